This is an optimization exercise on Yosys and OpenROAD, whose aim is small area, not a production implementation.
The RTL was checked by simulation tests, not by an equivalence proof against the original design.
The runs stand in the order in which they began. Some may have run side by side, so a run need not build on the results above it, and the first need not be the original design.
Some runs may be left out. An edit can pass the tests and still lose a function that they never use.
Power and IR drop assume default switching activity.

**design.v**
```verilog
`default_nettype none
package lrb_pkg;
   localparam int NumSections = 6;
   localparam int ByteW       = 8;
   localparam int SecW        = 3;
   localparam int LedW        = 6;
   localparam int RingW       = 40;
   localparam int ShiftBits   = NumSections * ByteW;
   localparam int CntW        = 6;
   localparam logic [3:0] OP_WRITE     = 4'd0;
   localparam logic [3:0] OP_OR        = 4'd1;
   localparam logic [3:0] OP_AND       = 4'd2;
   localparam logic [3:0] OP_LOAD      = 4'd3;
   localparam logic [3:0] OP_SET_LED   = 4'd4;
   localparam logic [3:0] OP_ROTATE    = 4'd5;
   localparam logic [3:0] OP_READ_SEC  = 4'd6;
   localparam logic [3:0] OP_READ_LED  = 4'd7;
   localparam logic [3:0] OP_CLEAR     = 4'd8;
   localparam logic [3:0] OP_REFRESH   = 4'd9;
endpackage
`default_nettype wire
`default_nettype none
module led_ring_buffer_shift_driver_unit (
   input  wire logic                       clock,
   input  wire logic                       reset,
   input  wire logic                       start,
   output logic                            busy,
   input  wire logic [3:0]                 req_op,
   input  wire logic [lrb_pkg::SecW-1:0]   req_section,
   input  wire logic [7:0]                 req_data_byte,
   input  wire logic [lrb_pkg::LedW-1:0]   req_led_number,
   input  wire logic                       req_direction,
   input  wire logic [5:0]                 req_steps,
   input  wire logic                       req_do_refresh,
   input  wire logic [lrb_pkg::RingW-1:0]  req_wheel_bits,
   output logic                            rsp_valid,
   output logic                            rsp_kind,
   output logic                            rsp_serial_bit,
   output logic                            rsp_latch_enable,
   output logic [7:0]                      rsp_read_data,
   output logic                            rsp_last
);
   localparam logic [1:0] ST_IDLE = 2'd0, ST_SHIFT = 2'd1, ST_ASEC = 2'd2, ST_ALED = 2'd3;
   logic [39:0] ring_ff;
   logic [7:0]  sec0_ff;
   logic [5:0]  cnt_ff;
   logic [1:0]  st_ff;
   logic        enable_ff;
   logic        idle, shift, apply, last_bit;
   logic        op_wr, op_or, op_and, op_load, op_set, op_rot, op_rsec, op_rled, op_clr, op_ref;
   logic        led_ok;
   logic [2:0]  led_sec;
   logic [5:0]  sec_sel;
   logic [7:0]  keep_b, set_b, mask;
   logic [47:0] keepv, setv;
   logic [5:0]  s_mod, amt;
   logic [39:0] r0, r1, r2, r3, r4, r5, r6;
   logic [7:0]  sec0_base;
   always_comb begin
      idle     = (st_ff == ST_IDLE);
      shift    = (st_ff == ST_SHIFT);
      apply    = idle & start;
      last_bit = (cnt_ff == 6'd47);
      op_wr   = (req_op == 4'd0);
      op_or   = (req_op == 4'd1);
      op_and  = (req_op == 4'd2);
      op_load = (req_op == 4'd3);
      op_set  = (req_op == 4'd4);
      op_rot  = (req_op == 4'd5);
      op_rsec = (req_op == 4'd6);
      op_rled = (req_op == 4'd7);
      op_clr  = (req_op == 4'd8);
      op_ref  = (req_op == 4'd9);
      case (req_led_number[5:3])
         3'd0:    led_sec = 3'd3;
         3'd1:    led_sec = 3'd2;
         3'd2:    led_sec = 3'd1;
         3'd3:    led_sec = 3'd5;
         3'd4:    led_sec = 3'd4;
         default: led_sec = 3'd6;
      endcase
      led_ok = (req_led_number < 6'd40);
      mask   = 8'h80 >> req_led_number[2:0];
      for (int j = 0; j < 6; j++) begin
         sec_sel[j] = ((op_wr | op_or | op_and) & (req_section == 3'(j))) |
                      (op_set & (led_sec == 3'(j)));
      end
      keep_b = op_or ? 8'hFF : op_and ? req_data_byte : op_set ? ~mask : 8'h00;
      set_b  = (op_wr | op_or) ? req_data_byte :
               (op_set & (req_data_byte != 8'h00)) ? mask : 8'h00;
      for (int j = 0; j < 6; j++) begin
         for (int b = 0; b < 8; b++) begin
            if (reset || (apply && op_clr)) begin
               keepv[8*j+b] = 1'b0;
               setv[8*j+b]  = 1'b0;
            end else if (apply && op_load && j > 0) begin
               keepv[8*j+b] = 1'b0;
               setv[8*j+b]  = req_wheel_bits[8*(j-1)+b];
            end else if (apply && sec_sel[j]) begin
               keepv[8*j+b] = keep_b[b];
               setv[8*j+b]  = set_b[b];
            end else begin
               keepv[8*j+b] = 1'b1;
               setv[8*j+b]  = 1'b0;
            end
         end
      end
      s_mod = (req_steps >= 6'd40) ? req_steps - 6'd40 : req_steps;
      if (apply && op_rot)
         amt = req_direction ? s_mod : ((s_mod == 6'd0) ? 6'd0 : 6'd40 - s_mod);
      else if (shift)
         amt = 6'd1;
      else
         amt = 6'd0;
      r0 = ring_ff;
      for (int i = 0; i < 40; i++)
         r1[i] = amt[0] ? ((i == 0) ? (shift ? sec0_ff[7] : r0[39]) : r0[i-1]) : r0[i];
      for (int i = 0; i < 40; i++) r2[i] = amt[1] ? r1[(i + 40 - 2)  % 40] : r1[i];
      for (int i = 0; i < 40; i++) r3[i] = amt[2] ? r2[(i + 40 - 4)  % 40] : r2[i];
      for (int i = 0; i < 40; i++) r4[i] = amt[3] ? r3[(i + 40 - 8)  % 40] : r3[i];
      for (int i = 0; i < 40; i++) r5[i] = amt[4] ? r4[(i + 40 - 16) % 40] : r4[i];
      for (int i = 0; i < 40; i++) r6[i] = amt[5] ? r5[(i + 40 - 32) % 40] : r5[i];
      sec0_base = shift ? {sec0_ff[6:0], ring_ff[39]} : sec0_ff;
   end
   logic [7:0] rd_byte;
   logic       rd_bit;
   always_comb begin
      case (cnt_ff[5:3])
         3'd0:    rd_byte = sec0_ff;
         3'd1:    rd_byte = ring_ff[7:0];
         3'd2:    rd_byte = ring_ff[15:8];
         3'd3:    rd_byte = ring_ff[23:16];
         3'd4:    rd_byte = ring_ff[31:24];
         3'd5:    rd_byte = ring_ff[39:32];
         default: rd_byte = 8'h00;
      endcase
      rd_bit = rd_byte[3'd7 - cnt_ff[2:0]];
   end
   always_ff @(posedge clock) begin
      ring_ff <= (r6 & keepv[47:8]) | setv[47:8];
      sec0_ff <= (sec0_base & keepv[7:0]) | setv[7:0];
   end
   always_ff @(posedge clock) begin
      if (reset) begin
         st_ff     <= ST_IDLE;
         enable_ff <= 1'b0;
      end else if (apply) begin
         cnt_ff <= 6'd0;
         if (op_rsec) begin
            st_ff  <= ST_ASEC;
            cnt_ff <= {req_section, 3'd0};
         end else if (op_rled) begin
            st_ff  <= ST_ALED;
            cnt_ff <= {led_sec, req_led_number[2:0]};
         end else if (op_load | op_clr | op_ref |
                      ((op_wr | op_or | op_and | op_set | op_rot) & req_do_refresh)) begin
            st_ff  <= ST_SHIFT;
         end
      end else if (shift) begin
         cnt_ff <= cnt_ff + 6'd1;
         if (last_bit) begin
            st_ff     <= ST_IDLE;
            enable_ff <= 1'b1;
         end
      end else if (!idle) begin
         st_ff <= ST_IDLE;
      end
   end
   always_comb begin
      busy             = !idle;
      rsp_valid        = !idle;
      rsp_kind         = st_ff[1];
      rsp_serial_bit   = shift & ring_ff[39];
      rsp_latch_enable = shift ? last_bit : enable_ff;
      rsp_last         = st_ff[1] | (shift & last_bit);
      rsp_read_data    = (st_ff == ST_ASEC) ? rd_byte :
                         (st_ff == ST_ALED) ? {7'd0, rd_bit} : 8'h00;
   end
endmodule
`default_nettype wire
```
**run.sh**
```bash
#!/bin/bash
# synth_recipe.tcl (not shown) runs the flow's synth.tcl, then flattens the netlist and writes it again
# the make line also repeats each setting of config.mk as NAME=value (left out here)
make -C /OpenROAD-flow-scripts/flow DESIGN_CONFIG=/design/flow/config.mk WORK_HOME=/design/flow/orfs CLKGATE_MAP_FILE= SYNTH_SCRIPT=/design/flow/synth_recipe.tcl finish
```
**config.mk**
```make
export PLATFORM = sky130hd
export DESIGN_NAME = led_ring_buffer_shift_driver_unit
export DESIGN_NICKNAME = led_ring_buffer_shift_driver_unit
export VERILOG_FILES = /design/flow/design.v
export SDC_FILE = /design/flow/constraint.sdc
export NUM_CORES = 4
export LEC_CHECK = 0
export ABC_AREA = 1
export CAP_MARGIN = 20
export CORE_MARGIN = 2
export CORE_UTILIZATION = 40
export SLEW_MARGIN = 20
```
**constraint.sdc**
```tcl
create_clock -name core_clock -period 5.5 [get_ports {clock}]
set_input_delay 1.1000 -clock core_clock [delete_from_list [all_inputs] [get_ports {clock}]]
set_output_delay 1.1000 -clock core_clock [all_outputs]
set_load 0.01 [all_outputs]
```
==> impl_metrics.toml, run 1 <==
[logic_synthesis]
synth_edf_count = 6
synth_nets = 1411
synth_area_leaders = "nand3_1, dfxtp_1, nand2_1"
synth_flop_cell = "dfxtp_1"
synthCells = 1336
synth_area_mm2 = 0.007134
yosysWarningCount = 9
synth_top_area_share_pct = 31.71
ys_seq_area_share_pct = 16.84
syn_area_per_cell_um2 = 5.340
postSynth.asyncResetShare_pct = 0
ys_types = 39
synth_top_area_cell = "nand3_1"
ys_seq_elements = 57

[detailed_routing]
via_count = 9609
drc = 0
avgViaCountPerCell = 6.006
first_pass_iters = 5
ant_nets = 0
wl_per_cell_um = 19.31
wl_um = 30900
drt_iter0_drc = 1542

[timing]
skew_ps = 8.980
rsz0062_at_grt = "no"
fmax_mhz = 245.4
hold_viol_final = 0
slew_viol_final = 0
fin_crit_sh_pct = 74.08
final.setup.tns_ps = 0
slew_headroom_pct = 23.08
finalCriticalPeriod_ps = 4075
worst_hold_slack_ps = 458.3
tightest_slew_ps = 1146
setup_violations = 0

[setup_path]
cp.required_ps = 4400
critical_path_class = "reg -> out"
cp-end-kind = "output pin"
slowest_delay_ps = 560
r2r.worst_path.cells = 13
cpMaxStageDelayCell = "nor3_1"
arrival_ps = 2970
start_kind = "register"
path_depth = 11
crit_fanout = 6
critPathBufInv = 3
timing.rr.start = "st_ff[0]$_SDFFE_PP0P_"
reg2reg_slack_ps = 1970
critPathTopFamily = "buffers and inverters"
r2r-end = "ring_ff[28]$_DFF_P_"
path_cells = "inv_1 > nor3_1 > inv_1 > o22ai_1 > nor3_1 > nand2_1 > o211ai_1 > nand2_1 > nand3_1 > o22ai_1 > clkdlybuf4s50_1"

[power_and_ir_drop]
ir_worst_vdd_v = 0.0001369
clkPwrFrac_pct = 32.2
total_power_w = 0.001625
p_per_area_mw_per_mm2 = 194.6
combinationalPowerShare_pct = 38.6
p_sw_share_pct = 40.23
seqPwrFrac_pct = 29.2
power.net_switching_w = 0.0006538
p_int_w = 0.0009714
p_leak_nw = 3.846

[hold_path]
hold_end = "enable_ff$_SDFFE_PP0P_"
min_path_type = "reg -> reg"
hold-path-cell-count = 2
min_from = "enable_ff$_SDFFE_PP0P_"

[grt]
grt_max_degree = 69
grt_use_total_pct = 32.76
grt_pass1_wl_um = 47090
grt_pass1_vias = 8225
antenna_found_initial = 0
grt-ovfl-total = 0

[clock_tree]
root_buffer = "clkbuf_16"
cts.clk_slew.worst_paths_ps = 60
cts_tree = "done"
htree_levels = 3
hold_buffers = 0
insertion_delay_ps = 350
cts-resized-gates = 0
postCtsSetupBuffers = 0
numCtsBuffers = 9
cts_buffer_depth = 2
cts.sinks = 57

[cells_and_area]
regArea_mm2 = 0.001201
drive_gt1_share_pct = 3.491
multi_input_area_mm2 = 0.005007
final_nets = 1445
fin_util_pct = 48.13
stdcell_area_mm2 = 0.008353
diodes = 0
n_fill_cell = 1882
area_growth_pct = 17.08

[place]
place_area_mm2 = 0.008080
portBuffers = 85
place.gp.congestion = 0.9963
dp_hpwl_um = 24190

[die]
std_cell_rows = 48
dieArea_mm2 = 0.01892
die_y_um = 137.6
start_util_pct = 41.10
coreArea_mm2 = 0.01736
fp.dieW_um = 137.6
pin_count = 86

[status]
status = "no timing/DRC/antenna violations"

[run]
maxCapViolations = 0
-- power by group through the flow --
| stage | sequential, W | clock (W) | combinational [W] |
|---|---|---|---|
| after global placement | 0.000482 | 0 | 0.000610 |
| after detailed placement | 0.000483 | 0 | 0.000606 |
| after CTS | 0.000474 | 0.000526 | 0.000608 |
| after floorplan | 0.000477 | 0 | 0.000408 |
| final | 0.000475 | 0.000524 | 0.000627 |
| after global routing | 0.000478 | 0.000540 | 0.000689 |
-- layout make-up --
class,count,area share [%]
tap,225,3.370
sequential,57,14.38
inverter,163,7.325
clock inverter,7,0.5692
timing repair buffer,102,11.71
multi-input combinational,1037,59.95
clock buffer,9,2.696
-- placed cells by master (no fill, tap or decap), drive strengths merged, types with 3 or more instances in the layout --
cell type / n
a32o: 4
nand2: 269
dfxtp: 51
inv: 163
o211ai: 4
a21oi: 20
xor2: 6
clkinv: 3
clkbuf: 9
nand3: 453
nor4: 6
buf: 17
nor2: 95
a31oi: 4
clkinvlp: 4
o22ai: 63
edfxtp: 6
o21ai: 71
clkdlybuf4s50: 85
ha: 3
nor3: 27
a22oi: 3
-- flip-flops by register name, indices dropped and copies added, names as in the netlist --
| name | cells |
|---|---|
| ring_ff | 40 |
| st_ff | 2 |
| enable_ff | 1 |
| cnt_ff | 6 |
| sec0_ff | 8 |
-- worst max path at each step --
stage / slack [ps] / startpoint / to
final: 1430 / cnt_ff[3]$_DFFE_PP_ / rsp_read_data[0]
after global routing: 1250 / cnt_ff[3]$_DFFE_PP_ / rsp_read_data[0]
after floorplan: 2670 / req_steps[3] / ring_ff[0]$_DFF_P_
after global placement: 1120 / req_op[1] / ring_ff[28]$_DFF_P_
after detailed placement: 1080 / req_op[1] / ring_ff[29]$_DFF_P_
after CTS: 1430 / req_op[1] / ring_ff[29]$_DFF_P_
-- cells by family (layout without fill, tap and decap cells) --
group	count (synthesis)	in the layout	share of synthesized area [%]
and+or+nand+nor	852	852	54.03
buffers and inverters	242	281	13.45
AOI/OAI and AO/OA	175	175	14.29
DFF	57	57	16.84
xor gates and xnor gates	7	7	0.8594
adders and majority gates	3	3	0.5262
-- through the flow --
step	worst slack [ps]	std cells
floorplan	2668	1336
global placement	1119	1584
detailed placement	1084	1584
CTS	1435	1600
global route	1253	1600
finish	1425	1600
-- worst min-delay path: cells and delay by family, from the launching register on --
kind | cells | cell delay [ps]
flops | 1 | 300
buf+inv | 1 | 60
compound gates | 1 | 60
-- cell usage after synthesis (all sizes together) (3+ instances only) --
cell type and count:
nand3 453, nand2 269, inv 162, nor2 95, o21ai 71, o22ai 63
dfxtp 51, clkbuf 48, buf 31, nor3 27, a21oi 20, edfxtp 6
nor4 6, xor2 6, a31oi 4, a32o 4, o211ai 4, a22oi 3
ha 3
-- per-layer routing --
metal	GRT usage, %	vias up	wire, um
li1	-	4643	-
met1	48.18	4302	13760
met2	46.08	613	12560
met3	8.683	51	3862
met4	9.908	0	713
met5	0	-	0
==> run 2, diff against run 1 <==
--- a/design.v
+++ b/design.v
@@ -60,7 +60,7 @@
       idle     = (st_ff == ST_IDLE);
       shift    = (st_ff == ST_SHIFT);
       apply    = idle & start;
-      last_bit = (cnt_ff == 6'd47);
+      last_bit = (cnt_ff == 6'd34);   
       op_wr   = (req_op == 4'd0);
       op_or   = (req_op == 4'd1);
       op_and  = (req_op == 4'd2);
@@ -141,29 +141,31 @@
       sec0_ff <= (sec0_base & keepv[7:0]) | setv[7:0];
    end
    always_ff @(posedge clock) begin
+      if (apply) begin
+         if (op_rsec)      cnt_ff <= {req_section, 3'd0};
+         else if (op_rled) cnt_ff <= {led_sec, req_led_number[2:0]};
+         else              cnt_ff <= 6'd0;
+      end else begin
+         cnt_ff <= {cnt_ff[4:0], ~(cnt_ff[5] ^ cnt_ff[4])};
+      end
+   end
+   always_ff @(posedge clock) begin
       if (reset) begin
          st_ff     <= ST_IDLE;
          enable_ff <= 1'b0;
-      end else if (apply) begin
-         cnt_ff <= 6'd0;
-         if (op_rsec) begin
-            st_ff  <= ST_ASEC;
-            cnt_ff <= {req_section, 3'd0};
-         end else if (op_rled) begin
-            st_ff  <= ST_ALED;
-            cnt_ff <= {led_sec, req_led_number[2:0]};
-         end else if (op_load | op_clr | op_ref |
-                      ((op_wr | op_or | op_and | op_set | op_rot) & req_do_refresh)) begin
-            st_ff  <= ST_SHIFT;
+      end else begin
+         if (shift & last_bit) enable_ff <= 1'b1;
+         if (apply) begin
+            if (op_rsec)
+               st_ff <= ST_ASEC;
+            else if (op_rled)
+               st_ff <= ST_ALED;
+            else if (op_load | op_clr | op_ref |
+                     ((op_wr | op_or | op_and | op_set | op_rot) & req_do_refresh))
+               st_ff <= ST_SHIFT;
+         end else if (!shift | last_bit) begin
+            st_ff <= ST_IDLE;
          end
-      end else if (shift) begin
-         cnt_ff <= cnt_ff + 6'd1;
-         if (last_bit) begin
-            st_ff     <= ST_IDLE;
-            enable_ff <= 1'b1;
-         end
-      end else if (!idle) begin
-         st_ff <= ST_IDLE;
       end
    end
    always_comb begin
==> flow/run.sh (new file) <==
#!/bin/bash
# Own flow: the standard synthesis, then the combinational logic between
# the registers is mapped again by ABC for area (amap), keeping every register
# cell and its name, then the standard layout from floorplan to finish.
set -euo pipefail
W=$(pwd)
R=$W/orfs/results/$FLOW_PLATFORM/led_ring_buffer_shift_driver_unit/base
L=$W/orfs/logs/$FLOW_PLATFORM/led_ring_buffer_shift_driver_unit/base
O=$W/orfs/objects/$FLOW_PLATFORM/led_ring_buffer_shift_driver_unit/base

bash standard.sh synth > $W/synth_standard.log 2>&1

LIB=$(ls $FLOW_HOME/platforms/$FLOW_PLATFORM/lib/sky130_fd_sc_hd__tt_025C_1v80.lib)
DU=$(grep -m1 -o -- '-dont_use .* -constr' $L/1_2_yosys.log | sed 's/ -constr$//')
cp $R/1_2_yosys.v $W/standard_1_2_yosys.v

yosys -p "
read_liberty -ignore_miss_func $LIB
read_verilog -overwrite $W/standard_1_2_yosys.v
hierarchy -top $FLOW_TOP
setattr -mod -set keep_hierarchy 1 sky130_fd_sc_hd__df* sky130_fd_sc_hd__edf* sky130_fd_sc_hd__sdf* sky130_fd_sc_hd__dl*
setattr -mod -set keep_hierarchy 1 sky130_fd_sc_hd__conb_1
flatten -noscopeinfo
rename -hide w:*.*
opt_clean
select $FLOW_TOP
abc -script $W/flow/area.abc -liberty $LIB $DU -constr $O/abc.constr -D 5500
read_liberty -lib -ignore_redef $LIB
setundef -zero
splitnets
opt_clean
hilomap -singleton -hicell sky130_fd_sc_hd__conb_1 HI -locell sky130_fd_sc_hd__conb_1 LO
opt_clean
tee -o $W/remap_stat.txt stat -liberty $LIB
check -assert -mapped
write_verilog -noattr -nohex -nodec -selected $W/remap_1_2_yosys.v
" > $W/remap_yosys.log 2>&1

cp $W/remap_1_2_yosys.v $R/1_2_yosys.v
bash standard.sh finish > $W/layout_standard.log 2>&1
==> flow/area.abc (new file) <==
strash
ifraig
dch
amap
strash
dch
amap
==> standard.sh (new file) <==
#!/bin/bash
# synth_recipe.tcl (not shown) runs the flow's synth.tcl, then flattens the netlist and writes it again
# the make line also repeats each setting of config.mk as NAME=value (left out here)
make -C /OpenROAD-flow-scripts/flow DESIGN_CONFIG=/design/flow/config.mk WORK_HOME=/design/flow/orfs CLKGATE_MAP_FILE= SYNTH_SCRIPT=/design/flow/synth_recipe.tcl "${@:-finish}"
removed: run.sh
==> run 2 against run 1 <==
Net effect: synthesized cell count shrank 46%; combinational power grew 1%; hold slack lost 17 ps; first-iteration DRC count shrank 30%; sequential power grew about 10%; non-clock buffer count grew 9; routed wire length shrank 21%.
==> impl_metrics.toml, run 2 <==
[timing]
hold_viol_final = 0
tightest_slew_ps = 1084
fin_crit_sh_pct = 85.66
fin_ws_ps = 788.9
slew_viol_final = 0
final.setup.tns_ps = 0
fmax_mhz = 212.3
rsz0062_at_grt = "no"
skew_ps = 6.622
finalCriticalPeriod_ps = 4711
setup_violations = 0
slew_headroom_pct = 26.98

[grt]
grt_busiest_layer = "met2"
grt_use_total_pct = 35.86
antenna_found_initial = 0
grt-ovfl-total = 0
met3_usage_pct = 5.544
grt_pass1_vias = 6503
use_met1_pct = 49.19
grtUsageMet2_pct = 55.40
grt_pass1_wl_um = 36180
grt_max_degree = 49

[setup_path]
cp.required_ps = 5690
arrival_ps = 4900
timing.rr.start = "st_ff[1]$_SDFFE_PP0P_"
r2r-end = "ring_ff[31]$_DFF_P_"
start_kind = "primary input"
critical_path_class = "in -> reg"
crit_fanout = 38
cp-end-kind = "register"
reg2reg_slack_ps = 1460
r2r.worst_path.cells = 16

[logic_synthesis]
syn_area_per_cell_um2 = 6.924
synth_nets = 795
synthCells = 723
yosysWarningCount = 9
synth_area_mm2 = 0.005006

[clock_tree]
cts.sinks = 57
cts-resized-gates = 0
root_buffer = "clkbuf_16"
hold_buffers = 0
cts_tree = "done"
insertion_delay_ps = 340
cts.clk_slew.worst_paths_ps = 50
htree_levels = 3
cts_buffer_depth = 2
postCtsSetupBuffers = 0
numCtsBuffers = 9

[hold_path]
min_path_type = "reg -> reg"
hold_end = "enable_ff$_SDFFE_PP0P_"
hold-path-cell-count = 2
min_from = "enable_ff$_SDFFE_PP0P_"

[place]
portBuffers = 85
place.gp.congestion = 0.9800
dp_slack_ps = 555.2
dp_hpwl_um = 17690
placed_cells = 1002

[die]
start_util_pct = 41.33
pin_count = 86
dieArea_mm2 = 0.01343
fp.dieW_um = 115.9
std_cell_rows = 40
coreArea_mm2 = 0.01211
die_y_um = 115.9

[cells_and_area]
mostFrequentLayoutCells = "o22ai_1, nor2_1, clkdlybuf4s50_1"
top_register = "ring_ff"
n_fill_cell = 1245
diodes = 0
drive_gt1_share_pct = 5.313
fin_cells = 1015
mostFrequentLayoutCell = "o22ai_1"
area_growth_pct = 31.12
final_nets = 917
largest_reg_flops = 40
biggestRegsByFlops = "ring_ff x40, sec0_ff x8, cnt_ff x6"

[power_and_ir_drop]
p_per_area_mw_per_mm2 = 254.5
total_power_w = 0.001670
ir_worst_vdd_v = 0.0001216
p_leak_nw = 1.928

[detailed_routing]
wl_um = 24520
wl_per_cell_um = 24.16
first_pass_iters = 6
ant_nets = 0
drc = 0
via_count = 7185
avgViaCountPerCell = 7.079
drt_iter0_drc = 1087

[status]
status = "no timing/DRC/antenna violations"

[run]
maxCapViolations = 0
==> run 2: through the flow <==
stage	hold slack (ps)	instance area, um2	utilization [%]
finish	440.8	6564	54.19
CTS	445.7	6559	54.15
floorplan	410.9	5034	-
global placement	426.7	6307	52.08
global route	464.2	6564	54.19
detailed placement	439.0	6307	52.08
==> run 2: worst max-delay path by stage <==
stage                            start                   to  slack, ps  cells after the start
after detailed placement     req_op[3]  ring_ff[33]$_DFF_P_        560                     16
final                        req_op[3]  ring_ff[31]$_DFF_P_        790                     16
after floorplan           req_steps[2]   ring_ff[4]$_DFF_P_         70                      9
after global placement       req_op[3]   ring_ff[4]$_DFF_P_        540                     17
after CTS                    req_op[3]  ring_ff[33]$_DFF_P_        900                     16
after global routing         req_op[3]   ring_ff[7]$_DFF_P_        510                     16
==> run 2: layout make-up <==
class,count,area [um2],area share [%]
inverters,43,161.4,2.459
clock buffers,12,246.5,3.755
flip-flops and latches,57,1141,17.38
clock inverters,1,5.005,0.07625
multi-input cells,623,3754,57.19
well taps,168,210.2,3.202
repair buffers,111,1046,15.94
==> run 2: metal layers <==
layer,share of wire [%],up-vias
met5,0,-
met4,4.0,0
met3,10,84
met2,44,474
met1,42,3348
li1,-,3279
==> run 2: report_power, final <==
| group | total, W | internal [W] | switching (W) | leakage (nW) |
|---|---|---|---|---|
| Combinational | 0.000634 | 0.000266 | 0.000369 | 1.34 |
| Sequential | 0.000524 | 0.000458 | 0.0000659 | 0.467 |
| Clock | 0.000512 | 0.000309 | 0.000203 | 0.124 |
| Total | 0.00167 | 0.00103 | 0.000638 | 1.93 |
==> run 2: critical path: stages <==
cell,delay (ps)
clkdlybuf4s50_1,480
clkinv_1,160
nand2_1,120
nor4_1,50
buf_4,150
clkinv_1,100
nor2_1,80
nor2_2,100
clkinv_1,760
o22ai_1,670
o22ai_1,190
o22ai_1,270
o22ai_1,130
o22a_1,240
o221ai_1,170
o22ai_1,110
==> run 3, diff against run 2 <==
--- a/flow/run.sh
+++ b/flow/run.sh
@@ -37,4 +37,8 @@
 " > $W/remap_yosys.log 2>&1
 
 cp $W/remap_1_2_yosys.v $R/1_2_yosys.v
+# Port buffers: the smallest buffer instead of the default pick. Clock tree:
+# small clock buffers and no dummy loads.
+export BUFFER_PORTS_ARGS="-buffer_cell sky130_fd_sc_hd__buf_1"
+export CTS_ARGS="-sink_clustering_enable -repair_clock_nets -dont_use_dummy_load -buf_list {sky130_fd_sc_hd__clkbuf_1 sky130_fd_sc_hd__clkbuf_2 sky130_fd_sc_hd__clkbuf_4}"
 bash standard.sh finish > $W/layout_standard.log 2>&1
--- a/config.mk
+++ b/config.mk
@@ -8,5 +8,5 @@
 export ABC_AREA = 1
 export CAP_MARGIN = 20
 export CORE_MARGIN = 2
-export CORE_UTILIZATION = 40
+export CORE_UTILIZATION = 45
 export SLEW_MARGIN = 20
==> run 3 against run 2 <==
Net effect: register-to-register slack got worse by 30 ps; clock power fell by 54%; first-iteration DRC count is 9.7% lower; core utilization fell by 0.81 points; clock skew increased by 25 ps; area after synthesis unchanged; maximum frequency up 5.5%; critical endpoint is now ring_ff[4]$_DFF_P_; highest routed layer unchanged.
==> impl_metrics.toml, run 3 <==
[grt]
grt_max_degree = 50
grt_pass1_vias = 6211
grt_use_total_pct = 38.51
grt-ovfl-total = 0
antenna_found_initial = 0
grt_pass1_wl_um = 34640

[detailed_routing]
wl_um = 23370
first_pass_iters = 8
drt_iter0_drc = 982
wl_per_cell_um = 23.84
avgViaCountPerCell = 7.284
drc = 0
ant_nets = 0
via_count = 7138

[logic_synthesis]
synth_area_mm2 = 0.005006
syn_area_per_cell_um2 = 6.924
yosysWarningCount = 9
synthCells = 723
synth_nets = 795

[timing]
tightest_slew_ps = 1097
skew_ps = 31.95
finalCriticalPeriod_ps = 4464
worst_hold_slack_ps = 450.3
fin_crit_sh_pct = 81.17
slew_viol_final = 0
fmax_mhz = 224.0
rsz0062_at_grt = "no"
setup_violations = 0
slew_headroom_pct = 26.86
final.setup.tns_ps = 0
hold_viol_final = 0

[setup_path]
crit_fanout = 38
arrival_ps = 4840
cp-end-kind = "register"
cpMaxStageDelayCell = "nor4_1"
timing.rr.start = "st_ff[1]$_SDFFE_PP0P_"
r2r.worst_path.cells = 16
critical_path_class = "in -> reg"
critPathTopFamily = "compound AO/OA/AOI/OAI gates"
critPathBufInv = 4
reg2reg_slack_ps = 1430
slowest_delay_ps = 680
cp.required_ps = 5870
path_cells = "buf_1 > clkinv_1 > nor4_1 > clkinv_1 > nor2_1 > nor2_2 > clkinv_1 > o22ai_1 > o22ai_1 > o22ai_1 > o22ai_1 > o22a_1 > o221a_1 > o21ai_0 > o21ai_0"
path_common_cell = "o22ai_1"
r2r-end = "ring_ff[4]$_DFF_P_"
start_kind = "primary input"

[die]
std_cell_rows = 38
start_util_pct = 46.18
dieArea_mm2 = 0.01198
fp.dieW_um = 109.5
die_y_um = 109.5
coreArea_mm2 = 0.01084
pin_count = 86

[clock_tree]
root_buffer = "clkbuf_4"
cts.clk_slew.worst_paths_ps = 120
htree_levels = 3
hold_buffers = 0
cts.sinks = 57
postCtsSetupBuffers = 0
cts_buffer_depth = 2
cts-resized-gates = 0
cts_tree = "done"
numCtsBuffers = 9
insertion_delay_ps = 450

[place]
place_area_mm2 = 0.005714
dp_hpwl_um = 16800
portBuffers = 85
place.gp.congestion = 1.033

[power_and_ir_drop]
total_power_w = 0.001353
p_per_area_mw_per_mm2 = 233.8
p_leak_nw = 1.605
ir_worst_vdd_v = 0.0001221

[cells_and_area]
mostFrequentLayoutCell = "o22ai_1"
biggestRegsByFlops = "ring_ff x40, sec0_ff x8, cnt_ff x6"
mostFrequentLayoutCells = "o22ai_1, nor2_1, buf_1"
area_growth_pct = 15.60
drive_gt1_share_pct = 4.762
final_nets = 914
stdcell_area_mm2 = 0.005787
fin_util_pct = 53.38
top_register = "ring_ff"
diodes = 0
largest_reg_flops = 40

[hold_path]
min_path_type = "reg -> reg"
hold_end = "enable_ff$_SDFFE_PP0P_"
hold-path-cell-count = 2
min_from = "enable_ff$_SDFFE_PP0P_"

[status]
status = "no timing/DRC/antenna violations"

[run]
maxCapViolations = 0
-- run 3: how the worst max path moves through the flow --
stage	startpoint	end	slack (ps)	cells after the start
floorplan	req_steps[2]	ring_ff[4]$_DFF_P_	70	9
global placement	req_op[1]	ring_ff[4]$_DFF_P_	900	14
detailed placement	req_op[0]	ring_ff[4]$_DFF_P_	800	15
CTS	req_op[0]	ring_ff[4]$_DFF_P_	1250	15
global route	req_op[0]	ring_ff[4]$_DFF_P_	780	15
finish	req_op[0]	ring_ff[4]$_DFF_P_	1040	15
-- run 3: cell type report --
cell class | count | area (um2)
well taps | 140 | 175.2
fillers | 1148 | 5054
repair buffers | 108 | 489.2
multi-input cells | 623 | 3752
inverters | 43 | 161.4
flip-flops and latches | 57 | 1141
clock buffers | 9 | 67.56
-- run 3: per-stage QoR --
| stage | setup slack (ps) | std cells |
|---|---|---|
| 2_1_floorplan | 74.77 | 723 |
| 3_5_place_dp | 804.4 | 970 |
| 4_1_cts | 1254 | 979 |
| 6_report | 1036 | 980 |
| 3_3_place_gp | 898.1 | 970 |
| 5_1_grt | 782.9 | 980 |
-- run 3: layer usage --
layer	global-route usage (%)	vias up	routed length (um)
met5	0	-	0
met4	15.10	0	834
met3	9.662	78	2768
met2	59.22	492	10250
met1	51.61	3289	9516
li1	-	3279	-
-- run 3: worst reg2reg max path, stage by stage (launching register included) --
cell,delay [ps]
dfxtp_1,430
clkinv_1,140
nand3_1,110
buf_4,210
nor4_1,140
clkinv_1,160
nor2_1,90
nor2_2,110
clkinv_1,740
o22ai_1,610
o22ai_1,170
o22ai_1,290
o22ai_1,140
o22a_1,210
o221a_1,210
o21ai_0,70
o21ai_0,120
-- run 3: where the power goes --
| group | internal, W | switching, W |
|---|---|---|
| Clock | 0.0000757 | 0.000162 |
| Sequential | 0.000457 | 0.0000701 |
| Combinational | 0.000229 | 0.000360 |
==> run 4, diff against run 3 <==
--- a/flow/run.sh
+++ b/flow/run.sh
@@ -40,5 +40,5 @@
 # Port buffers: the smallest buffer instead of the default pick. Clock tree:
 # small clock buffers and no dummy loads.
 export BUFFER_PORTS_ARGS="-buffer_cell sky130_fd_sc_hd__buf_1"
-export CTS_ARGS="-sink_clustering_enable -repair_clock_nets -dont_use_dummy_load -buf_list {sky130_fd_sc_hd__clkbuf_1 sky130_fd_sc_hd__clkbuf_2 sky130_fd_sc_hd__clkbuf_4}"
+export CTS_ARGS="-sink_clustering_enable -repair_clock_nets -dont_use_dummy_load -root_buf sky130_fd_sc_hd__clkbuf_8 -buf_list {sky130_fd_sc_hd__clkbuf_4 sky130_fd_sc_hd__clkbuf_8}"
 bash standard.sh finish > $W/layout_standard.log 2>&1
==> run 4 against run 3 <==
Net effect: still clean; clock skew decreased by 14 ps; cell area increased by 0.89%; flip-flop and latch count unchanged; critical path type unchanged; highest routed layer is now met5.
==> impl_metrics.toml, run 4 <==
[status]
status = "no timing/DRC/antenna violations"

[timing]
slew_headroom_pct = 28.28
finalCriticalPeriod_ps = 4466
hold_viol_final = 0
final.setup.tns_ps = 0
setup_violations = 0
slew_viol_final = 0
fin_crit_sh_pct = 81.19
fin_ws_ps = 1034
fmax_mhz = 223.9
skew_ps = 18.20
tightest_slew_ps = 1076
rsz0062_at_grt = "no"

[die]
std_cell_rows = 38
die_y_um = 109.5
dieArea_mm2 = 0.01198
start_util_pct = 46.18
fp.dieW_um = 109.5
pin_count = 86
coreArea_mm2 = 0.01084

[cells_and_area]
mostFrequentLayoutCells = "o22ai_1, nor2_1, buf_1"
drive_gt1_share_pct = 4.648
biggestRegsByFlops = "ring_ff x40, sec0_ff x8, cnt_ff x6"
largest_reg_flops = 40
mostFrequentLayoutCell = "o22ai_1"
area_growth_pct = 16.62
diodes = 0
fin_util_pct = 53.86
top_register = "ring_ff"
final_nets = 913

[logic_synthesis]
synth_nets = 795
yosysWarningCount = 9
syn_area_per_cell_um2 = 6.924
synth_area_mm2 = 0.005006
synthCells = 723

[grt]
antenna_found_initial = 1
grt-ovfl-total = 0
grt_max_degree = 50
grt_use_total_pct = 38.67
grt_pass1_wl_um = 34710
grt_pass1_vias = 6226

[setup_path]
cp-end-kind = "register"
crit_fanout = 38
startpoint = "req_op[0]"
critical_path_class = "in -> reg"
arrival_ps = 4760
r2r.worst_path.cells = 16
start_kind = "primary input"
cp.required_ps = 5790
timing.rr.start = "st_ff[1]$_SDFFE_PP0P_"

[hold_path]
hold-path-cell-count = 2
min_from = "enable_ff$_SDFFE_PP0P_"
min_path_type = "reg -> reg"

[clock_tree]
cts_buffer_depth = 2
cts-resized-gates = 0
htree_levels = 3
hold_buffers = 0
numCtsBuffers = 9
root_buffer = "clkbuf_8"
cts.sinks = 57
cts_tree = "done"
cts.clk_slew.worst_paths_ps = 70
postCtsSetupBuffers = 0
insertion_delay_ps = 370

[detailed_routing]
wl_per_cell_um = 23.85
wl_met1_um = 9592
first_pass_iters = 9
wl_um = 23350
avgViaCountPerCell = 7.303
wl_met3_um = 2582
wl_met2_um = 10410
drc = 0
dr.max_layer_used = "met5"
via_count = 7150
ant_nets = 0
drt_iter0_drc = 909

[place]
dp_hpwl_um = 16800
portBuffers = 85
dp_slack_ps = 804.4
place.gp.congestion = 1.033

[run]
maxCapViolations = 0

[power_and_ir_drop]
p_leak_nw = 1.624
ir_worst_vdd_v = 0.0001734
p_per_area_mw_per_mm2 = 245.9
-- run 4: worst max-delay path, stage by stage --
cell and delay [ps]:
buf_1 160, clkinv_1 200, nor4_1 620, clkinv_1 320, nor2_1 270, nor2_2 60
clkinv_1 530, o22ai_1 220, o22ai_1 300, o22ai_1 160, o22ai_1 250, o22a_1 190
o221a_1 170, o21ai_0 80, o21ai_0 100
-- run 4: layout make-up --
cell class	count	area, um2
multi-input combinational	623	3752
timing repair buffer	107	484.2
inverter	43	161.4
fill	1135	5002
tap	140	175.2
clock buffer	9	123.9
sequential	57	1141
-- run 4: power by group --
| part | internal (W) | switching [W] | total (W) |
|---|---|---|---|
| Sequential | 0.000457 | 0.0000702 | 0.000527 |
| Combinational | 0.000229 | 0.000361 | 0.000589 |
| Clock | 0.000146 | 0.000173 | 0.000319 |
-- run 4: per-stage QoR --
step / hold slack, ps / cells / total power [W] / instance area, um2
after floorplan: 410.9 / 723 / 0.0009058 / 5034
after global placement: 441.1 / 970 / 0.001085 / 5714
after detailed placement: 431.3 / 970 / 0.001093 / 5714
after CTS: 444.2 / 979 / 0.001408 / 5838
after global routing: 461.6 / 979 / 0.001498 / 5838
final: 443.1 / 979 / 0.001435 / 5838
-- run 4: per-layer routing --
metal / track usage, % / up-vias
li1: - / 3264
met1: 51.10 / 3333
met2: 59.61 / 473
met3: 10.55 / 78
met4: 15.37 / 2
met5: 0 / -
-- run 4: worst paths after layout --
kind / slack, ps / endpoint
worst max register to register: 1430 / ring_ff[4]$_DFF_P_
worst min register to register: 440 / enable_ff$_SDFFE_PP0P_
worst max-delay path: 1030 / ring_ff[4]$_DFF_P_
worst min-delay path: 440 / enable_ff$_SDFFE_PP0P_
==> run 5, diff against run 4 <==
--- a/flow/run.sh
+++ b/flow/run.sh
@@ -40,5 +40,5 @@
 # Port buffers: the smallest buffer instead of the default pick. Clock tree:
 # small clock buffers and no dummy loads.
 export BUFFER_PORTS_ARGS="-buffer_cell sky130_fd_sc_hd__buf_1"
-export CTS_ARGS="-sink_clustering_enable -repair_clock_nets -dont_use_dummy_load -root_buf sky130_fd_sc_hd__clkbuf_8 -buf_list {sky130_fd_sc_hd__clkbuf_4 sky130_fd_sc_hd__clkbuf_8}"
+export CTS_ARGS="-sink_clustering_enable -repair_clock_nets -dont_use_dummy_load -buf_list {sky130_fd_sc_hd__clkbuf_1 sky130_fd_sc_hd__clkbuf_2 sky130_fd_sc_hd__clkbuf_4}"
 bash standard.sh finish > $W/layout_standard.log 2>&1
--- a/config.mk
+++ b/config.mk
@@ -9,4 +9,5 @@
 export CAP_MARGIN = 20
 export CORE_MARGIN = 2
 export CORE_UTILIZATION = 45
+export GPL_TIMING_DRIVEN = 0
 export SLEW_MARGIN = 20
==> run 5 against run 4 <==
Net effect: still clean; cell area up 2.6%; sequential share of layout area decreased by 0.49 points; largest power group unchanged; area after synthesis unchanged; maximum frequency decreased by 11%; clock-buffer cell count did not move; critical endpoint is now ring_ff[6]$_DFF_P_; highest routed layer is now met4; largest cell class unchanged; critical path type unchanged.
==> impl_metrics.toml, run 5 <==
[logic_synthesis]
synth_area_mm2 = 0.005006
syn_area_per_cell_um2 = 6.924
yosysWarningCount = 9
synthCells = 723
synth_nets = 795

[clock_tree]
cts_tree = "done"
cts.clk_slew.worst_paths_ps = 100
hold_buffers = 0
cts_buffer_depth = 2
insertion_delay_ps = 450
numCtsBuffers = 9
htree_levels = 3
root_buffer = "clkbuf_4"
cts.sinks = 57

[die]
dieArea_mm2 = 0.01198
die_y_um = 109.5
std_cell_rows = 38
pin_count = 86
coreArea_mm2 = 0.01084
start_util_pct = 46.18
fp.dieW_um = 109.5

[setup_path]
arrival_ps = 5350
critical_path_class = "in -> reg"
cp-end-kind = "register"
startpoint = "req_op[1]"
reg2reg_slack_ps = 570
crit_fanout = 42
r2r-end = "ring_ff[6]$_DFF_P_"
crit_path_end = "ring_ff[6]$_DFF_P_"
r2r.worst_path.cells = 14
cp.required_ps = 5840
timing.rr.start = "st_ff[1]$_SDFFE_PP0P_"
start_kind = "primary input"

[detailed_routing]
drt_iter0_drc = 1153
avgViaCountPerCell = 7.320
first_pass_iters = 6
wl_um = 22690
via_count = 7137
drc = 0
wl_per_cell_um = 23.28
ant_nets = 0

[cells_and_area]
drive_gt1_share_pct = 5.269
diodes = 0
biggestRegsByFlops = "ring_ff x40, sec0_ff x8, cnt_ff x6"
mostFrequentLayoutCell = "o22ai_1"
fin_util_pct = 55.25
mostFrequentLayoutCells = "o22ai_1, nor2_1, buf_1"
largest_reg_flops = 40
top_register = "ring_ff"
n_fill_cell = 1074
final_nets = 909
area_growth_pct = 19.65

[hold_path]
min_path_type = "reg -> reg"
min_from = "enable_ff$_SDFFE_PP0P_"

[grt]
grt_max_degree = 43
grt_pass1_vias = 6201
grt_pass1_wl_um = 33750
grt-ovfl-total = 0
grt_use_total_pct = 37.68
antenna_found_initial = 0

[timing]
slew_headroom_pct = 20.49
finalCriticalPeriod_ps = 5015
fin_crit_sh_pct = 91.19
skew_ps = 19.63
setup_violations = 0
slew_viol_final = 0
rsz0062_at_grt = "no"
fmax_mhz = 199.4
hold_viol_final = 0
tightest_slew_ps = 1163

[power_and_ir_drop]
total_power_w = 0.001347
p_per_area_mw_per_mm2 = 224.9
p_leak_nw = 1.651
ir_worst_vdd_v = 0.0001507

[place]
place.gp.congestion = 1.024
portBuffers = 85
dp_hpwl_um = 17200

[run]
maxCapViolations = 0

[status]
status = "no timing/DRC/antenna violations"
==> run 5: final cells by class <==
class / instances / area [um2] / area share, %
clock buffers: 9 / 67.56 / 1.128
inverters: 43 / 168.9 / 2.820
multi-input cells: 623 / 3801 / 63.46
flip-flops and latches: 57 / 1141 / 19.05
well taps: 140 / 175.2 / 2.925
repair buffers: 103 / 635.6 / 10.61
==> run 5: how the worst min path moves through the flow <==
| stage | end | slack, ps | cells after the start |
|---|---|---|---|
| final | enable_ff$_SDFFE_PP0P_ | 450 | 2 |
| after CTS | enable_ff$_SDFFE_PP0P_ | 450 | 2 |
| after detailed placement | enable_ff$_SDFFE_PP0P_ | 440 | 2 |
| after global placement | enable_ff$_SDFFE_PP0P_ | 430 | 2 |
| after floorplan | enable_ff$_SDFFE_PP0P_ | 410 | 2 |
| after global routing | enable_ff$_SDFFE_PP0P_ | 480 | 2 |
==> run 5: per-stage QoR <==
| stage | setup TNS, ps | std cells | area [um2] | hold slack [ps] | setup WS, ps |
|---|---|---|---|---|---|
| CTS | 0 | 973 | 5924 | 452.3 | 389.7 |
| floorplan | 0 | 723 | 5034 | 410.9 | 74.77 |
| global placement | -69350 | 948 | 5528 | 434.6 | -2223 |
| detailed placement | -303.8 | 964 | 5857 | 438.8 | -108.6 |
| finish | 0 | 975 | 5989 | 450.2 | 484.8 |
| global route | 0 | 975 | 5989 | 479.4 | 173.8 |
==> run 5: metal layers <==
metal / share of wire, % / GRT usage (%) / vias up
li1: - / - / 3269
met1: 41 / 49.82 / 3300
met2: 43 / 55.86 / 474
met3: 11 / 9.544 / 94
met4: 4.7 / 20.61 / 0
met5: 0 / 0 / -
==> run 5: repair_timing <==
action,4_1_cts,5_1_grt
resized for setup,0,2
endpoints found under the setup margin,0,33
setup buffers,0,0
==> run 5: power by group <==
group	switching [W]	total [W]	internal (W)
combinational	0.000363	0.000595	0.000232
sequential	0.0000652	0.000522	0.000457
clock	0.000155	0.000231	0.0000755
total	0.000584	0.00135	0.000764
==> run 5: critical path, stage by stage <==
cell and delay (ps):
buf_1 470, nor4_1 240, clkinv_1 190, nor2_1 120
nor2_4 680, clkinvlp_4 800, o22ai_1 450, o22ai_1 150
o22ai_1 320, o22ai_1 150, o22a_1 280, o221ai_1 240
o21ai_0 130
==> run 6, diff against run 5 <==
--- a/flow/run.sh
+++ b/flow/run.sh
@@ -40,5 +40,5 @@
 # Port buffers: the smallest buffer instead of the default pick. Clock tree:
 # small clock buffers and no dummy loads.
 export BUFFER_PORTS_ARGS="-buffer_cell sky130_fd_sc_hd__buf_1"
-export CTS_ARGS="-sink_clustering_enable -repair_clock_nets -dont_use_dummy_load -buf_list {sky130_fd_sc_hd__clkbuf_1 sky130_fd_sc_hd__clkbuf_2 sky130_fd_sc_hd__clkbuf_4}"
+export CTS_ARGS="-sink_clustering_enable -repair_clock_nets -dont_use_dummy_load -sink_clustering_size 20 -sink_clustering_max_diameter 100 -root_buf sky130_fd_sc_hd__clkbuf_8 -buf_list {sky130_fd_sc_hd__clkbuf_4}"
 bash standard.sh finish > $W/layout_standard.log 2>&1
==> run 6 against run 5 <==
Net effect: still clean; sequential power hardly changed; register-to-register slack lost 20 ps; clock power up 34%; combinational power about the same; cell area is 0.94% higher; global-route usage about the same; area after synthesis unchanged; highest routed layer unchanged.
==> impl_metrics.toml, run 6 <==
[status]
status = "no timing/DRC/antenna violations"

[logic_synthesis]
synthCells = 723
synth_area_mm2 = 0.005006
yosysWarningCount = 9
synth_nets = 795
syn_area_per_cell_um2 = 6.924

[detailed_routing]
via_count = 7131
ant_nets = 0
drc = 0
wl_um = 22750
wl_per_cell_um = 23.33
first_pass_iters = 6
avgViaCountPerCell = 7.314
drt_iter0_drc = 1073

[setup_path]
cp-end-kind = "register"
crit_fanout = 42
r2r-end = "ring_ff[6]$_DFF_P_"
arrival_ps = 5370
critical_path_class = "in -> reg"
r2r.worst_path.cells = 14
cp.required_ps = 5750
timing.rr.start = "st_ff[1]$_SDFFE_PP0P_"
start_kind = "primary input"
reg2reg_slack_ps = 550

[cells_and_area]
final_nets = 909
top_register = "ring_ff"
mostFrequentLayoutCells = "o22ai_1, nor2_1, buf_1"
mostFrequentLayoutCell = "o22ai_1"
fin_cells = 975
largest_reg_flops = 40
drive_gt1_share_pct = 5.269
area_growth_pct = 20.77
diodes = 0
biggestRegsByFlops = "ring_ff x40, sec0_ff x8, cnt_ff x6"

[grt]
grt_pass1_vias = 6163
grt_max_degree = 43
antenna_found_initial = 0
grt_pass1_wl_um = 33830
grt-ovfl-total = 0
grt_use_total_pct = 37.72

[timing]
tightest_slew_ps = 1073
slew_viol_final = 0
rsz0062_at_grt = "no"
setup_violations = 0
fin_ws_ps = 378.6
hold_viol_final = 0
fmax_mhz = 195.3
slew_headroom_pct = 26.60
skew_ps = 12.86
fin_crit_sh_pct = 93.12
finalCriticalPeriod_ps = 5121
worst_hold_slack_ps = 445.9

[clock_tree]
insertion_delay_ps = 370
cts_tree = "done"
cts.clk_slew.worst_paths_ps = 70
htree_levels = 3
cts_buffer_depth = 2
root_buffer = "clkbuf_8"
cts.sinks = 57
numCtsBuffers = 9

[die]
start_util_pct = 46.18
dieArea_mm2 = 0.01198
die_y_um = 109.5
coreArea_mm2 = 0.01084
fp.dieW_um = 109.5
pin_count = 86
std_cell_rows = 38

[power_and_ir_drop]
ir_worst_vdd_v = 0.0001591
p_per_area_mw_per_mm2 = 236.3
total_power_w = 0.001429
p_leak_nw = 1.674

[hold_path]
min_from = "enable_ff$_SDFFE_PP0P_"
min_path_type = "reg -> reg"
hold_end = "enable_ff$_SDFFE_PP0P_"
hold-path-cell-count = 2

[place]
portBuffers = 85
dp_slack_ps = -108.6
place.gp.congestion = 1.024
placed_cells = 964
dp_hpwl_um = 17200

[run]
maxCapViolations = 0
==> run 6: worst max-delay path by stage <==
stage	startpoint	endpoint	slack, ps
2_1_floorplan	req_steps[2]	ring_ff[4]$_DFF_P_	70
3_3_place_gp	req_op[1]	ring_ff[6]$_DFF_P_	-2220
3_5_place_dp	start	ring_ff[4]$_DFF_P_	-110
4_1_cts	start	ring_ff[4]$_DFF_P_	290
5_1_grt	req_op[1]	ring_ff[4]$_DFF_P_	80
6_report	req_op[1]	ring_ff[6]$_DFF_P_	380
==> run 6: layer usage <==
layer | routed length [um] | track usage [%] | up-vias
li1 | - | - | 3265
met1 | 9229 | 50.14 | 3271
met2 | 9822 | 56.13 | 517
met3 | 2683 | 9.366 | 78
met4 | 1015 | 19.80 | 0
met5 | 0 | 0 | -
==> run 6: area by class of cell <==
class | count | area, um2
Clock buffer | 9 | 123.9
Fill cell | 1068 | 4795
Inverter | 43 | 168.9
Multi-Input combinational cell | 623 | 3801
Sequential cell | 57 | 1141
Tap cell | 140 | 175.2
Timing Repair Buffer | 103 | 635.6
==> run 6: timing repair <==
item | in CTS | in global routing
setup endpoints to repair | 0 | 40
setup buffers | 0 | 0
gates resized for setup | 0 | 2
hold buffers | 0 | 0
==> run 6: report_power, final <==
group          total (W)  internal, W  switching (W)  leakage (nW)
clock network   0.000310     0.000145       0.000165        0.0647
registers       0.000523     0.000457      0.0000652         0.467
logic           0.000596     0.000232       0.000364          1.14
total            0.00143     0.000834       0.000594          1.67
==> run 6: per-stage QoR <==
stage	setup TNS, ps	instance area, um2	utilization [%]
final	0	6046	55.77
after global routing	0	6046	55.77
after CTS	0	5981	55.17
after detailed placement	-303.8	5857	54.03
after global placement	-69350	5528	50.99
after floorplan	0	5034	-
==> run 6: critical path, cell delays in order <==
cell and delay, ps:
buf_1 460, nor4_1 240, clkinv_1 190, nor2_1 120, nor2_4 680, clkinvlp_4 820, o22ai_1 450, o22ai_1 150
o22ai_1 330, o22ai_1 150, o22a_1 270, o221ai_1 250, o21ai_0 120
==> run 7, diff against run 6 <==
--- a/flow/run.sh
+++ b/flow/run.sh
@@ -40,5 +40,5 @@
 # Port buffers: the smallest buffer instead of the default pick. Clock tree:
 # small clock buffers and no dummy loads.
 export BUFFER_PORTS_ARGS="-buffer_cell sky130_fd_sc_hd__buf_1"
-export CTS_ARGS="-sink_clustering_enable -repair_clock_nets -dont_use_dummy_load -sink_clustering_size 20 -sink_clustering_max_diameter 100 -root_buf sky130_fd_sc_hd__clkbuf_8 -buf_list {sky130_fd_sc_hd__clkbuf_4}"
+export CTS_ARGS="-sink_clustering_enable -repair_clock_nets -dont_use_dummy_load -buf_list {sky130_fd_sc_hd__clkbuf_1 sky130_fd_sc_hd__clkbuf_2 sky130_fd_sc_hd__clkbuf_4}"
 bash standard.sh finish > $W/layout_standard.log 2>&1
--- a/config.mk
+++ b/config.mk
@@ -6,8 +6,7 @@
 export NUM_CORES = 4
 export LEC_CHECK = 0
 export ABC_AREA = 1
-export CAP_MARGIN = 20
+export CAP_MARGIN = 0
 export CORE_MARGIN = 2
 export CORE_UTILIZATION = 45
-export GPL_TIMING_DRIVEN = 0
-export SLEW_MARGIN = 20
+export SLEW_MARGIN = 0
==> run 7 against run 6 <==
Net effect: core utilization is 2.4 points lower; largest cell class unchanged; sequential power rose by 0.8%; combinational power is 1% lower; routed wire length is 2.6% higher; clock skew is 15 ps higher; clock-buffer cell count unchanged.
==> impl_metrics.toml, run 7 <==
[setup_path]
crit_fanout = 38
timing.rr.start = "st_ff[1]$_SDFFE_PP0P_"
critical_path_class = "in -> reg"
reg2reg_slack_ps = 1450
start_kind = "primary input"
cp-end-kind = "register"
arrival_ps = 4800
cp.required_ps = 5870
r2r.worst_path.cells = 16
r2r-end = "ring_ff[4]$_DFF_P_"

[grt]
grt_pass1_vias = 6211
grt_use_total_pct = 38.51
antenna_found_initial = 0
grt_pass1_wl_um = 34640
grt-ovfl-total = 0
grt_max_degree = 50

[clock_tree]
numCtsBuffers = 9
htree_levels = 3
cts.sinks = 57
cts_tree = "done"
postCtsSetupBuffers = 0
cts-resized-gates = 0
insertion_delay_ps = 450
cts.clk_slew.worst_paths_ps = 110
root_buffer = "clkbuf_4"
cts_buffer_depth = 2
hold_buffers = 0

[status]
status = "no timing/DRC/antenna violations"

[detailed_routing]
wl_um = 23340
wl_per_cell_um = 23.84
drt_iter0_drc = 965
drc = 0
avgViaCountPerCell = 7.342
ant_nets = 0
first_pass_iters = 7
via_count = 7188

[die]
std_cell_rows = 38
coreArea_mm2 = 0.01084
die_y_um = 109.5
fp.dieW_um = 109.5
start_util_pct = 46.18
dieArea_mm2 = 0.01198
pin_count = 86

[timing]
rsz0062_at_grt = "no"
slew_viol_final = 0
skew_ps = 27.70
fin_crit_sh_pct = 80.57
fin_ws_ps = 1068
hold_viol_final = 0
setup_violations = 0
tightest_slew_ps = 1159
final.setup.tns_ps = 0
finalCriticalPeriod_ps = 4432
slew_headroom_pct = 21.91
fmax_mhz = 225.7

[cells_and_area]
drive_gt1_share_pct = 4.648
final_nets = 913
largest_reg_flops = 40
biggestRegsByFlops = "ring_ff x40, sec0_ff x8, cnt_ff x6"
mostFrequentLayoutCells = "o22ai_1, nor2_1, buf_1"
top_register = "ring_ff"
diodes = 0
n_fill_cell = 1147
mostFrequentLayoutCell = "o22ai_1"
area_growth_pct = 15.50

[logic_synthesis]
synth_nets = 795
synth_area_mm2 = 0.005006
syn_area_per_cell_um2 = 6.924
yosysWarningCount = 9
synthCells = 723

[hold_path]
hold-path-cell-count = 2
min_path_type = "reg -> reg"
hold_end = "enable_ff$_SDFFE_PP0P_"
min_from = "enable_ff$_SDFFE_PP0P_"

[power_and_ir_drop]
ir_worst_vdd_v = 0.0001211
p_per_area_mw_per_mm2 = 233.9
p_leak_nw = 1.600

[place]
dp_hpwl_um = 16800
portBuffers = 85
place.gp.congestion = 1.033
dp_slack_ps = 804.4

[run]
maxCapViolations = 0
run 7: worst max-delay path by stage:
stage	start	endpoint	slack [ps]	depth (start not counted)
global route	req_op[0]	ring_ff[4]$_DFF_P_	780	15
finish	req_op[0]	ring_ff[4]$_DFF_P_	1070	15
detailed placement	req_op[0]	ring_ff[4]$_DFF_P_	800	15
CTS	req_op[0]	ring_ff[4]$_DFF_P_	1250	15
global placement	req_op[1]	ring_ff[4]$_DFF_P_	900	14
floorplan	req_steps[2]	ring_ff[4]$_DFF_P_	70	9
run 7: where the power goes:
| group | internal [W] | total (W) | switching (W) | leakage [nW] |
|---|---|---|---|---|
| Combinational | 0.000229 | 0.000589 | 0.000360 | 1.09 |
| Sequential | 0.000457 | 0.000527 | 0.0000704 | 0.467 |
| Clock | 0.0000757 | 0.000236 | 0.000161 | 0.0414 |
| Total | 0.000761 | 0.00135 | 0.000591 | 1.60 |
run 7: layout make-up:
class | count | area, um2 | share of cell area (%)
clock buffer | 9 | 67.56 | 1.169
inverter | 43 | 161.4 | 2.792
multi-input combinational | 623 | 3752 | 64.90
sequential | 57 | 1141 | 19.74
tap | 140 | 175.2 | 3.030
timing repair buffer | 107 | 484.2 | 8.375
run 7: metal layers:
layer  GRT usage [%]  part of all wire, %  up-vias
met3           9.662                   11       66
met5               0                    0        -
met1           51.61                   41     3342
li1                -                    -     3287
met4           15.10                  2.8        0
met2           59.22                   45      493
run 7: metrics by stage:
| stage | total power, W | area [um2] | cells | util [%] | hold slack [ps] |
|---|---|---|---|---|---|
| after floorplan | 0.0009058 | 5034 | 723 | - | 410.9 |
| after global placement | 0.001085 | 5714 | 970 | 52.71 | 441.1 |
| after detailed placement | 0.001093 | 5714 | 970 | 52.71 | 431.3 |
| after CTS | 0.001325 | 5782 | 979 | 53.34 | 449.5 |
| after global routing | 0.001417 | 5782 | 979 | 53.34 | 467.8 |
| final | 0.001352 | 5782 | 979 | 53.34 | 448.9 |
run 7: critical path, cell delays in order:
cell and delay [ps]:
buf_1 150, clkinv_1 200, nor4_1 680, clkinv_1 330, nor2_1 270, nor2_2 60
clkinv_1 520, o22ai_1 230, o22ai_1 300, o22ai_1 150, o22ai_1 240, o22a_1 180
o221a_1 180, o21ai_0 80, o21ai_0 110
==> run 8, diff against run 7 <==
--- a/design.v
+++ b/design.v
@@ -43,24 +43,25 @@
    localparam logic [1:0] ST_IDLE = 2'd0, ST_SHIFT = 2'd1, ST_ASEC = 2'd2, ST_ALED = 2'd3;
    logic [39:0] ring_ff;
    logic [7:0]  sec0_ff;
+   logic [2:0]  q_ff;
    logic [5:0]  cnt_ff;
    logic [1:0]  st_ff;
    logic        enable_ff;
-   logic        idle, shift, apply, last_bit;
+   logic        idle, shift, apply, last_bit, phase2;
    logic        op_wr, op_or, op_and, op_load, op_set, op_rot, op_rsec, op_rled, op_clr, op_ref;
-   logic        led_ok;
-   logic [2:0]  led_sec;
-   logic [5:0]  sec_sel;
+   logic        led_op, led_ok, sec_ok, tgt_ring, tgt_sec0, ring_access, top_write, sec0_write;
+   logic [2:0]  led_sec, tgt, m, q_next;
    logic [7:0]  keep_b, set_b, mask;
-   logic [47:0] keepv, setv;
    logic [5:0]  s_mod, amt;
    logic [39:0] r0, r1, r2, r3, r4, r5, r6;
-   logic [7:0]  sec0_base;
+   logic        tap_bit;
+   logic        zl, ld;
    always_comb begin
       idle     = (st_ff == ST_IDLE);
       shift    = (st_ff == ST_SHIFT);
       apply    = idle & start;
-      last_bit = (cnt_ff == 6'd34);   
+      last_bit = (cnt_ff == 6'd47);
+      phase2   = cnt_ff[5] & cnt_ff[3];    
       op_wr   = (req_op == 4'd0);
       op_or   = (req_op == 4'd1);
       op_and  = (req_op == 4'd2);
@@ -77,76 +78,77 @@
          3'd2:    led_sec = 3'd1;
          3'd3:    led_sec = 3'd5;
          3'd4:    led_sec = 3'd4;
-         default: led_sec = 3'd6;
+         default: led_sec = 3'd0;
       endcase
       led_ok = (req_led_number < 6'd40);
+      sec_ok = (req_section < 3'd6);
       mask   = 8'h80 >> req_led_number[2:0];
-      for (int j = 0; j < 6; j++) begin
-         sec_sel[j] = ((op_wr | op_or | op_and) & (req_section == 3'(j))) |
-                      (op_set & (led_sec == 3'(j)));
-      end
+      led_op   = op_set | op_rled;
+      tgt      = led_op ? led_sec : req_section;
+      tgt_ring = led_op ? led_ok : (sec_ok && req_section != 3'd0);
+      tgt_sec0 = !led_op && (req_section == 3'd0);
+      ring_access = apply & tgt_ring & (op_wr | op_or | op_and | op_set | op_rsec | op_rled);
+      top_write   = apply & ~reset & tgt_ring & (op_wr | op_or | op_and | op_set);
+      sec0_write  = apply & tgt_sec0 & (op_wr | op_or | op_and);
       keep_b = op_or ? 8'hFF : op_and ? req_data_byte : op_set ? ~mask : 8'h00;
       set_b  = (op_wr | op_or) ? req_data_byte :
                (op_set & (req_data_byte != 8'h00)) ? mask : 8'h00;
-      for (int j = 0; j < 6; j++) begin
-         for (int b = 0; b < 8; b++) begin
-            if (reset || (apply && op_clr)) begin
-               keepv[8*j+b] = 1'b0;
-               setv[8*j+b]  = 1'b0;
-            end else if (apply && op_load && j > 0) begin
-               keepv[8*j+b] = 1'b0;
-               setv[8*j+b]  = req_wheel_bits[8*(j-1)+b];
-            end else if (apply && sec_sel[j]) begin
-               keepv[8*j+b] = keep_b[b];
-               setv[8*j+b]  = set_b[b];
-            end else begin
-               keepv[8*j+b] = 1'b1;
-               setv[8*j+b]  = 1'b0;
-            end
-         end
-      end
+      m = 3'((4'd5 - {1'b0, tgt} + {1'b0, q_ff}) % 4'd5);
+      q_next = (tgt == 3'd5) ? 3'd0 : tgt;
       s_mod = (req_steps >= 6'd40) ? req_steps - 6'd40 : req_steps;
       if (apply && op_rot)
          amt = req_direction ? s_mod : ((s_mod == 6'd0) ? 6'd0 : 6'd40 - s_mod);
-      else if (shift)
+      else if (ring_access)
+         amt = {m, 3'd0};
+      else if (shift && !phase2)
          amt = 6'd1;
       else
          amt = 6'd0;
+      zl = reset | (apply & (op_clr | op_load));
+      ld = apply & op_load & ~reset;
       r0 = ring_ff;
       for (int i = 0; i < 40; i++)
-         r1[i] = amt[0] ? ((i == 0) ? (shift ? sec0_ff[7] : r0[39]) : r0[i-1]) : r0[i];
+         r1[i] = (amt[0] & ~zl & r0[(i + 40 - 1) % 40]) | (~amt[0] & ~zl & r0[i]) |
+                 (ld & req_wheel_bits[i]);
       for (int i = 0; i < 40; i++) r2[i] = amt[1] ? r1[(i + 40 - 2)  % 40] : r1[i];
       for (int i = 0; i < 40; i++) r3[i] = amt[2] ? r2[(i + 40 - 4)  % 40] : r2[i];
       for (int i = 0; i < 40; i++) r4[i] = amt[3] ? r3[(i + 40 - 8)  % 40] : r3[i];
       for (int i = 0; i < 40; i++) r5[i] = amt[4] ? r4[(i + 40 - 16) % 40] : r4[i];
       for (int i = 0; i < 40; i++) r6[i] = amt[5] ? r5[(i + 40 - 32) % 40] : r5[i];
-      sec0_base = shift ? {sec0_ff[6:0], ring_ff[39]} : sec0_ff;
-   end
-   logic [7:0] rd_byte;
-   logic       rd_bit;
-   always_comb begin
-      case (cnt_ff[5:3])
-         3'd0:    rd_byte = sec0_ff;
-         3'd1:    rd_byte = ring_ff[7:0];
-         3'd2:    rd_byte = ring_ff[15:8];
-         3'd3:    rd_byte = ring_ff[23:16];
-         3'd4:    rd_byte = ring_ff[31:24];
-         3'd5:    rd_byte = ring_ff[39:32];
-         default: rd_byte = 8'h00;
+      case (q_ff)
+         3'd0:    tap_bit = ring_ff[39];
+         3'd1:    tap_bit = ring_ff[31];
+         3'd2:    tap_bit = ring_ff[23];
+         3'd3:    tap_bit = ring_ff[15];
+         default: tap_bit = ring_ff[7];
       endcase
-      rd_bit = rd_byte[3'd7 - cnt_ff[2:0]];
    end
    always_ff @(posedge clock) begin
-      ring_ff <= (r6 & keepv[47:8]) | setv[47:8];
-      sec0_ff <= (sec0_base & keepv[7:0]) | setv[7:0];
+      if (top_write)
+         ring_ff <= {(r6[39:32] & keep_b) | set_b, r6[31:0]};
+      else
+         ring_ff <= r6;
+      if (reset || (apply && op_clr))
+         sec0_ff <= '0;
+      else if (sec0_write)
+         sec0_ff <= (sec0_ff & keep_b) | set_b;
+      else if (shift)
+         sec0_ff <= {sec0_ff[6:0], sec0_ff[7]};
+      if (reset || (apply && op_load))
+         q_ff <= 3'd0;
+      else if (ring_access)
+         q_ff <= q_next;
    end
    always_ff @(posedge clock) begin
       if (apply) begin
-         if (op_rsec)      cnt_ff <= {req_section, 3'd0};
-         else if (op_rled) cnt_ff <= {led_sec, req_led_number[2:0]};
-         else              cnt_ff <= 6'd0;
+         if (op_rsec)
+            cnt_ff <= {1'b0, tgt_sec0, !tgt_ring && !tgt_sec0, 3'd0};
+         else if (op_rled)
+            cnt_ff <= {2'b00, !led_ok, req_led_number[2:0]};
+         else
+            cnt_ff <= 6'd0;
       end else begin
-         cnt_ff <= {cnt_ff[4:0], ~(cnt_ff[5] ^ cnt_ff[4])};
+         cnt_ff <= cnt_ff + 6'd1;
       end
    end
    always_ff @(posedge clock) begin
@@ -168,15 +170,21 @@
          end
       end
    end
+   logic [7:0] top;
    always_comb begin
+      top              = ring_ff[39:32];
       busy             = !idle;
       rsp_valid        = !idle;
       rsp_kind         = st_ff[1];
-      rsp_serial_bit   = shift & ring_ff[39];
+      rsp_serial_bit   = shift & (phase2 ? sec0_ff[7] : tap_bit);
       rsp_latch_enable = shift ? last_bit : enable_ff;
       rsp_last         = st_ff[1] | (shift & last_bit);
-      rsp_read_data    = (st_ff == ST_ASEC) ? rd_byte :
-                         (st_ff == ST_ALED) ? {7'd0, rd_bit} : 8'h00;
+      if (st_ff == ST_ASEC)
+         rsp_read_data = cnt_ff[3] ? 8'h00 : cnt_ff[4] ? sec0_ff : top;
+      else if (st_ff == ST_ALED)
+         rsp_read_data = {7'd0, !cnt_ff[3] & top[3'd7 - cnt_ff[2:0]]};
+      else
+         rsp_read_data = 8'h00;
    end
 endmodule
 `default_nettype wire
--- a/config.mk
+++ b/config.mk
@@ -6,7 +6,7 @@
 export NUM_CORES = 4
 export LEC_CHECK = 0
 export ABC_AREA = 1
-export CAP_MARGIN = 0
+export CAP_MARGIN = 20
 export CORE_MARGIN = 2
 export CORE_UTILIZATION = 45
-export SLEW_MARGIN = 0
+export SLEW_MARGIN = 20
==> run 8 against run 7 <==
Net effect: highest routed layer unchanged; cell area shrank 0.76%; via count shrank 5.3%; combinational power grew 17%; global-route usage down 3.4 points; critical path type unchanged; non-clock buffer count shrank 2; worst setup slack worse by 560 ps.
==> impl_metrics.toml, run 8 <==
[timing]
rsz0062_at_grt = "no"
fmax_mhz = 200.3
slew_headroom_pct = 38.05
hold_viol_final = 0
slew_viol_final = 0
finalCriticalPeriod_ps = 4991
skew_ps = 29.46
fin_crit_sh_pct = 90.75
final.setup.tns_ps = 0
setup_violations = 0
tightest_slew_ps = 923.6

[hold_path]
min_path_type = "reg -> reg"
hold-path-cell-count = 2
hold_end = "enable_ff$_SDFFE_PP0P_"
min_from = "enable_ff$_SDFFE_PP0P_"

[logic_synthesis]
synthCells = 739
yosysWarningCount = 1
synth_nets = 811
syn_area_per_cell_um2 = 6.537
synth_area_mm2 = 0.004831

[clock_tree]
cts_tree = "done"
cts.sinks = 60
postCtsSetupBuffers = 0
htree_levels = 3
root_buffer = "clkbuf_4"
hold_buffers = 0
cts.clk_slew.worst_paths_ps = 100
cts-resized-gates = 0
insertion_delay_ps = 450
cts_buffer_depth = 2
numCtsBuffers = 9

[detailed_routing]
avgViaCountPerCell = 6.882
wl_um = 20440
drt_iter0_drc = 883
ant_nets = 0
via_count = 6806
wl_per_cell_um = 20.66
first_pass_iters = 5
drc = 0

[die]
dieArea_mm2 = 0.01158
coreArea_mm2 = 0.01037
std_cell_rows = 37
fp.dieW_um = 107.6
die_y_um = 107.6
pin_count = 86
start_util_pct = 46.59

[setup_path]
timing.rr.start = "st_ff[0]$_SDFFE_PP0P_"
cp.required_ps = 5780
critical_path_class = "in -> reg"
start_kind = "primary input"
r2r-end = "ring_ff[34]$_DFF_P_"
r2r.worst_path.cells = 16
arrival_ps = 5270
crit_fanout = 40
reg2reg_slack_ps = 1680
cp-end-kind = "register"

[grt]
met3_usage_pct = 6.780
grt_pass1_vias = 5931
grt_pass1_wl_um = 31460
grtUsageMet2_pct = 52.47
antenna_found_initial = 0
grt_use_total_pct = 35.08
use_met1_pct = 49.69
grt_max_degree = 41
grt_busiest_layer = "met2"
grt-ovfl-total = 0

[cells_and_area]
top_register = "ring_ff"
fin_util_pct = 55.33
area_growth_pct = 18.78
largest_reg_flops = 40
drive_gt1_share_pct = 6.682
mostFrequentLayoutCell = "o22ai_1"
mostFrequentLayoutCells = "o22ai_1, nor2_1, buf_1"
diodes = 0
biggestRegsByFlops = "ring_ff x40, sec0_ff x8, cnt_ff x6"
final_nets = 927

[power_and_ir_drop]
ir_worst_vdd_v = 0.0001387
p_per_area_mw_per_mm2 = 266.5
p_leak_nw = 1.755

[place]
dp_hpwl_um = 15140
portBuffers = 85
place.gp.congestion = 1.012

[status]
status = "no timing/DRC/antenna violations"

[run]
maxCapViolations = 0
## run 8: power by group
group / switching [W] / total, W / internal, W
logic: 0.000436 / 0.000689 / 0.000254
clock network: 0.000163 / 0.000239 / 0.0000757
registers: 0.0000833 / 0.000601 / 0.000518
## run 8: cell type report
| cell class | count | area [um2] |
|---|---|---|
| tap | 136 | 170.2 |
| sequential | 60 | 1201 |
| fill | 1071 | 4632 |
| timing repair buffer | 105 | 485.5 |
| multi-input combinational | 603 | 3491 |
| clock buffer | 9 | 67.56 |
| inverter | 76 | 322.8 |
## run 8: critical path: stages
cell       delay (ps)
buf_1             150
nand2_2           140
nor3_4            260
clkinv_2          190
o21ai_2           120
clkinv_2          130
or2_0             240
nor2_1            100
a21oi_1            60
clkinv_1           80
nand2_1            80
o21ai_0           110
nand2_1           150
o21ai_2           190
nor2_1             70
a21oi_2           160
nor2_2             80
a22oi_2           200
a211oi_2          110
o21ai_1           190
o31a_1            210
o32ai_4           100
bufinv_16         330
o22ai_1           150
o22ai_2           240
clkinv_1           90
o32ai_1           110
o22ai_1           110
## run 8: per-layer routing
| metal | share of wire (%) | routed length (um) | vias to the layer above |
|---|---|---|---|
| li1 | - | - | 3207 |
| met1 | 42 | 8604 | 3149 |
| met2 | 43 | 8813 | 408 |
| met3 | 12 | 2411 | 42 |
| met4 | 3.0 | 608 | 0 |
| met5 | 0 | 0 | - |
## run 8: worst max path at each step
stage                                endpoint  slack [ps]      start
after floorplan           ring_ff[35]$_DFF_P_          20  req_op[3]
after global placement    ring_ff[37]$_DFF_P_         190  req_op[3]
after detailed placement  ring_ff[35]$_DFF_P_        0.06  req_op[2]
after CTS                 ring_ff[35]$_DFF_P_         400  req_op[2]
after global routing      ring_ff[39]$_DFF_P_          90  req_op[2]
final                     ring_ff[35]$_DFF_P_         510  req_op[2]
## run 8: through the flow
step                setup WS, ps  hold WS, ps  std cells  power [W]  instance area, um2
CTS                        395.7        455.0        989   0.001493                5708
floorplan                  16.33        410.9        739   0.001052                4979
global route               85.98        477.2        989   0.001615                5738
finish                     508.5        454.0        989   0.001529                5738
global placement           189.0        427.4        980   0.001262                5640
detailed placement       0.06350        438.6        980   0.001265                5640
==> run 9, diff against run 8 <==
--- a/config.mk
+++ b/config.mk
@@ -8,5 +8,5 @@
 export ABC_AREA = 1
 export CAP_MARGIN = 20
 export CORE_MARGIN = 2
-export CORE_UTILIZATION = 45
+export CORE_UTILIZATION = 40
 export SLEW_MARGIN = 20
==> run 9 against run 8 <==
Net effect: core utilization is 7.2 points lower; global-route usage is 3.0 points lower; die area is 12% higher; critical path depth is 3 lower; register-to-register slack worse by 160 ps; synthesized cell count stayed put; still clean on timing, DRC and antenna; area after synthesis stayed put; critical endpoint is now ring_ff[33]$_DFF_P_; final cell count is 0.91% higher; maximum frequency is 1.5% lower; highest routed layer is now met5; flip-flop and latch count stayed put.
==> impl_metrics.toml, run 9 <==
[status]
status = "no timing/DRC/antenna violations"

[grt]
grt-ovfl-total = 0
grt_use_total_pct = 32.07
grt_busiest_layer = "met2"
met3_usage_pct = 5.632
use_met1_pct = 40.35
antenna_found_initial = 2
grt_max_degree = 42
grtUsageMet2_pct = 52.93
grt_pass1_wl_um = 32230
grt_pass1_vias = 6041

[timing]
setup_violations = 0
worst_hold_slack_ps = 466.9
fmax_mhz = 197.4
fin_ws_ps = 434.0
slew_headroom_pct = 35.17
slew_viol_final = 0
hold_viol_final = 0
final.setup.tns_ps = 0
tightest_slew_ps = 966.5
fin_crit_sh_pct = 92.11
finalCriticalPeriod_ps = 5066
skew_ps = 20.95
rsz0062_at_grt = "no"

[logic_synthesis]
synth_nets = 811
yosysWarningCount = 1
synthCells = 739
syn_area_per_cell_um2 = 6.537
synth_area_mm2 = 0.004831

[detailed_routing]
ant_nets = 0
first_pass_iters = 6
drc = 0
avgViaCountPerCell = 6.690
wl_um = 21000
wl_per_cell_um = 21.05
drt_iter0_drc = 727
via_count = 6677

[place]
portBuffers = 85
dp_hpwl_um = 15960
place.gp.congestion = 0.9707
dp_slack_ps = -24.27

[clock_tree]
cts.clk_slew.worst_paths_ps = 110
cts-resized-gates = 0
cts.sinks = 60
cts_buffer_depth = 2
postCtsSetupBuffers = 0
root_buffer = "clkbuf_4"
cts_tree = "done"
hold_buffers = 0
htree_levels = 3
insertion_delay_ps = 440
numCtsBuffers = 9

[setup_path]
crit_fanout = 40
slowest_delay_ps = 340
critPathBufInv = 5
r2r.worst_path.cells = 16
critPathTopFamily = "compound AO/OA/AOI/OAI gates"
r2r-end = "ring_ff[35]$_DFF_P_"
reg2reg_slack_ps = 1520
path_common_cell = "nor2_1"
cp.required_ps = 5790
cp-end-kind = "register"
arrival_ps = 5350
cpMaxStageDelayCell = "nor3_4"
start_kind = "primary input"
timing.rr.start = "st_ff[0]$_SDFFE_PP0P_"
critical_path_class = "in -> reg"

[power_and_ir_drop]
p_per_area_mw_per_mm2 = 267.4
total_power_w = 0.001534
p_leak_nw = 1.742
ir_worst_vdd_v = 0.0001244

[die]
pin_count = 86
std_cell_rows = 40
dieArea_mm2 = 0.01297
start_util_pct = 40.56
coreArea_mm2 = 0.01191
fp.dieW_um = 113.9
die_y_um = 113.9

[cells_and_area]
final_nets = 924
biggestRegsByFlops = "ring_ff x40, sec0_ff x8, cnt_ff x6"
drive_gt1_share_pct = 6.235
top_register = "ring_ff"
mostFrequentLayoutCells = "o22ai_1, nor2_1, buf_1"
fin_util_pct = 48.17
largest_reg_flops = 40
area_growth_pct = 18.78
mostFrequentLayoutCell = "o22ai_1"

[hold_path]
min_path_type = "reg -> reg"
hold_end = "enable_ff$_SDFFE_PP0P_"
min_from = "enable_ff$_SDFFE_PP0P_"
hold-path-cell-count = 2

[run]
maxCapViolations = 0
[run 9: worst max path at each step]
| stage | from | to | slack [ps] | depth (start not counted) |
|---|---|---|---|---|
| final | req_op[2] | ring_ff[33]$_DFF_P_ | 430 | 25 |
| after CTS | req_op[0] | ring_ff[33]$_DFF_P_ | 420 | 25 |
| after detailed placement | req_op[1] | ring_ff[33]$_DFF_P_ | -20 | 25 |
| after floorplan | req_op[3] | ring_ff[35]$_DFF_P_ | 20 | 28 |
| after global routing | req_op[0] | ring_ff[33]$_DFF_P_ | 40 | 28 |
| after global placement | req_op[2] | ring_ff[33]$_DFF_P_ | 170 | 26 |
[run 9: stage by stage]
stage               instances  area, um2
floorplan                 739       4979
global placement          988       5632
detailed placement        988       5632
CTS                       997       5699
global route              997       5736
finish                    998       5738
[run 9: power breakdown]
part	internal [W]	switching [W]	total, W
registers	0.000518	0.0000771	0.000595
logic	0.000253	0.000444	0.000697
clock network	0.0000759	0.000166	0.000242
total	0.000848	0.000687	0.00153
[run 9: worst reg2reg max path, cell delays in order (launching register included)]
cell and delay [ps]:
dfxtp_1 330, clkinv_1 100, nand3_1 220, clkinv_1 300, nand2_1 200, o21ai_2 190, clkinv_1 370, buf_4 380
nor2_1 350, nor3_1 90, a31oi_1 230, o22ai_1 150, o22ai_1 200, o22ai_1 150, o22ai_1 260, nor2b_1 210
o22ai_1 110
[run 9: cell type report]
class	count	area (um2)
diodes	1	2.502
clock buffers	9	67.56
fillers	1290	6173
inverters	76	322.8
multi-input cells	603	3493
flip-flops and latches	60	1201
well taps	147	183.9
repair buffers	102	466.7
[run 9: metal layers]
metal  vias to the layer above  share of wire, %
met4                         2               4.6
li1                       3202                 -
met1                      3064                42
met5                         -             0.071
met2                       348                46
met3                        61               7.0
==> run 10, diff against run 9 <==
--- a/flow/run.sh
+++ b/flow/run.sh
@@ -39,6 +39,9 @@
 cp $W/remap_1_2_yosys.v $R/1_2_yosys.v
 # Port buffers: the smallest buffer instead of the default pick. Clock tree:
 # small clock buffers and no dummy loads.
+# No setup repair at floorplan, before the high-fanout nets are buffered:
+# that only upsizes their drivers. Timing is repaired after placement.
+export REMOVE_ABC_BUFFERS=1
 export BUFFER_PORTS_ARGS="-buffer_cell sky130_fd_sc_hd__buf_1"
 export CTS_ARGS="-sink_clustering_enable -repair_clock_nets -dont_use_dummy_load -buf_list {sky130_fd_sc_hd__clkbuf_1 sky130_fd_sc_hd__clkbuf_2 sky130_fd_sc_hd__clkbuf_4}"
 bash standard.sh finish > $W/layout_standard.log 2>&1
--- a/config.mk
+++ b/config.mk
@@ -8,5 +8,5 @@
 export ABC_AREA = 1
 export CAP_MARGIN = 20
 export CORE_MARGIN = 2
-export CORE_UTILIZATION = 40
+export CORE_UTILIZATION = 45
 export SLEW_MARGIN = 20
==> run 10 against run 9 <==
Net effect: clock-buffer cell count unchanged; worst setup slack improved by 180 ps; critical path depth rose by 5; routed wire length shrank 3.2%; still clean; highest routed layer unchanged; combinational power shrank 0.6%.
==> impl_metrics.toml, run 10 <==
[cells_and_area]
regArea_mm2 = 0.001201
n_fill_cell = 1075
top_register = "ring_ff"
drive_gt1_share_pct = 5.116
biggestRegsByFlops = "ring_ff x40, sec0_ff x8, cnt_ff x6"
diodes = 0
area_growth_pct = 18.00
mostFrequentLayoutCell = "o22ai_1"
mostFrequentLayoutCells = "o22ai_1, nor2_1, buf_1"
final_nets = 934
largest_reg_flops = 40
multi_input_area_mm2 = 0.003392
fin_util_pct = 54.97

[clock_tree]
root_buffer = "clkbuf_4"
numCtsBuffers = 9
htree_levels = 3
cts_tree = "done"
cts.sinks = 60
cts_buffer_depth = 2
cts.clk_slew.worst_paths_ps = 90
insertion_delay_ps = 440

[grt]
grt_pass1_vias = 5836
antenna_found_initial = 1
grt-ovfl-total = 0
grt_use_total_pct = 34.89
grt_pass1_wl_um = 31060
grt_max_degree = 41

[setup_path]
cp-end-kind = "register"
slowest_delay_ps = 240
arrival_ps = 5160
r2r-end = "ring_ff[37]$_DFF_P_"
r2r.worst_path.cells = 14
cpMaxStageDelayCell = "nor3_1"
critical_path_class = "in -> reg"
path_common_cell = "clkinv_1"
reg2reg_slack_ps = 1310
crit_fanout = 40
timing.rr.start = "st_ff[0]$_SDFFE_PP0P_"
cp.required_ps = 5770
start_kind = "primary input"

[detailed_routing]
via_count = 6764
drt_iter0_drc = 751
wl_um = 20330
first_pass_iters = 5
drc = 0
ant_nets = 0
wl_per_cell_um = 20.41
avgViaCountPerCell = 6.791

[timing]
fin_ws_ps = 611.5
rsz0062_at_grt = "no"
fin_crit_sh_pct = 88.88
worst_hold_slack_ps = 447.8
tightest_slew_ps = 960.3
slew_viol_final = 0
fmax_mhz = 204.6
setup_violations = 0
final.setup.tns_ps = 0
finalCriticalPeriod_ps = 4888
hold_viol_final = 0
slew_headroom_pct = 35.49
skew_ps = 28.65

[place]
place.gp.congestion = 0.9773
dp_hpwl_um = 15430
portBuffers = 85
dp_slack_ps = -79.22

[run]
maxCapViolations = 0

[hold_path]
min_path_type = "reg -> reg"
min_from = "enable_ff$_SDFFE_PP0P_"
hold-path-cell-count = 2
hold_end = "enable_ff$_SDFFE_PP0P_"

[power_and_ir_drop]
p_per_area_mw_per_mm2 = 266.6
p_leak_nw = 1.755
combinationalPowerShare_pct = 45.6
seqPwrFrac_pct = 39.2
power.net_switching_w = 0.0006725
total_power_w = 0.001520
clkPwrFrac_pct = 15.2
p_sw_share_pct = 44.25
ir_worst_vdd_v = 0.0001408
p_int_w = 0.0008473

[die]
dieArea_mm2 = 0.01158
std_cell_rows = 37
pin_count = 86
start_util_pct = 46.59
die_y_um = 107.6
fp.dieW_um = 107.6
coreArea_mm2 = 0.01037

[logic_synthesis]
syn_area_per_cell_um2 = 6.537
synthCells = 739
synth_area_mm2 = 0.004831
yosysWarningCount = 1

[status]
status = "no timing/DRC/antenna violations"
run 10: cell count changes in the layout (fill, tap and decap cells not counted), sizes merged:
cell / delta
buf: +10
bufinv: -1
clkinv: +1
diode: -1
run 10: final cells by class:
class                           count  area share [%]
Tap cell                          136           2.985
Clock buffer                        9           1.185
Multi-Input combinational cell    603           59.50
Sequential cell                    60           21.07
Inverter                           76           5.004
Timing Repair Buffer              112           10.25
run 10: metrics by stage:
step	area, um2	cells
after global placement	5633	987
final	5700	996
after CTS	5700	996
after detailed placement	5633	987
after floorplan	4831	739
after global routing	5700	996
run 10: worst max-delay path, delay by kind of cell:
family	cells	cell delay, ps
AO/OA/AOI/OAI	13	1990
buffers and inverters	8	920
AND/OR/NAND/NOR	9	1130
run 10: worst max-delay path by stage:
stage | start | end | slack (ps) | cells past startpoint
2_1_floorplan | req_op[3] | ring_ff[37]$_DFF_P_ | -2630 | 26
3_3_place_gp | req_op[0] | ring_ff[38]$_DFF_P_ | 110 | 29
3_5_place_dp | req_op[0] | ring_ff[34]$_DFF_P_ | -80 | 29
4_1_cts | req_op[0] | ring_ff[34]$_DFF_P_ | 340 | 29
5_1_grt | req_op[0] | ring_ff[34]$_DFF_P_ | 50 | 29
6_report | req_op[3] | ring_ff[34]$_DFF_P_ | 610 | 30
run 10: power groups by stage:
stage / Sequential [W] / Combinational, W / Clock, W
2_1_floorplan: 0.000568 / 0.000469 / 0
3_3_place_gp: 0.000601 / 0.000660 / 0
3_5_place_dp: 0.000603 / 0.000667 / 0
4_1_cts: 0.000593 / 0.000670 / 0.000236
5_1_grt: 0.000603 / 0.000752 / 0.000254
6_report: 0.000596 / 0.000693 / 0.000231
run 10: what timing repair did:
item,in CTS,in global routing
hold buffers,0,0
setup endpoints to repair,0,37
resized for setup,0,4
setup buffers,0,0
run 10: routing by layer:
| layer | part of all wire (%) | wire length, um | track usage [%] |
|---|---|---|---|
| met1 | 44 | 8985 | 50.33 |
| met2 | 42 | 8555 | 51.62 |
| met3 | 11 | 2249 | 7.567 |
| met4 | 2.6 | 521 | 10.81 |
| met5 | 0.064 | 13 | 0 |
==> run 11, diff against run 10 <==
--- a/design.v
+++ b/design.v
@@ -52,7 +52,7 @@
    logic        led_op, led_ok, sec_ok, tgt_ring, tgt_sec0, ring_access, top_write, sec0_write;
    logic [2:0]  led_sec, tgt, m, q_next;
    logic [7:0]  keep_b, set_b, mask;
-   logic [5:0]  s_mod, amt;
+   logic [5:0]  amt;
    logic [39:0] r0, r1, r2, r3, r4, r5, r6;
    logic        tap_bit;
    logic        zl, ld;
@@ -95,9 +95,8 @@
                (op_set & (req_data_byte != 8'h00)) ? mask : 8'h00;
       m = 3'((4'd5 - {1'b0, tgt} + {1'b0, q_ff}) % 4'd5);
       q_next = (tgt == 3'd5) ? 3'd0 : tgt;
-      s_mod = (req_steps >= 6'd40) ? req_steps - 6'd40 : req_steps;
       if (apply && op_rot)
-         amt = req_direction ? s_mod : ((s_mod == 6'd0) ? 6'd0 : 6'd40 - s_mod);
+         amt = req_direction ? req_steps : (req_steps <= 6'd40) ? 6'd40 - req_steps : 6'd16 - req_steps;
       else if (ring_access)
          amt = {m, 3'd0};
       else if (shift && !phase2)
==> run 11 against run 10 <==
Net effect: clock skew fell by 2.6 ps; first-iteration DRC count rose by 25%; critical endpoint unchanged; die area fell by 6.7%; largest power group is now registers; still clean on timing, DRC and antenna.
==> impl_metrics.toml, run 11 <==
[timing]
slew_headroom_pct = 30.61
setup_violations = 0
tightest_slew_ps = 1040
slew_viol_final = 0
rsz0062_at_grt = "no"
finalCriticalPeriod_ps = 4974
skew_ps = 26.06
fin_ws_ps = 526.3
fin_crit_sh_pct = 90.43
fmax_mhz = 201.1
hold_viol_final = 0
final.setup.tns_ps = 0

[logic_synthesis]
syn_area_per_cell_um2 = 7.087
yosysWarningCount = 1
synth_area_mm2 = 0.004493
synthCells = 634

[cells_and_area]
drive_gt1_share_pct = 5.718
mostFrequentLayoutCells = "o22ai_1, buf_1, nor2_1"
fin_cells = 885
biggestRegsByFlops = "ring_ff x40, sec0_ff x8, cnt_ff x6"
top_register = "ring_ff"
diodes = 0
largest_reg_flops = 40
n_fill_cell = 976
mostFrequentLayoutCell = "o22ai_1"
final_nets = 826
area_growth_pct = 18.77

[detailed_routing]
via_count = 6295
wl_um = 18570
avgViaCountPerCell = 7.113
drc = 0
ant_nets = 0
first_pass_iters = 9
wl_per_cell_um = 20.98
drt_iter0_drc = 938

[die]
dieArea_mm2 = 0.01080
start_util_pct = 46.18
coreArea_mm2 = 0.009729
fp.dieW_um = 103.9
die_y_um = 103.9
pin_count = 86
std_cell_rows = 36

[setup_path]
cpMaxStageDelayCell = "o32ai_1"
cp.required_ps = 5800
arrival_ps = 5280
critical_path_class = "in -> reg"
slowest_delay_ps = 350
crit_path_end = "ring_ff[34]$_DFF_P_"
startpoint = "req_op[0]"
timing.rr.start = "st_ff[1]$_SDFFE_PP0P_"
path_common_cell = "clkinv_1"
reg2reg_slack_ps = 1040
start_kind = "primary input"
cp-end-kind = "register"
path_cells = "buf_1 > clkinv_1 > nor2_1 > clkinv_1 > o21ai_0 > clkinv_1 > o22ai_1 > clkinv_1 > nor2_1 > nand2_1 > o21ai_1 > o21ai_0 > or2_0 > a21oi_1 > nor2_1 > nor2_1 > a21oi_1 > o32ai_4 > clkinv_1 > buf_12 > o22ai_1 > o22ai_1 > nor2b_1 > o32ai_1"
r2r.worst_path.cells = 14
r2r-end = "ring_ff[34]$_DFF_P_"
crit_fanout = 40

[status]
status = "no timing/DRC/antenna violations"

[power_and_ir_drop]
ir_worst_vdd_v = 0.0001501
total_power_w = 0.001310
p_per_area_mw_per_mm2 = 245.5
p_leak_nw = 1.551

[hold_path]
min_from = "enable_ff$_SDFFE_PP0P_"
min_path_type = "reg -> reg"

[grt]
grt-ovfl-total = 0
grt_pass1_vias = 5574
grt_use_total_pct = 33.07
grt_pass1_wl_um = 28590
grt_max_degree = 42
antenna_found_initial = 0

[place]
dp_hpwl_um = 14040
portBuffers = 85
dp_slack_ps = -15.25
place.gp.congestion = 1.029
placed_cells = 876

[clock_tree]
cts_buffer_depth = 2
root_buffer = "clkbuf_4"
numCtsBuffers = 9
insertion_delay_ps = 420
cts.sinks = 60
cts_tree = "done"
htree_levels = 3
cts.clk_slew.worst_paths_ps = 90

[run]
maxCapViolations = 0
run 11: critical path, delay by kind of cell:
kind / cells / cell delay [ps]
AO/OA/AOI/OAI: 10 / 1940
buffers and inverters: 7 / 1150
AND/OR/NAND/NOR: 7 / 1080
run 11: power breakdown:
| part | switching, W | internal [W] | leakage, nW |
|---|---|---|---|
| clock network | 0.000153 | 0.0000759 | 0.0414 |
| logic | 0.000310 | 0.000194 | 1.02 |
| registers | 0.0000760 | 0.000501 | 0.491 |
run 11: timing repair:
action,CTS,global route
gates resized for setup,0,6
setup endpoints to repair,0,18
setup buffers,0,0
hold buffers,0,0
run 11: cell type report:
class | instances | area, um2 | share of cell area (%)
Sequential cell | 60 | 1201 | 22.51
Timing Repair Buffer | 109 | 531.8 | 9.965
Multi-Input combinational cell | 526 | 3186 | 59.70
Tap cell | 133 | 166.4 | 3.118
Inverter | 48 | 183.9 | 3.447
Clock buffer | 9 | 67.56 | 1.266
run 11: worst min-delay path by stage:
stage                             endpoint  slack [ps]  depth (start not counted)
floorplan           enable_ff$_SDFFE_PP0P_         410                          2
global placement    enable_ff$_SDFFE_PP0P_         430                          2
detailed placement  enable_ff$_SDFFE_PP0P_         440                          2
CTS                 enable_ff$_SDFFE_PP0P_         450                          2
global route        enable_ff$_SDFFE_PP0P_         490                          2
finish              enable_ff$_SDFFE_PP0P_         450                          2
run 11: through the flow:
| step | instance area, um2 | hold WS [ps] | util (%) |
|---|---|---|---|
| 4_1_cts | 5318 | 452.1 | 54.66 |
| 6_report | 5336 | 445.4 | 54.85 |
| 5_1_grt | 5336 | 491.9 | 54.85 |
| 3_5_place_dp | 5250 | 435.7 | 53.96 |
| 3_3_place_gp | 5250 | 432.7 | 53.96 |
| 2_1_floorplan | 4493 | 410.9 | - |
run 11: per-layer routing:
metal | global-route usage [%] | vias to the layer above | part of all wire [%]
met5 | 0 | - | 0
met4 | 13.32 | 0 | 3.1
met3 | 6.516 | 52 | 11
met2 | 51.32 | 422 | 44
met1 | 45.06 | 2919 | 41
li1 | - | 2902 | -
==> run 12, diff against run 11 <==
==> flow/run.sh (replaced) <==
#!/bin/bash
# Own flow: the standard synthesis; then the combinational logic between
# the registers is mapped again by ABC for area with each recipe in
# flow/area*.abc, keeping every register cell and its name, and the smallest
# netlist is laid out by the standard flow from floorplan to finish.
set -euo pipefail
W=$(pwd)
R=$W/orfs/results/$FLOW_PLATFORM/led_ring_buffer_shift_driver_unit/base
L=$W/orfs/logs/$FLOW_PLATFORM/led_ring_buffer_shift_driver_unit/base
O=$W/orfs/objects/$FLOW_PLATFORM/led_ring_buffer_shift_driver_unit/base

bash standard.sh synth > $W/synth_standard.log 2>&1

LIB=$(ls $FLOW_HOME/platforms/$FLOW_PLATFORM/lib/sky130_fd_sc_hd__tt_025C_1v80.lib)
DU=$(grep -m1 -o -- '-dont_use .* -constr' $L/1_2_yosys.log | sed 's/ -constr$//')
cp $R/1_2_yosys.v $W/standard_1_2_yosys.v

best=""
best_area=""
for script in $W/flow/area*.abc; do
   n=$(basename $script .abc)
   if ! timeout 600 yosys -p "
read_liberty -ignore_miss_func $LIB
read_verilog -overwrite $W/standard_1_2_yosys.v
hierarchy -top $FLOW_TOP
setattr -mod -set keep_hierarchy 1 sky130_fd_sc_hd__df* sky130_fd_sc_hd__edf* sky130_fd_sc_hd__sdf* sky130_fd_sc_hd__dl*
setattr -mod -set keep_hierarchy 1 sky130_fd_sc_hd__conb_1
flatten -noscopeinfo
rename -hide w:*.*
opt_clean
select $FLOW_TOP
abc -script $script -liberty $LIB $DU -constr $O/abc.constr -D 5500
read_liberty -lib -ignore_redef $LIB
setundef -zero
splitnets
opt_clean
hilomap -singleton -hicell sky130_fd_sc_hd__conb_1 HI -locell sky130_fd_sc_hd__conb_1 LO
opt_clean
tee -o $W/remap_${n}_stat.txt stat -liberty $LIB
check -assert -mapped
write_verilog -noattr -nohex -nodec -selected $W/remap_${n}.v
" > $W/remap_${n}_yosys.log 2>&1; then
      echo "$n failed" >> $W/remap_choice.txt
      continue
   fi
   a=$(grep 'Chip area for module' $W/remap_${n}_stat.txt | awk '{print $NF}')
   echo "$n $a" >> $W/remap_choice.txt
   if [[ -z "$best" ]] || awk -v a="$a" -v b="$best_area" 'BEGIN { exit !(a < b) }'; then
      best=$n
      best_area=$a
   fi
done
echo "chosen $best $best_area" >> $W/remap_choice.txt
[[ -n "$best" ]]

cp $W/remap_${best}.v $R/1_2_yosys.v
# No setup repair at floorplan, before the high-fanout nets are buffered:
# that only upsizes their drivers. Timing is repaired after placement.
export REMOVE_ABC_BUFFERS=1
# Port buffers: the smallest buffer instead of the default pick. Clock tree:
# small clock buffers and no dummy loads.
export BUFFER_PORTS_ARGS="-buffer_cell sky130_fd_sc_hd__buf_1"
export CTS_ARGS="-sink_clustering_enable -repair_clock_nets -dont_use_dummy_load -buf_list {sky130_fd_sc_hd__clkbuf_1 sky130_fd_sc_hd__clkbuf_2 sky130_fd_sc_hd__clkbuf_4}"
bash standard.sh finish > $W/layout_standard.log 2>&1
==> flow/area1.abc (new file) <==
strash
ifraig
dch
amap
strash
dch
amap
==> flow/area2.abc (new file) <==
strash
ifraig
dch
amap
strash
ifraig
dch
amap
==> flow/area4.abc (new file) <==
strash
ifraig
&get -n
&st
&if -a -K 3
&st
&put
dch
amap
==> flow/area5.abc (new file) <==
strash
dch
amap
strash
ifraig
dch
amap
strash
dch
amap
==> flow/area6.abc (new file) <==
strash
ifraig
dch
amap
strash
dch
amap
strash
dch
amap
==> flow/area7.abc (new file) <==
strash
ifraig
balance
dch
amap
strash
dch
amap
==> flow/area8.abc (new file) <==
strash
ifraig
dch
amap -F 4 -A 6
strash
dch
amap
removed: flow/area.abc
==> run 12 against run 11 <==
Net effect: combinational power up 4.0%; still clean on timing, DRC and antenna; worst setup slack gained 35 ps; via count down 1.3%; critical endpoint unchanged; die area down 0.35%; first-iteration DRC count fell by 9.1%; sequential power about the same; clock-buffer cell count did not move; sequential share of layout area is essentially flat; core utilization is essentially flat; cell area hardly changed; final cell count shrank 1.2%.
==> impl_metrics.toml, run 12 <==
[status]
status = "no timing/DRC/antenna violations"

[place]
portBuffers = 85
place.gp.congestion = 0.9407
dp_slack_ps = -60.07
dp_hpwl_um = 14070
placed_cells = 865

[setup_path]
cp.required_ps = 5780
cpMaxStageDelayCell = "o32ai_2"
cp-end-kind = "register"
start_kind = "primary input"
slowest_delay_ps = 340
critical_path_class = "in -> reg"
crit_fanout = 40
critPathBufInv = 6
critPathTopFamily = "compound AO/OA/AOI/OAI gates"
arrival_ps = 5220

[clock_tree]
cts_buffer_depth = 2
cts-resized-gates = 0
numCtsBuffers = 9
cts.clk_slew.worst_paths_ps = 100
insertion_delay_ps = 430
htree_levels = 3
cts.sinks = 60
cts_tree = "done"
hold_buffers = 0
postCtsSetupBuffers = 0
root_buffer = "clkbuf_4"

[cells_and_area]
diodes = 0
mostFrequentLayoutCell = "o22ai_1"
biggestRegsByFlops = "ring_ff x40, sec0_ff x8, cnt_ff x6"
fin_cells = 874
top_register = "ring_ff"
fin_util_pct = 54.87
drive_gt1_share_pct = 5.938
regArea_mm2 = 0.001201
final_nets = 815
multi_input_area_mm2 = 0.003181
mostFrequentLayoutCells = "o22ai_1, buf_1, nor2_1"
n_fill_cell = 1015
largest_reg_flops = 40
area_growth_pct = 19.26

[grt]
grt-ovfl-total = 0
use_met1_pct = 43.37
met3_usage_pct = 6.356
grt_pass1_wl_um = 29000
grt_use_total_pct = 33.83
grtUsageMet2_pct = 55.72
antenna_found_initial = 0
grt_busiest_layer = "met2"
grt_pass1_vias = 5602
grt_max_degree = 42

[power_and_ir_drop]
p_leak_nw = 1.521
p_per_area_mw_per_mm2 = 251.0
ir_worst_vdd_v = 0.0001439

[timing]
hold_viol_final = 0
slew_headroom_pct = 32.55
fmax_mhz = 202.5
slew_viol_final = 0
finalCriticalPeriod_ps = 4938
tightest_slew_ps = 986.3
rsz0062_at_grt = "no"
setup_violations = 0
fin_ws_ps = 561.6
worst_hold_slack_ps = 441.9
skew_ps = 22.98
fin_crit_sh_pct = 89.79

[detailed_routing]
wl_per_cell_um = 21.45
drc = 0
drt_iter0_drc = 853
via_count = 6212
ant_nets = 0
first_pass_iters = 9
wl_um = 18740
avgViaCountPerCell = 7.108

[logic_synthesis]
synthCells = 622
yosysWarningCount = 1
syn_area_per_cell_um2 = 7.197
synth_area_mm2 = 0.004477

[die]
coreArea_mm2 = 0.009729
dieArea_mm2 = 0.01076
std_cell_rows = 36
die_y_um = 103.7
fp.dieW_um = 103.7
start_util_pct = 46.01
pin_count = 86

[hold_path]
min_path_type = "reg -> reg"

[run]
maxCapViolations = 0
-- run 12: stage by stage --
step / power (W) / TNS, ps / area [um2]
floorplan: 0.0008992 / -134170 / 4477
global placement: 0.001085 / 0 / 5251
detailed placement: 0.001086 / -309.5 / 5251
CTS: 0.001317 / 0 / 5319
global route: 0.001405 / 0 / 5339
finish: 0.001340 / 0 / 5339
-- run 12: final timing paths --
check / from / end / slack (ps) / depth (start not counted)
worst max-delay path: req_op[0] / ring_ff[34]$_DFF_P_ / 560 / 26
worst min-delay path: enable_ff$_SDFFE_PP0P_ / enable_ff$_SDFFE_PP0P_ / 440 / 2
worst max register to register: st_ff[0]$_SDFFE_PP0P_ / ring_ff[34]$_DFF_P_ / 1320 / 15
worst min register to register: enable_ff$_SDFFE_PP0P_ / enable_ff$_SDFFE_PP0P_ / 440 / 2
-- run 12: layout make-up --
type | count | area share (%)
Timing Repair Buffer | 110 | 10.03
Inverter | 50 | 3.515
Clock buffer | 9 | 1.266
Multi-Input combinational cell | 512 | 59.57
Sequential cell | 60 | 22.50
Tap cell | 133 | 3.117
-- run 12: worst min-delay path, delay by kind of cell (launching register included) --
kind	cells	cell delay (ps)
AOI/OAI and AO/OA	1	50
buffers and inverters	1	40
DFF	1	310
-- run 12: where the power goes --
part | switching (W) | internal (W) | total [W]
logic | 0.000321 | 0.000203 | 0.000524
clock network | 0.000160 | 0.0000760 | 0.000236
registers | 0.0000759 | 0.000504 | 0.000580
total | 0.000557 | 0.000783 | 0.00134
-- run 12: per-layer routing --
metal  wire length, um  up-vias
met5                 0        -
met4               794        0
met3              1808       75
met2              8510      400
met1              7630     2850
li1                  -     2887
==> run 13, diff against run 12 <==
--- a/design.v
+++ b/design.v
@@ -56,6 +56,7 @@
    logic [39:0] r0, r1, r2, r3, r4, r5, r6;
    logic        tap_bit;
    logic        zl, ld;
+   logic [7:0]  kk, ss;
    always_comb begin
       idle     = (st_ff == ST_IDLE);
       shift    = (st_ff == ST_SHIFT);
@@ -113,7 +114,11 @@
       for (int i = 0; i < 40; i++) r3[i] = amt[2] ? r2[(i + 40 - 4)  % 40] : r2[i];
       for (int i = 0; i < 40; i++) r4[i] = amt[3] ? r3[(i + 40 - 8)  % 40] : r3[i];
       for (int i = 0; i < 40; i++) r5[i] = amt[4] ? r4[(i + 40 - 16) % 40] : r4[i];
-      for (int i = 0; i < 40; i++) r6[i] = amt[5] ? r5[(i + 40 - 32) % 40] : r5[i];
+      kk = top_write ? keep_b : 8'hFF;
+      ss = top_write ? set_b : 8'h00;
+      for (int i = 0; i < 32; i++) r6[i] = amt[5] ? r5[i + 8] : r5[i];
+      for (int i = 32; i < 40; i++)
+         r6[i] = (amt[5] & kk[i-32] & r5[i - 32]) | (~amt[5] & kk[i-32] & r5[i]) | ss[i-32];
       case (q_ff)
          3'd0:    tap_bit = ring_ff[39];
          3'd1:    tap_bit = ring_ff[31];
@@ -123,10 +128,7 @@
       endcase
    end
    always_ff @(posedge clock) begin
-      if (top_write)
-         ring_ff <= {(r6[39:32] & keep_b) | set_b, r6[31:0]};
-      else
-         ring_ff <= r6;
+      ring_ff <= r6;
       if (reset || (apply && op_clr))
          sec0_ff <= '0;
       else if (sec0_write)
==> run 13 against run 12 <==
Net effect: still clean; first-iteration DRC count increased by 27%; combinational power decreased by 19%; area after synthesis decreased by 0.70%; critical path depth increased by 2; flip-flop and latch count unchanged; die area decreased by 0.67%; synthesized cell count decreased by 2.4%; clock-buffer cell count unchanged; routed wire length decreased by 4.0%; sequential power decreased by 4.7%; critical endpoint is now ring_ff[22]$_DFF_P_; highest routed layer unchanged.
==> impl_metrics.toml, run 13 <==
[timing]
worst_hold_slack_ps = 446.4
skew_ps = 21.16
finalCriticalPeriod_ps = 5047
hold_viol_final = 0
fin_crit_sh_pct = 91.76
fin_ws_ps = 453.0
rsz0062_at_grt = "no"
slew_viol_final = 0
fmax_mhz = 198.1
setup_violations = 0
tightest_slew_ps = 764.8
slew_headroom_pct = 48.46

[cells_and_area]
diodes = 0
stdcell_area_mm2 = 0.005251
top_register = "ring_ff"
largest_reg_flops = 40
final_nets = 796
drive_gt1_share_pct = 5.817
area_growth_pct = 18.13
biggestRegsByFlops = "ring_ff x40, sec0_ff x8, cnt_ff x6"
mostFrequentLayoutCells = "o22ai_1, buf_1, nor2_1"
mostFrequentLayoutCell = "o22ai_1"

[detailed_routing]
wl_um = 17990
avgViaCountPerCell = 7.135
via_count = 6100
first_pass_iters = 10
drt_iter0_drc = 1087
wl_per_cell_um = 21.04
ant_nets = 0
drc = 0

[place]
place.gp.congestion = 0.9597
dp_hpwl_um = 13850
dp_slack_ps = -51.57
portBuffers = 85
place_area_mm2 = 0.005164

[clock_tree]
cts_buffer_depth = 2
htree_levels = 3
cts.clk_slew.worst_paths_ps = 90
cts_tree = "done"
root_buffer = "clkbuf_4"
insertion_delay_ps = 430
numCtsBuffers = 9
cts.sinks = 60
postCtsSetupBuffers = 0

[power_and_ir_drop]
ir_worst_vdd_v = 0.0001527
p_leak_nw = 1.479
p_sw_share_pct = 39.95
combinationalPowerShare_pct = 35.0
total_power_w = 0.001206
seqPwrFrac_pct = 45.8
power.net_switching_w = 0.0004820
clkPwrFrac_pct = 19.2
p_int_w = 0.0007244
p_per_area_mw_per_mm2 = 229.7

[logic_synthesis]
synthCells = 607
yosysWarningCount = 1
syn_area_per_cell_um2 = 7.324
synth_area_mm2 = 0.004446

[grt]
grt_pass1_vias = 5214
grt-ovfl-total = 0
grt_pass1_wl_um = 27140
antenna_found_initial = 0
grt_max_degree = 42
grt_use_total_pct = 33.47

[die]
die_y_um = 103.4
std_cell_rows = 36
coreArea_mm2 = 0.009684
dieArea_mm2 = 0.01069
start_util_pct = 45.90
fp.dieW_um = 103.4
pin_count = 86

[setup_path]
crit_fanout = 40
critical_path_class = "in -> reg"
cp-end-kind = "register"
cp.required_ps = 5790
start_kind = "primary input"
arrival_ps = 5330

[status]
status = "no timing/DRC/antenna violations"

[run]
maxCapViolations = 0

[hold_path]
min_path_type = "reg -> reg"
[run 13: repair_timing]
item	4_1_cts	5_1_grt
resized for setup	0	3
hold buffers	0	0
setup endpoints to repair	0	28
[run 13: final timing paths]
path	start	end	depth (start not counted)	slack [ps]
worst max-delay path	req_op[1]	ring_ff[22]$_DFF_P_	28	450
worst min-delay path	enable_ff$_SDFFE_PP0P_	enable_ff$_SDFFE_PP0P_	2	450
worst max register to register	st_ff[0]$_SDFFE_PP0P_	ring_ff[22]$_DFF_P_	14	1460
worst min register to register	enable_ff$_SDFFE_PP0P_	enable_ff$_SDFFE_PP0P_	2	450
[run 13: critical path, stage by stage]
cell and delay [ps]:
buf_1 140, clkinv_1 180, nand2_1 140, nor2_1 80, a31oi_2 260, clkinv_1 200, o32ai_1 230, clkinv_1 150
nor2_1 160, clkinv_1 120, o21ai_0 120, nand2_1 110, clkinv_1 80, nor2_1 50, a21oi_1 210, nand2_1 80
nor2_1 90, a21oi_1 60, a21oi_1 190, nor2_1 80, nor2_1 140, a21oi_1 70, o22ai_2 230, clkinv_1 150
buf_12 200, o22ai_1 250, o22ai_1 140, o22ai_1 320
[run 13: per-layer routing]
metal,wire (um),vias to the layer above,GRT usage (%)
met5,0,-,0
met4,680,0,14.17
met3,1715,58,6.922
met2,7902,338,49.58
met1,7693,2861,47.10
li1,-,2843,-
[run 13: power groups by stage]
stage | clock network [W] | registers [W] | logic (W)
floorplan | 0 | 0.000526 | 0.000286
global placement | 0 | 0.000559 | 0.000401
detailed placement | 0 | 0.000558 | 0.000408
CTS | 0.000231 | 0.000548 | 0.000410
global route | 0.000252 | 0.000557 | 0.000461
finish | 0.000232 | 0.000553 | 0.000422
[run 13: stage by stage]
stage          util [%]  setup TNS [ps]  std cells
2_1_floorplan         -          -73470        607
3_3_place_gp      53.32               0        846
3_5_place_dp      53.32          -79.93        846
4_1_cts           54.02               0        855
5_1_grt           54.22               0        855
6_report          54.22               0        855
[run 13: layout make-up]
class | count | area [um2]
flip-flops and latches | 60 | 1201
multi-input cells | 494 | 3115
clock buffers | 9 | 67.56
repair buffers | 106 | 501.7
well taps | 133 | 166.4
inverters | 53 | 198.9
fillers | 967 | 4433
==> run 14, diff against run 13 <==
--- a/config.mk
+++ b/config.mk
@@ -8,5 +8,5 @@
 export ABC_AREA = 1
 export CAP_MARGIN = 20
 export CORE_MARGIN = 2
-export CORE_UTILIZATION = 45
+export CORE_UTILIZATION = 40
 export SLEW_MARGIN = 20
==> run 14 against run 13 <==
Net effect: final cell count is 1.1% higher; highest routed layer unchanged; combinational power is 4% higher; flip-flop and latch count stayed put; register-to-register slack better by 310 ps; total power is 0.76% higher; core utilization is 5.2 points lower; global-route usage is 3.0 points lower; still clean on timing, DRC and antenna; worst setup slack better by 2.3 ps.
==> impl_metrics.toml, run 14 <==
[grt]
antenna_found_initial = 0
grt_use_total_pct = 30.45
grt-ovfl-total = 0
grt_pass1_vias = 5192
grt_pass1_wl_um = 27870
grt_max_degree = 42

[cells_and_area]
final_nets = 798
area_growth_pct = 19.48
n_fill_cell = 1133
largest_reg_flops = 40
biggestRegsByFlops = "ring_ff x40, sec0_ff x8, cnt_ff x6"
drive_gt1_share_pct = 6.215
multi_input_area_mm2 = 0.003127
stdcell_area_mm2 = 0.005311
regArea_mm2 = 0.001201
diodes = 0
mostFrequentLayoutCells = "o22ai_1, buf_1, nor2_1"
top_register = "ring_ff"
mostFrequentLayoutCell = "o22ai_1"

[setup_path]
cp-end-kind = "register"
critical_path_class = "in -> reg"
crit_fanout = 32
cpMaxStageDelayCell = "o22ai_1"
cp.required_ps = 5790
slowest_delay_ps = 310
start_kind = "primary input"
arrival_ps = 5340

[clock_tree]
cts.clk_slew.worst_paths_ps = 110
cts_tree = "done"
cts_buffer_depth = 2
cts-resized-gates = 0
root_buffer = "clkbuf_4"
cts.sinks = 60
postCtsSetupBuffers = 0
insertion_delay_ps = 420
htree_levels = 3
hold_buffers = 0
numCtsBuffers = 9

[die]
coreArea_mm2 = 0.01084
pin_count = 86
dieArea_mm2 = 0.01197
start_util_pct = 41.01
fp.dieW_um = 109.4
std_cell_rows = 38
die_y_um = 109.4

[status]
status = "no timing/DRC/antenna violations"

[timing]
finalCriticalPeriod_ps = 5045
fin_ws_ps = 455.3
tightest_slew_ps = 770.6
setup_violations = 0
fin_crit_sh_pct = 91.72
fmax_mhz = 198.2
hold_viol_final = 0
rsz0062_at_grt = "no"
skew_ps = 26.39
final.setup.tns_ps = 0
slew_headroom_pct = 48.07
slew_viol_final = 0

[detailed_routing]
wl_um = 18380
wl_per_cell_um = 21.28
drc = 0
avgViaCountPerCell = 7.010
drt_iter0_drc = 1001
first_pass_iters = 6
via_count = 6057
ant_nets = 0

[power_and_ir_drop]
p_per_area_mw_per_mm2 = 228.9
ir_worst_vdd_v = 0.0001490
p_leak_nw = 1.495

[logic_synthesis]
yosysWarningCount = 1
synth_area_mm2 = 0.004446
syn_area_per_cell_um2 = 7.324
synthCells = 607

[place]
place.gp.congestion = 0.9513
portBuffers = 85
dp_hpwl_um = 14160
place_area_mm2 = 0.005220
dp_slack_ps = -121.0

[run]
maxCapViolations = 0

[hold_path]
min_path_type = "reg -> reg"
## run 14: changes by cell type in the layout (fill, tap and decap cells not counted), sizes merged
cell	before	now
buf	106	108
## run 14: power by group
part	internal, W	switching (W)	total (W)	leakage, nW
Sequential	0.000489	0.0000606	0.000550	0.489
Clock	0.0000760	0.000152	0.000228	0.0414
Combinational	0.000162	0.000275	0.000437	0.965
## run 14: per-layer routing
layer,track usage (%),vias up,share of wire [%]
met2,47.22,336,45
met5,0,-,0
met4,5.967,0,1.3
met1,44.16,2838,44
met3,5.572,25,10
li1,-,2858,-
## run 14: stage by stage
stage / total power [W] / hold WS [ps] / cells / util, %
2_1_floorplan: 0.0008118 / 410.9 / 607 / -
6_report: 0.001216 / 459.2 / 864 / 49.00
4_1_cts: 0.001202 / 461.0 / 864 / 48.78
3_3_place_gp: 0.0009721 / 437.7 / 855 / 48.08
3_5_place_dp: 0.0009747 / 446.9 / 855 / 48.15
5_1_grt: 0.001274 / 514.1 / 864 / 49.00
## run 14: path summary, 6_finish.rpt
path              depth (start not counted)                   start  slack [ps]                endpoint
setup / recovery                         29               req_op[0]         460     ring_ff[36]$_DFF_P_
hold / removal                            2  enable_ff$_SDFFE_PP0P_         460  enable_ff$_SDFFE_PP0P_
setup reg to reg                         14   st_ff[0]$_SDFFE_PP0P_        1770     ring_ff[32]$_DFF_P_
hold reg to reg                           2  enable_ff$_SDFFE_PP0P_         460  enable_ff$_SDFFE_PP0P_
## run 14: worst max-delay path: cells and delay by family
family                 cells  cell delay, ps
AO/OA/AOI/OAI             12            2010
buffers and inverters      8            1210
AND/OR/NAND/NOR            9            1000
## run 14: cell type report
cell class                 count  area share, %
timing repair buffer         108          10.20
multi-input combinational    494          58.87
tap                          140          3.298
clock buffer                   9          1.272
inverter                      53          3.746
sequential                    60          22.61
==> run 15, diff against run 14 <==
--- a/flow/run.sh
+++ b/flow/run.sh
@@ -57,6 +57,9 @@
 # No setup repair at floorplan, before the high-fanout nets are buffered:
 # that only upsizes their drivers. Timing is repaired after placement.
 export REMOVE_ABC_BUFFERS=1
+# After timing repair with global-route parasitics, downsize the gates that
+# have slack to spare.
+export RECOVER_POWER=100
 # Port buffers: the smallest buffer instead of the default pick. Clock tree:
 # small clock buffers and no dummy loads.
 export BUFFER_PORTS_ARGS="-buffer_cell sky130_fd_sc_hd__buf_1"
--- a/config.mk
+++ b/config.mk
@@ -8,5 +8,5 @@
 export ABC_AREA = 1
 export CAP_MARGIN = 20
 export CORE_MARGIN = 2
-export CORE_UTILIZATION = 40
+export CORE_UTILIZATION = 45
 export SLEW_MARGIN = 20
==> run 15 against run 14 <==
Net effect: still clean on timing, DRC and antenna; global-route usage is 3.0 points higher; clock-buffer cell count unchanged; area after synthesis stayed put; largest power group unchanged; highest routed layer unchanged.
==> impl_metrics.toml, run 15 <==
[hold_path]
min_path_type = "reg -> reg"

[setup_path]
critPathTopFamily = "compound AO/OA/AOI/OAI gates"
critical_path_class = "in -> reg"
crit_fanout = 40
slowest_delay_ps = 370
critPathBufInv = 8
start_kind = "primary input"
cp-end-kind = "register"
cpMaxStageDelayCell = "o22ai_1"
arrival_ps = 5330
cp.required_ps = 5780

[cells_and_area]
biggestRegsByFlops = "ring_ff x40, sec0_ff x8, cnt_ff x6"
mostFrequentLayoutCell = "o22ai_1"
fin_util_pct = 54.04
diodes = 0
multi_input_area_mm2 = 0.003102
regArea_mm2 = 0.001201
mostFrequentLayoutCells = "o22ai_1, buf_1, nor2_1"
largest_reg_flops = 40
final_nets = 796
drive_gt1_share_pct = 5.402
area_growth_pct = 17.73
n_fill_cell = 970
top_register = "ring_ff"

[timing]
fin_crit_sh_pct = 91.94
finalCriticalPeriod_ps = 5056
rsz0062_at_grt = "no"
fmax_mhz = 197.8
slew_viol_final = 0
skew_ps = 22.21
setup_violations = 0
fin_ws_ps = 443.5
hold_viol_final = 0
slew_headroom_pct = 12.32
tightest_slew_ps = 1298

[place]
dp_slack_ps = -51.57
place.gp.congestion = 0.9597
dp_hpwl_um = 13850
portBuffers = 85

[detailed_routing]
wl_um = 18050
avgViaCountPerCell = 7.179
drc = 0
wl_per_cell_um = 21.11
first_pass_iters = 14
drt_iter0_drc = 982
ant_nets = 0
via_count = 6138

[clock_tree]
htree_levels = 3
numCtsBuffers = 9
cts_tree = "done"
postCtsSetupBuffers = 0
cts_buffer_depth = 2
cts.sinks = 60
root_buffer = "clkbuf_4"
insertion_delay_ps = 430
cts.clk_slew.worst_paths_ps = 100

[power_and_ir_drop]
ir_worst_vdd_v = 0.0001520
p_leak_nw = 1.472
p_per_area_mw_per_mm2 = 230.2

[logic_synthesis]
yosysWarningCount = 1
syn_area_per_cell_um2 = 7.324
synthCells = 607
synth_area_mm2 = 0.004446

[grt]
antenna_found_initial = 0
grt_use_total_pct = 33.47
grt-ovfl-total = 0
grt_pass1_vias = 5214
grt_max_degree = 42
grt_pass1_wl_um = 27140

[die]
start_util_pct = 45.90
die_y_um = 103.4
dieArea_mm2 = 0.01069
pin_count = 86
std_cell_rows = 36
fp.dieW_um = 103.4
coreArea_mm2 = 0.009684

[run]
maxCapViolations = 0

[status]
status = "no timing/DRC/antenna violations"
run 15: path summary, 6_finish.rpt:
kind	start	to	slack, ps	cells after the start
min reg2reg	enable_ff$_SDFFE_PP0P_	enable_ff$_SDFFE_PP0P_	450	2
max reg2reg	st_ff[0]$_SDFFE_PP0P_	ring_ff[22]$_DFF_P_	1420	14
max	req_op[1]	ring_ff[22]$_DFF_P_	440	28
min	enable_ff$_SDFFE_PP0P_	enable_ff$_SDFFE_PP0P_	450	2
run 15: what timing repair did:
item | CTS | global route
setup endpoints to repair | 0 | 28
hold buffers | 0 | 0
gates resized for setup | 0 | 3
run 15: power by group:
| part | total [W] | internal (W) | switching, W |
|---|---|---|---|
| Clock | 0.000231 | 0.0000758 | 0.000155 |
| Combinational | 0.000421 | 0.000159 | 0.000262 |
| Sequential | 0.000553 | 0.000489 | 0.0000636 |
| Total | 0.00120 | 0.000724 | 0.000481 |
run 15: routing by layer:
metal,GRT usage (%),vias up,part of all wire (%)
met5,0,-,0
met4,14.17,0,3.5
met3,6.922,56,10
met2,49.58,366,44
met1,47.10,2865,42
li1,-,2851,-
run 15: stage by stage:
stage	setup TNS (ps)	instance area [um2]	cells	power, W	hold WS [ps]
3_5_place_dp	-79.93	5164	846	0.0009657	436.2
4_1_cts	0	5231	855	0.001189	450.6
5_1_grt	0	5234	855	0.001268	478.9
3_3_place_gp	0	5164	846	0.0009609	428.9
6_report	0	5234	855	0.001205	447.3
2_1_floorplan	-73470	4446	607	0.0008118	410.9
run 15: layout make-up:
| cell class | count | share of cell area (%) |
|---|---|---|
| multi-input combinational | 494 | 59.26 |
| sequential | 60 | 22.95 |
| timing repair buffer | 106 | 9.515 |
| tap | 133 | 3.180 |
| inverter | 53 | 3.801 |
| clock buffer | 9 | 1.291 |
run 15: tightest hold or removal path, stage by stage, from the launching register on:
cell	delay [ps]
dfxtp_1	310
clkinv_1	50
a21oi_1	50
==> run 16, diff against run 15 <==
--- a/flow/run.sh
+++ b/flow/run.sh
@@ -57,9 +57,6 @@
 # No setup repair at floorplan, before the high-fanout nets are buffered:
 # that only upsizes their drivers. Timing is repaired after placement.
 export REMOVE_ABC_BUFFERS=1
-# After timing repair with global-route parasitics, downsize the gates that
-# have slack to spare.
-export RECOVER_POWER=100
 # Port buffers: the smallest buffer instead of the default pick. Clock tree:
 # small clock buffers and no dummy loads.
 export BUFFER_PORTS_ARGS="-buffer_cell sky130_fd_sc_hd__buf_1"
--- a/config.mk
+++ b/config.mk
@@ -8,5 +8,5 @@
 export ABC_AREA = 1
 export CAP_MARGIN = 20
 export CORE_MARGIN = 2
-export CORE_UTILIZATION = 45
+export CORE_UTILIZATION = 35
 export SLEW_MARGIN = 20
==> run 16 against run 15 <==
Net effect: final cell count grew 4.3%; register-to-register slack gained 50 ps; worst setup slack gained 85 ps; critical endpoint is now ring_ff[36]$_DFF_P_; largest cell class unchanged; total power grew 1.4%.
==> impl_metrics.toml, run 16 <==
[status]
status = "no timing/DRC/antenna violations"

[timing]
setup_violations = 0
fin_crit_sh_pct = 90.40
tightest_slew_ps = 742.1
fin_ws_ps = 528.1
slew_headroom_pct = 49.99
skew_ps = 33.86
fmax_mhz = 201.1
finalCriticalPeriod_ps = 4972
rsz0062_at_grt = "no"
slew_viol_final = 0
final.setup.tns_ps = 0
hold_viol_final = 0

[cells_and_area]
fin_cells = 892
drive_gt1_share_pct = 5.972
mostFrequentLayoutCell = "o22ai_1"
n_fill_cell = 1339
largest_reg_flops = 40
final_nets = 794
biggestRegsByFlops = "ring_ff x40, sec0_ff x8, cnt_ff x6"
mostFrequentLayoutCells = "o22ai_1, buf_1, nor2_1"
top_register = "ring_ff"
area_growth_pct = 20.10
diodes = 0

[grt]
grt_pass1_wl_um = 28440
grt_use_total_pct = 27.38
antenna_found_initial = 0
grt_max_degree = 42
grt-ovfl-total = 0
grt_pass1_vias = 5280

[logic_synthesis]
synthCells = 607
synth_area_mm2 = 0.004446
syn_area_per_cell_um2 = 7.324
yosysWarningCount = 1

[detailed_routing]
wl_um = 19220
first_pass_iters = 8
via_count = 6054
wl_per_cell_um = 21.55
ant_nets = 0
avgViaCountPerCell = 6.787
drc = 0
drt_iter0_drc = 816

[setup_path]
start_kind = "primary input"
crit_fanout = 31
arrival_ps = 5300
slowest_delay_ps = 330
cpMaxStageDelayCell = "o22ai_1"
cp.required_ps = 5830
cp-end-kind = "register"
critical_path_class = "in -> reg"

[die]
coreArea_mm2 = 0.01252
start_util_pct = 35.52
fp.dieW_um = 116.7
pin_count = 86
die_y_um = 116.7
std_cell_rows = 41
dieArea_mm2 = 0.01362

[power_and_ir_drop]
p_per_area_mw_per_mm2 = 228.9
ir_worst_vdd_v = 0.00008113
p_leak_nw = 1.487

[clock_tree]
cts.clk_slew.worst_paths_ps = 120
cts_buffer_depth = 2
numCtsBuffers = 9
cts_tree = "done"
insertion_delay_ps = 440
hold_buffers = 0
cts.sinks = 60
root_buffer = "clkbuf_4"
htree_levels = 3

[hold_path]
min_path_type = "reg -> reg"

[run]
maxCapViolations = 0

[place]
dp_slack_ps = -38.23
dp_hpwl_um = 14840
place.gp.congestion = 0.9401
portBuffers = 85
placed_cells = 883
-- run 16: routing by layer --
metal	vias up	wire length [um]	global-route usage (%)
li1	2854	-	-
met5	-	0	0
met4	0	611	10.90
met2	315	8678	42.93
met1	2839	8248	38.03
met3	46	1682	3.684
-- run 16: final timing paths --
kind                                              from                     end  slack (ps)  depth (start not counted)
worst max-delay path                         req_op[0]     ring_ff[36]$_DFF_P_         530                         27
worst min-delay path            enable_ff$_SDFFE_PP0P_  enable_ff$_SDFFE_PP0P_         440                          2
worst max register to register   st_ff[0]$_SDFFE_PP0P_     ring_ff[36]$_DFF_P_        1470                         16
worst min register to register  enable_ff$_SDFFE_PP0P_  enable_ff$_SDFFE_PP0P_         440                          2
-- run 16: worst max-delay path, delay by kind of cell --
family	cells	cell delay, ps
simple gates	10	1170
buf+inv	6	1110
compound gates	11	1920
-- run 16: final cells by class --
cell class / count / area (um2) / share of cell area [%]
Clock buffer: 9 / 67.56 / 1.266
Sequential cell: 60 / 1201 / 22.50
Tap cell: 172 / 215.2 / 4.031
Inverter: 53 / 198.9 / 3.726
Multi-Input combinational cell: 494 / 3132 / 58.66
Timing Repair Buffer: 104 / 524.3 / 9.820
-- run 16: timing repair --
action	4_1_cts	5_1_grt
gates resized for setup	0	6
endpoints found under the setup margin	0	28
setup buffers	0	0
-- run 16: report_power, final --
| part | internal, W | switching (W) |
|---|---|---|
| logic | 0.000162 | 0.000277 |
| clock network | 0.0000758 | 0.000157 |
| registers | 0.000489 | 0.0000616 |
| total | 0.000727 | 0.000495 |
-- run 16: metrics by stage --
stage          hold slack [ps]  area (um2)  utilization [%]  total power (W)
5_1_grt                  489.6        5339            42.65         0.001278
3_5_place_dp             427.0        5235            41.82        0.0009793
6_report                 444.3        5339            42.65         0.001222
3_3_place_gp             424.8        5235            41.82        0.0009730
2_1_floorplan            410.9        4446                -        0.0008118
4_1_cts                  445.1        5303            42.36         0.001203
==> run 17, diff against run 16 <==
--- a/config.mk
+++ b/config.mk
@@ -8,5 +8,5 @@
 export ABC_AREA = 1
 export CAP_MARGIN = 20
 export CORE_MARGIN = 2
-export CORE_UTILIZATION = 35
+export CORE_UTILIZATION = 50
 export SLEW_MARGIN = 20
==> run 17 against run 16 <==
Net effect: worst setup slack improved by 30 ps; sequential power is essentially flat; critical path type unchanged; non-clock buffer count down 2; register-to-register slack worse by 70 ps; cell area down 2.1%; still clean; via count up 1.3%; critical endpoint is now ring_ff[32]$_DFF_P_; largest power group unchanged.
==> impl_metrics.toml, run 17 <==
[cells_and_area]
n_fill_cell = 850
area_growth_pct = 17.62
stdcell_area_mm2 = 0.005229
diodes = 0
regArea_mm2 = 0.001201
top_register = "ring_ff"
largest_reg_flops = 40
drive_gt1_share_pct = 5.571
mostFrequentLayoutCell = "o22ai_1"
biggestRegsByFlops = "ring_ff x40, sec0_ff x8, cnt_ff x6"
multi_input_area_mm2 = 0.003129
mostFrequentLayoutCells = "o22ai_1, buf_1, nor2_1"
final_nets = 792
fin_cells = 826

[setup_path]
r2r-end = "ring_ff[37]$_DFF_P_"
startpoint = "req_op[0]"
timing.rr.start = "st_ff[0]$_SDFFE_PP0P_"
arrival_ps = 5280
r2r.worst_path.cells = 13
path_depth = 29
reg2reg_slack_ps = 1400
crit_fanout = 40
crit_path_end = "ring_ff[32]$_DFF_P_"
cp.required_ps = 5830
critPathTopFamily = "compound AO/OA/AOI/OAI gates"
critPathBufInv = 8
slowest_delay_ps = 310
start_kind = "primary input"
cpMaxStageDelayCell = "o32a_1"
cp-end-kind = "register"
critical_path_class = "in -> reg"

[logic_synthesis]
syn_area_per_cell_um2 = 7.324
synthCells = 607
synth_area_mm2 = 0.004446
yosysWarningCount = 1

[power_and_ir_drop]
total_power_w = 0.001203
ir_worst_vdd_v = 0.0001424
p_int_w = 0.0007239
p_leak_nw = 1.467
p_sw_share_pct = 39.80
seqPwrFrac_pct = 46.1
clkPwrFrac_pct = 18.8
p_per_area_mw_per_mm2 = 230.0
power.net_switching_w = 0.0004786
combinationalPowerShare_pct = 35.1

[clock_tree]
cts.clk_slew.worst_paths_ps = 100
cts_buffer_depth = 2
root_buffer = "clkbuf_4"
numCtsBuffers = 9
cts.sinks = 60
htree_levels = 3
cts_tree = "done"
hold_buffers = 0
insertion_delay_ps = 420

[timing]
final.setup.tns_ps = 0
hold_viol_final = 0
slew_headroom_pct = 38.49
slew_viol_final = 0
fin_crit_sh_pct = 89.86
skew_ps = 15.21
fmax_mhz = 202.3
tightest_slew_ps = 919.2
setup_violations = 0
finalCriticalPeriod_ps = 4942

[grt]
grt_use_total_pct = 34.45
grt_max_degree = 42
grt_pass1_wl_um = 27000
grt_pass1_vias = 5257
antenna_found_initial = 0
grt-ovfl-total = 0

[detailed_routing]
avgViaCountPerCell = 7.423
wl_per_cell_um = 21.40
first_pass_iters = 10
drc = 0
drt_iter0_drc = 911
ant_nets = 0
wl_um = 17680
via_count = 6131

[place]
dp_hpwl_um = 13230
portBuffers = 85
placed_cells = 817
place.gp.congestion = 0.9599
place_area_mm2 = 0.005135

[die]
start_util_pct = 51.23
dieArea_mm2 = 0.009661
std_cell_rows = 34
die_y_um = 98.29
pin_count = 86
fp.dieW_um = 98.29
coreArea_mm2 = 0.008678

[hold_path]
min_path_type = "reg -> reg"

[status]
status = "no timing/DRC/antenna violations"

[run]
maxCapViolations = 0
==> run 17: routing by layer <==
metal / vias to the layer above / GRT usage, % / share of wire (%)
met3: 46 / 6.800 / 11
met2: 403 / 53.11 / 45
li1: 2860 / - / -
met4: 0 / 9.273 / 2.5
met5: - / 0 / 0
met1: 2822 / 49.25 / 41
==> run 17: repair_timing <==
action                     CTS  global route
resized for setup            0             5
setup endpoints to repair    0            10
setup buffers                0             0
==> run 17: layout make-up <==
cell class | count | area share [%]
multi-input cells | 494 | 59.85
repair buffers | 102 | 9.500
inverters | 53 | 3.805
clock buffers | 9 | 1.292
flip-flops and latches | 60 | 22.97
well taps | 108 | 2.584
==> run 17: worst min path at each step <==
stage                                       from                endpoint  slack (ps)  cells past startpoint
after global placement    enable_ff$_SDFFE_PP0P_  enable_ff$_SDFFE_PP0P_         420                      2
final                     enable_ff$_SDFFE_PP0P_  enable_ff$_SDFFE_PP0P_         440                      2
after CTS                 enable_ff$_SDFFE_PP0P_  enable_ff$_SDFFE_PP0P_         440                      2
after floorplan           enable_ff$_SDFFE_PP0P_  enable_ff$_SDFFE_PP0P_         410                      2
after global routing      enable_ff$_SDFFE_PP0P_  enable_ff$_SDFFE_PP0P_         470                      2
after detailed placement  enable_ff$_SDFFE_PP0P_  enable_ff$_SDFFE_PP0P_         430                      2
==> run 17: through the flow <==
step	util, %	worst slack, ps	hold slack (ps)
3_3_place_gp	59.08	345.5	423.7
2_1_floorplan	-	-2006	410.9
4_1_cts	59.95	520.3	444.1
6_report	60.25	557.9	440.6
3_5_place_dp	59.17	110.3	431.3
5_1_grt	60.25	-19.77	467.9
==> run 17: power groups by stage <==
| stage | sequential, W | clock (W) | combinational, W |
|---|---|---|---|
| floorplan | 0.000526 | 0 | 0.000286 |
| global placement | 0.000557 | 0 | 0.000397 |
| detailed placement | 0.000556 | 0 | 0.000405 |
| CTS | 0.000547 | 0.000224 | 0.000407 |
| global route | 0.000553 | 0.000237 | 0.000458 |
| finish | 0.000554 | 0.000226 | 0.000422 |
==> run 17: worst register-to-register path, cell delays in order, from the launching register on <==
cell and delay [ps]:
dfxtp_1 350, clkinv_1 150, nor2_1 730, a21oi_1 290, nor2b_2 240, buf_4 250
a222oi_1 670, o22ai_1 220, o22ai_1 320, o22ai_1 140, o22ai_1 320, nor3_1 80
a21oi_1 140, o31ai_1 80

==> port drivers added, routing unchanged <==
Ports are ideal in the flow. The routed layouts listed here were re-timed in OpenROAD.
Step 1 sets driving cells, clkbuf_16 on the clock port and buf_2 on the other inputs (assumed; they add their load-dependent delay and slew).
Step 2, shift: input delay + t, output delay - t, t = (earliest + latest rising clock arrival at the registers) / 2. This alone moves slack from input paths to output paths.
a / b / c = ideal / step 1 / step 2; a / b = the first two.
run	t (ns)	slack for setup (ns)	cell pins on the clock port's net
run 1	0.382	1.425 / 1.385 / 1.338	1
run 2	0.370	0.789 / 0.800 / 0.430	1
run 3	0.469	1.036 / 1.049 / 0.580	1
run 4	0.400	1.034 / 1.049 / 0.649	1
run 5	0.479	0.485 / 0.495 / 0.016	1
run 6	0.399	0.379 / 0.392 / -0.007	1
run 7	0.469	1.068 / 1.081 / 0.612	1
run 8	0.467	0.509 / 0.520 / 0.054	1
run 9	0.459	0.434 / 0.440 / -0.019	1
run 10	0.457	0.612 / 0.624 / 0.167	1
run 11	0.438	0.526 / 0.527 / 0.089	1
run 12	0.448	0.562 / 0.562 / 0.115	1
run 13	0.455	0.453 / 0.463 / 0.008	1
run 14	0.437	0.455 / 0.465 / 0.028	1
run 15	0.450	0.444 / 0.452 / 0.002	1
run 16	0.463	0.528 / 0.541 / 0.078	1
run 17	0.439	0.558 / 0.564 / 0.125	1
Met with ideal ports but missed after step 2: setup timing in run 6 and run 9. For run 5, which loses most, drivers alone change the setup slack by +0.010 ns; drivers and shift together by -0.469 ns.
